Source: an optimization exercise on an open RTL-to-GDS flow (aim: small area). Production flows keep margins and buffers that such runs may drop.
The RTL was checked by simulation tests, not by an equivalence proof against the original design.
Runs are listed by start time; runs that overlapped did not see each other's results, and the first one shown may already differ from the original design.
The series may have gaps, and a smaller design here may also do less where the tests do not look.
Power is estimated from default activity; no workload was simulated.

--- flow/config.mk ---
export PLATFORM = sky130hd
export DESIGN_NAME = u_rf_sb
export DESIGN_NICKNAME = u_rf_sb
export VERILOG_FILES = /design/flow/design.v
export SDC_FILE = /design/flow/constraint.sdc
export NUM_CORES = 4
export LEC_CHECK = 0
export CAP_MARGIN = 20
export CORE_MARGIN = 2
export CORE_UTILIZATION = 25
export PLACE_DENSITY = 0.35
export SETUP_SLACK_MARGIN = 0.3
export SLEW_MARGIN = 20
--- flow/constraint.sdc ---
create_clock -name core_clock -period 10.0 [get_ports {clk}]
set_input_delay 2.0000 -clock core_clock [delete_from_list [all_inputs] [get_ports {clk}]]
set_output_delay 2.0000 -clock core_clock [all_outputs]
set_load 0.01 [all_outputs]
--- flow/design.v ---
module u_rf_sb #(
    parameter int unsigned CNT_W = 3
) (
    input  logic        clk,
    input  logic        rst,
    input  logic [4:0]  rs1_a,
    input  logic [4:0]  rs2_a,
    input  logic        rs1_use,
    input  logic        rs2_use,
    output logic [31:0] rf_rs1_o,
    output logic [31:0] rf_rs2_o,
    input  logic        rf_rd_e,
    input  logic [4:0]  rf_rd_a,
    input  logic [31:0] rf_rd_i,
    input  logic        issue_e,
    input  logic [4:0]  issue_a,
    input  logic        issue_kill,
    output logic        stall,
    output logic        sb_err
);
    localparam int unsigned SUM_W = CNT_W + 2;
    localparam logic [SUM_W-1:0] CNT_MAX = SUM_W'((1 << CNT_W) - 1);
    localparam logic [SUM_W-1:0] BIAS    = SUM_W'(2);
    logic [31:0]      regs    [31:1];
    logic [CNT_W-1:0] cnt     [31:1];
    logic [CNT_W-1:0] cnt_nxt [31:1];
    logic             li_v;
    logic [4:0]       li_a;
    logic             err_nxt;
    logic [SUM_W-1:0] sum_t;
    logic [31:0]      raw1, raw2;
    logic [CNT_W-1:0] cnt1, cnt2;
    logic             busy1, busy2;
    always_comb begin
        err_nxt = 1'b0;
        sum_t   = '0;
        for (int unsigned r = 1; r < 32; r++) begin
            sum_t = SUM_W'(cnt[r]) + BIAS
                  + SUM_W'(issue_e && (issue_a == 5'(r)))
                  - SUM_W'(rf_rd_e && (rf_rd_a == 5'(r)))
                  - SUM_W'(issue_kill && li_v && (li_a == 5'(r)));
            if (sum_t < BIAS) begin
                cnt_nxt[r] = '0;
                err_nxt    = 1'b1;
            end else if ((sum_t - BIAS) > CNT_MAX) begin
                cnt_nxt[r] = CNT_MAX[CNT_W-1:0];
                err_nxt    = 1'b1;
            end else begin
                cnt_nxt[r] = CNT_W'(sum_t - BIAS);
            end
        end
    end
    always_ff @(posedge clk) begin
        if (rst) begin
            for (int unsigned r = 1; r < 32; r++) begin
                regs[r] <= '0;
                cnt[r]  <= '0;
            end
            li_v   <= 1'b0;
            li_a   <= '0;
            sb_err <= 1'b0;
        end else begin
            for (int unsigned r = 1; r < 32; r++) begin
                if (rf_rd_e && (rf_rd_a == 5'(r))) begin
                    regs[r] <= rf_rd_i;
                end
            end
            for (int unsigned r = 1; r < 32; r++) begin
                cnt[r] <= cnt_nxt[r];
            end
            li_v   <= issue_e && (issue_a != 5'd0);
            li_a   <= issue_a;
            sb_err <= sb_err | err_nxt;
        end
    end
    always_comb begin
        raw1 = '0;
        raw2 = '0;
        cnt1 = '0;
        cnt2 = '0;
        for (int unsigned r = 1; r < 32; r++) begin
            if (rs1_a == 5'(r)) begin
                raw1 = regs[r];
                cnt1 = cnt[r];
            end
            if (rs2_a == 5'(r)) begin
                raw2 = regs[r];
                cnt2 = cnt[r];
            end
        end
    end
    logic hit1, hit2, mask1, mask2;
    always_comb begin
        hit1     = rf_rd_e && (rf_rd_a == rs1_a) && (rs1_a != 5'd0);
        hit2     = rf_rd_e && (rf_rd_a == rs2_a) && (rs2_a != 5'd0);
        mask1    = hit1 && (cnt1 == CNT_W'(1)) && !(issue_e && (issue_a == rs1_a));
        mask2    = hit2 && (cnt2 == CNT_W'(1)) && !(issue_e && (issue_a == rs2_a));
        rf_rs1_o = hit1 ? rf_rd_i : raw1;
        rf_rs2_o = hit2 ? rf_rd_i : raw2;
        busy1    = (cnt1 != '0) && !mask1;
        busy2    = (cnt2 != '0) && !mask2;
    end
    assign stall = (rs1_use && busy1) || (rs2_use && busy2);
endmodule
--- flow/run.sh ---
#!/bin/bash
# synth_recipe.tcl (not shown) runs the flow's synth.tcl, then flattens the netlist and writes it again
# the make line also repeats each setting of config.mk as NAME=value (left out here)
make -C /OpenROAD-flow-scripts/flow DESIGN_CONFIG=/design/flow/config.mk WORK_HOME=/design/flow/orfs CLKGATE_MAP_FILE= SYNTH_SCRIPT=/design/flow/synth_recipe.tcl finish
==> flow_summary.json, run 1 <==
{
  "row_count": 183,
  "rsz0062_at_grt": "no",
  "path_max_fanout": 35,
  "coreArea_mm2": 0.2482,
  "dieWidth_um": 503.1,
  "power.share.clock": 0.415,
  "port_buffers": 124,
  "synth_seq_area_share": 0.3511,
  "ant_nets": 0,
  "grt_pass1_wl_um": 603600,
  "cts_tree": "built",
  "synth_fp_nets": 8870,
  "whs_ns": 0.4602,
  "p_leak_uw": 0.02474,
  "slowest_delay_ns": 1.23,
  "async_flop_share": 0,
  "routed_wl_um": 454300,
  "synth_enable_flop_cells": 0,
  "synth.distinct_cells": 98,
  "finalCritPeriodShare": 0.9404,
  "startpoint_type": "input pin",
  "netlist.area_leader.share": 0.3511,
  "path_clk_slew_ns": 0.05,
  "crit_chain": "buf_2 > nand2b_1 > a21oi_1 > a221oi_1 > a31oi_1 > a2111oi_0 > o21ai_1 > clkdlybuf4s50_1",
  "area_growth_pct": 17.18,
  "clock_latency_ns": 0.86,
  "finalCriticalPeriod_ns": 9.404,
  "die_area_mm2": 0.2531,
  "drc": 0,
  "grt_max_degree": 183,
  "crit_required_ns": 8.00,
  "viasPerCell": 6.043,
  "synthTopCellsByArea": "dfxtp_1 (35%), nand2_1 (14%), a21oi_1 (11%)",
  "finalNonFillerCells": 11893,
  "outcome": "complete, no violations",
  "peakVddDrop_uv": 164.7,
  "combinationalPowerShare": 0.232,
  "finalSetupViolations": 0,
  "path_class": "input pin to primary output",
  "final_max_slew_viol_count": 0,
  "final_design_area_no_fill_mm2": 0.07297,
  "setup_tns_ns": 0,
  "cts.sinks": 1092,
  "powerDensity_mw_per_mm2": 190.4,
  "htreeDepth": 4,
  "wire_per_inst_um": 38.20,
  "start_util": 0.2509,
  "crit_arrival_ns": 7.40,
  "crit_path_top_delay_cell": "a21oi_1",
  "skew_ns": 0.04648,
  "setup_ws_ns": 0.5955,
  "gp_congestion": 0.9887,
  "track_usage": 0.3462,
  "root_buffer": "clkbuf_16",
  "place_inst": 11610,
  "hold_violations": 0,
  "syn_avg_cell_area_um2": 7.272,
  "finalNetCount": 8737,
  "syn-cell-area_mm2": 0.06227,
  "fmax_mhz": 106.3,
  "worstMarginPinSlew_ns": 1.287,
  "dr.pass1.iters": 6,
  "dpl.hpwl_um": 324700,
  "vias": 71867,
  "synth_warnings": 4,
  "power.switching_uw": 4982,
  "p_int_uw": 8910,
  "synth_largest_area_cell": "dfxtp_1",
  "postCtsSetupBuffers": 0,
  "cts_hold_repair.buffers": 0,
  "ios": 125,
  "hold_class": "flip-flop to flip-flop",
  "antenna_found_initial": 21,
  "ys_ff_latch": 1092,
  "synth_ff_type": "dfxtp_1",
  "max_slew_margin": 0.1420,
  "die_y_um": 503.1,
  "cts_buffers": 147,
  "syn_inst": 8563,
  "drt_iter0_markers": 10943,
  "ctsResizeCount": 0,
  "dpl_cell_area_mm2": 0.06778,
  "drive_gt1_frac": 0.09977,
  "cts_buffer_depth": 3,
  "sequentialPowerShare": 0.354,
  "critPathCaptureType": "primary output",
  "cap_viol_max_count": 0,
  "place_ws_ns": 0.8610,
  "first_global_vias": 66038,
  "overflow": 0,
  "p_sw_frac": 0.3586
}
## metrics by stage
step             util  total power (uW)
4_1_cts        0.2937             13900
5_1_grt        0.2939             14330
2_1_floorplan       -              6566
6_report       0.2940             13890
3_3_place_gp   0.2729              8107
3_5_place_dp   0.2731              8140
## logic make-up (layout without fill, tap and decap cells)
| group | count (synthesis) | count (layout) | share of synthesized area |
|---|---|---|---|
| xor gates and xnor gates | 18 | 18 | 0.002532 |
| other | 0 | 13 | 0 |
| DFF | 1092 | 1092 | 0.3511 |
| AOI/OAI and AO/OA | 2753 | 2753 | 0.2676 |
| muxes | 225 | 225 | 0.04171 |
| adders and majority gates | 248 | 248 | 0.05731 |
| buffers and inverters | 942 | 929 | 0.06177 |
| and+or+nand+nor | 3285 | 3285 | 0.2180 |
## worst paths after layout
| kind | start | to | slack (ns) | cells past startpoint |
|---|---|---|---|---|
| setup / recovery | rs2_a[4] | rf_rs2_o[10] | 0.60 | 8 |
| hold / removal | regs[29][21] | regs[29][21] | 0.46 | 2 |
| setup reg to reg | li_a[2] | sb_err | 4.63 | 14 |
| hold reg to reg | regs[29][21] | regs[29][21] | 0.46 | 2 |
## state kept, by name, indices dropped and copies added (netlist names)
name,cells
regs,992
cnt,93
li_a,5
li_v,1
sb_err,1
## synthesized netlist by cell type (16+ instances only)
cell / instances
buf_1: 31
mux2i_1: 156
a2111oi_0: 27
a22o_1: 26
o22ai_1: 215
nor2b_1: 32
nand2_1: 2347
inv_1: 149
buf_2: 122
o2bb2ai_1: 22
dfxtp_1: 1092
nand2b_1: 36
nand3b_1: 17
o221ai_1: 60
a21oi_1: 1334
nor3_1: 126
nor4_1: 43
ha_1: 186
a311oi_1: 37
o211ai_1: 58
o21ai_1: 43
o31ai_1: 36
or3_1: 26
a222oi_1: 21
a221oi_1: 62
a32oi_1: 16
fa_1: 62
a221o_1: 25
a211oi_1: 76
mux2_2: 44
a22oi_1: 159
mux4_2: 23
o21ai_0: 317
and3_1: 21
a31oi_1: 79
nand3_1: 75
o21a_1: 17
nor2_1: 442
buf_4: 20
nand4_1: 22
clkbuf_1: 593
## layout by cell type (no fill, tap or decap), types with 74 or more instances in the layout
cell and count:
nand2_1 2346, inv_1 141, buf_4 360, a22oi_1 159, o21ai_0 317, a211oi_1 74
o22ai_1 214, nand3_1 74, nor3_1 114, dfxtp_1 1092, ha_1 186, a21oi_1 1333
clkdlybuf4s50_1 81, clkbuf_16 148, nor2_1 404, mux2i_1 156, a31oi_1 78
## power groups by stage
| stage | combinational, uW | sequential, uW | clock [uW] |
|---|---|---|---|
| after floorplan | 1820 | 4740 | 0 |
| after global placement | 3110 | 5000 | 0 |
| after global routing | 3430 | 4920 | 5980 |
| final | 3220 | 4910 | 5760 |
| after detailed placement | 3150 | 4990 | 0 |
| after CTS | 3170 | 4890 | 5830 |
## layer usage
metal	wire, um	up-vias	track usage	share of wire
li1	-	29916	-	-
met4	29050	8	0.1863	0.064
met2	190900	4697	0.5134	0.42
met5	53	-	0	0.00012
met1	192000	36295	0.4719	0.42
met3	42300	951	0.06538	0.093
## final cells by class
cell class                 count  area [um2]
antenna                       13       32.53
clock buffer                 214        4222
clock inverter                55       910.9
fill                       27022      175200
inverter                     155       583.1
multi-input combinational   6529       36960
sequential                  1092       21860
tap                         3330        4167
timing repair buffer         505        4229
## critical path: cells and delay by family
family                 cells  cell delay [ns]
AOI/OAI and AO/OA          5             2.93
and+or+nand+nor            1             0.85
buffers and inverters      2             1.52
==> run 2: changes to the inputs <==
==> flow/design.v (replaced) <==
module u_rf_sb #(
    parameter int unsigned CNT_W = 3
) (
    input  logic        clk,
    input  logic        rst,
    input  logic [4:0]  rs1_a,
    input  logic [4:0]  rs2_a,
    input  logic        rs1_use,
    input  logic        rs2_use,
    output logic [31:0] rf_rs1_o,
    output logic [31:0] rf_rs2_o,
    input  logic        rf_rd_e,
    input  logic [4:0]  rf_rd_a,
    input  logic [31:0] rf_rd_i,
    input  logic        issue_e,
    input  logic [4:0]  issue_a,
    input  logic        issue_kill,
    output logic        stall,
    output logic        sb_err
);
    logic [31:0] regs [1:31];
    logic [2:0]  cnt  [1:31];
    logic        li_v;
    logic [4:0]  li_a;
    logic [31:1] wen, wdec, idec, kdec, err_r, busy_r;
    logic [31:0] sel1, sel2, wdata;
    logic        li_v_nxt, err_nxt;
    logic [2:0]  cnt_nxt [1:31];
    u_rf_sb_ctl u_ctl (
        .rst(rst), .rs1_a(rs1_a), .rs2_a(rs2_a), .rs1_use(rs1_use), .rs2_use(rs2_use),
        .rf_rd_e(rf_rd_e), .rf_rd_a(rf_rd_a), .rf_rd_i(rf_rd_i),
        .issue_e(issue_e), .issue_a(issue_a), .issue_kill(issue_kill),
        .li_v(li_v), .li_a(li_a), .sb_err(sb_err), .err_r(err_r), .busy_r(busy_r),
        .wen(wen), .wdec(wdec), .idec(idec), .kdec(kdec), .sel1(sel1), .sel2(sel2),
        .wdata(wdata), .li_v_nxt(li_v_nxt), .err_nxt(err_nxt), .stall(stall)
    );
    for (genvar r = 1; r < 32; r++) begin : g_cnt
        u_rf_sb_cnt u_cnt (
            .rst(rst), .i(idec[r]), .w(wdec[r]), .k(kdec[r]), .c(cnt[r]),
            .nx(cnt_nxt[r]), .err(err_r[r]), .busy(busy_r[r])
        );
    end
    always_ff @(posedge clk) begin
        for (int r = 1; r < 32; r++) begin
            if (wen[r]) regs[r] <= wdata;
            cnt[r] <= cnt_nxt[r];
        end
        li_v   <= li_v_nxt;
        li_a   <= issue_a;
        sb_err <= err_nxt;
    end
    for (genvar b = 0; b < 32; b++) begin : g_bit
        logic [31:0] col;
        assign col[0] = rf_rd_i[b];
        for (genvar r = 1; r < 32; r++) begin : g_r
            assign col[r] = regs[r][b];
        end
        u_rf_sb_rdbit u_rd1 (.d(col), .s(sel1), .y(rf_rs1_o[b]));
        u_rf_sb_rdbit u_rd2 (.d(col), .s(sel2), .y(rf_rs2_o[b]));
    end
endmodule
module u_rf_sb_rdbit (
    input  logic [31:0] d,
    input  logic [31:0] s,
    output logic        y
);
    logic [9:0] n;
    logic       p0, p1, p2, x;
    for (genvar g = 0; g < 10; g++) begin : g_grp
        u_rf_sb_g_a222oi_1 u_ao (.A1(d[3*g]), .A2(s[3*g]), .B1(d[3*g+1]), .B2(s[3*g+1]),
                                 .C1(d[3*g+2]), .C2(s[3*g+2]), .Y(n[g]));
    end
    u_rf_sb_g_a22o_1  u_x  (.A1(d[30]), .A2(s[30]), .B1(d[31]), .B2(s[31]), .X(x));
    u_rf_sb_g_nand4_1 u_p0 (.A(n[0]), .B(n[1]), .C(n[2]), .D(n[3]), .Y(p0));
    u_rf_sb_g_nand4_1 u_p1 (.A(n[4]), .B(n[5]), .C(n[6]), .D(n[7]), .Y(p1));
    u_rf_sb_g_nand2_1 u_p2 (.A(n[8]), .B(n[9]), .Y(p2));
    u_rf_sb_g_or4_1   u_y  (.A(p0), .B(p1), .C(p2), .D(x), .X(y));
endmodule
module u_rf_sb_ctl(rst, rs1_a, rs2_a, rs1_use, rs2_use, rf_rd_e, rf_rd_a, rf_rd_i, issue_e, issue_a, issue_kill, li_v, li_a, sb_err, err_r, busy_r, wen, wdec, idec, kdec, sel1
, sel2, wdata, li_v_nxt, err_nxt, stall);
  input rst;
  wire rst;
  input [4:0] rs1_a;
  wire [4:0] rs1_a;
  input [4:0] rs2_a;
  wire [4:0] rs2_a;
  input rs1_use;
  wire rs1_use;
  input rs2_use;
  wire rs2_use;
  input rf_rd_e;
  wire rf_rd_e;
  input [4:0] rf_rd_a;
  wire [4:0] rf_rd_a;
  input [31:0] rf_rd_i;
  wire [31:0] rf_rd_i;
  input issue_e;
  wire issue_e;
  input [4:0] issue_a;
  wire [4:0] issue_a;
  input issue_kill;
  wire issue_kill;
  input li_v;
  wire li_v;
  input [4:0] li_a;
  wire [4:0] li_a;
  input sb_err;
  wire sb_err;
  input [31:1] err_r;
  wire [31:1] err_r;
  input [31:1] busy_r;
  wire [31:1] busy_r;
  output [31:1] wen;
  wire [31:1] wen;
  output [31:1] wdec;
  wire [31:1] wdec;
  output [31:1] idec;
  wire [31:1] idec;
  output [31:1] kdec;
  wire [31:1] kdec;
  output [31:0] sel1;
  wire [31:0] sel1;
  output [31:0] sel2;
  wire [31:0] sel2;
  output [31:0] wdata;
  wire [31:0] wdata;
  output li_v_nxt;
  wire li_v_nxt;
  output err_nxt;
  wire err_nxt;
  output stall;
  wire stall;
  wire _000_;
  wire _001_;
  wire _002_;
  wire _003_;
  wire _004_;
  wire _005_;
  wire _006_;
  wire _007_;
  wire _008_;
  wire _009_;
  wire _010_;
  wire _011_;
  wire _012_;
  wire _013_;
  wire _014_;
  wire _015_;
  wire _016_;
  wire _017_;
  wire _018_;
  wire _019_;
  wire _020_;
  wire _021_;
  wire _022_;
  wire _023_;
  wire _024_;
  wire _025_;
  wire _026_;
  wire _027_;
  wire _028_;
  wire _029_;
  wire _030_;
  wire _031_;
  wire _032_;
  wire _033_;
  wire _034_;
  wire _035_;
  wire _036_;
  wire _037_;
  wire _038_;
  wire _039_;
  wire _040_;
  wire _041_;
  wire _042_;
  wire _043_;
  wire _044_;
  wire _045_;
  wire _046_;
  wire _047_;
  wire _048_;
  wire _049_;
  wire _050_;
  wire _051_;
  wire _052_;
  wire _053_;
  wire _054_;
  wire _055_;
  wire _056_;
  wire _057_;
  wire _058_;
  wire _059_;
  wire _060_;
  wire _061_;
  wire _062_;
  wire _063_;
  wire _064_;
  wire _065_;
  wire _066_;
  wire _067_;
  wire _068_;
  wire _069_;
  wire _070_;
  wire _071_;
  wire _072_;
  wire _073_;
  wire _074_;
  wire _075_;
  wire _076_;
  wire _077_;
  wire _078_;
  wire _079_;
  wire _080_;
  wire _081_;
  wire _082_;
  wire _083_;
  wire _084_;
  wire _085_;
  wire _086_;
  wire _087_;
  wire _088_;
  wire _089_;
  wire _090_;
  wire _091_;
  wire _092_;
  wire _093_;
  wire _094_;
  wire _095_;
  wire _096_;
  wire _097_;
  wire _098_;
  wire _099_;
  wire _100_;
  wire _101_;
  wire _102_;
  wire _103_;
  wire _104_;
  wire _105_;
  wire _106_;
  wire _107_;
  wire _108_;
  wire _109_;
  wire _110_;
  wire _111_;
  wire _112_;
  wire _113_;
  wire _114_;
  wire _115_;
  wire _116_;
  wire _117_;
  wire _118_;
  wire _119_;
  wire _120_;
  wire _121_;
  wire _122_;
  wire _123_;
  wire _124_;
  wire _125_;
  wire _126_;
  wire _127_;
  wire _128_;
  wire _129_;
  wire _130_;
  wire _131_;
  wire _132_;
  wire _133_;
  wire _134_;
  wire _135_;
  wire _136_;
  wire _137_;
  wire _138_;
  wire _139_;
  wire _140_;
  wire _141_;
  wire _142_;
  wire _143_;
  wire _144_;
  wire _145_;
  wire _146_;
  wire _147_;
  wire _148_;
  wire _149_;
  wire _150_;
  wire _151_;
  wire _152_;
  wire _153_;
  wire _154_;
  wire _155_;
  wire _156_;
  wire _157_;
  wire _158_;
  wire _159_;
  wire _160_;
  wire _161_;
  wire _162_;
  wire _163_;
  wire _164_;
  wire _165_;
  wire _166_;
  wire _167_;
  wire _168_;
  wire _169_;
  wire _170_;
  wire _171_;
  wire _172_;
  wire _173_;
  wire _174_;
  wire _175_;
  wire _176_;
  wire _177_;
  wire _178_;
  wire _179_;
  wire _180_;
  wire _181_;
  wire _182_;
  wire _183_;
  wire _184_;
  wire _185_;
  wire _186_;
  wire _187_;
  wire _188_;
  wire _189_;
  wire _190_;
  wire _191_;
  wire _192_;
  wire _193_;
  wire _194_;
  wire _195_;
  wire _196_;
  wire _197_;
  wire [31:0] busy0;
  wire hit1;
  wire hit2;
  u_rf_sb_g_clkinv_1 g0 (.A(rst), .Y(_000_));
  u_rf_sb_g_clkinv_1 g1 (.A(rs1_a[2]), .Y(_001_));
  u_rf_sb_g_clkinv_1 g2 (.A(rs1_a[3]), .Y(_002_));
  u_rf_sb_g_clkinv_1 g3 (.A(rs1_a[4]), .Y(_003_));
  u_rf_sb_g_clkinv_1 g4 (.A(busy_r[1]), .Y(_004_));
  u_rf_sb_g_clkinv_1 g5 (.A(busy_r[2]), .Y(_005_));
  u_rf_sb_g_clkinv_1 g6 (.A(rs2_a[2]), .Y(_006_));
  u_rf_sb_g_clkinv_1 g7 (.A(rs2_a[4]), .Y(_007_));
  u_rf_sb_g_clkinv_1 g8 (.A(li_a[2]), .Y(_008_));
  u_rf_sb_g_and2_0 g9 (.A(rf_rd_i[25]), .B(_000_), .X(wdata[25]));
  u_rf_sb_g_and2_0 g10 (.A(_000_), .B(rf_rd_i[24]), .X(wdata[24]));
  u_rf_sb_g_and2_0 g11 (.A(_000_), .B(rf_rd_i[23]), .X(wdata[23]));
  u_rf_sb_g_and2_0 g12 (.A(_000_), .B(rf_rd_i[22]), .X(wdata[22]));
  u_rf_sb_g_and2_0 g13 (.A(_000_), .B(rf_rd_i[21]), .X(wdata[21]));
  u_rf_sb_g_and2_0 g14 (.A(_000_), .B(rf_rd_i[20]), .X(wdata[20]));
  u_rf_sb_g_and2_0 g15 (.A(_000_), .B(rf_rd_i[19]), .X(wdata[19]));
  u_rf_sb_g_and2_0 g16 (.A(_000_), .B(rf_rd_i[18]), .X(wdata[18]));
  u_rf_sb_g_and2_0 g17 (.A(_000_), .B(rf_rd_i[17]), .X(wdata[17]));
  u_rf_sb_g_and2_0 g18 (.A(_000_), .B(rf_rd_i[16]), .X(wdata[16]));
  u_rf_sb_g_and2_0 g19 (.A(_000_), .B(rf_rd_i[15]), .X(wdata[15]));
  u_rf_sb_g_and2_0 g20 (.A(_000_), .B(rf_rd_i[14]), .X(wdata[14]));
  u_rf_sb_g_and2_0 g21 (.A(_000_), .B(rf_rd_i[13]), .X(wdata[13]));
  u_rf_sb_g_and2_0 g22 (.A(_000_), .B(rf_rd_i[12]), .X(wdata[12]));
  u_rf_sb_g_and2_0 g23 (.A(_000_), .B(rf_rd_i[11]), .X(wdata[11]));
  u_rf_sb_g_and2_0 g24 (.A(_000_), .B(rf_rd_i[10]), .X(wdata[10]));
  u_rf_sb_g_and2_0 g25 (.A(_000_), .B(rf_rd_i[9]), .X(wdata[9]));
  u_rf_sb_g_and2_0 g26 (.A(_000_), .B(rf_rd_i[8]), .X(wdata[8]));
  u_rf_sb_g_and2_0 g27 (.A(_000_), .B(rf_rd_i[7]), .X(wdata[7]));
  u_rf_sb_g_and2_0 g28 (.A(_000_), .B(rf_rd_i[6]), .X(wdata[6]));
  u_rf_sb_g_and2_0 g29 (.A(_000_), .B(rf_rd_i[5]), .X(wdata[5]));
  u_rf_sb_g_and2_0 g30 (.A(_000_), .B(rf_rd_i[4]), .X(wdata[4]));
  u_rf_sb_g_and2_0 g31 (.A(_000_), .B(rf_rd_i[3]), .X(wdata[3]));
  u_rf_sb_g_and2_0 g32 (.A(_000_), .B(rf_rd_i[2]), .X(wdata[2]));
  u_rf_sb_g_and2_0 g33 (.A(_000_), .B(rf_rd_i[1]), .X(wdata[1]));
  u_rf_sb_g_and2_0 g34 (.A(_000_), .B(rf_rd_i[0]), .X(wdata[0]));
  u_rf_sb_g_and2_0 g35 (.A(_000_), .B(rf_rd_i[30]), .X(wdata[30]));
  u_rf_sb_g_and2_0 g36 (.A(_000_), .B(rf_rd_i[29]), .X(wdata[29]));
  u_rf_sb_g_and2_0 g37 (.A(_000_), .B(rf_rd_i[28]), .X(wdata[28]));
  u_rf_sb_g_and2_0 g38 (.A(_000_), .B(rf_rd_i[27]), .X(wdata[27]));
  u_rf_sb_g_and2_0 g39 (.A(_000_), .B(rf_rd_i[26]), .X(wdata[26]));
  u_rf_sb_g_and2_0 g40 (.A(_000_), .B(rf_rd_i[31]), .X(wdata[31]));
  u_rf_sb_g_or2_0 g41 (.A(issue_a[1]), .B(issue_a[0]), .X(_009_));
  u_rf_sb_g_or3_1 g42 (.A(issue_a[1]), .B(issue_a[0]), .C(issue_a[2]), .X(_010_));
  u_rf_sb_g_nor2_1 g43 (.A(issue_a[4]), .B(issue_a[3]), .Y(_011_));
  u_rf_sb_g_o311a_1 g44 (.A1(issue_a[4]), .A2(issue_a[3]), .A3(_010_), .B1(issue_e), .C1(_000_), .X(li_v_nxt));
  u_rf_sb_g_or4_1 g45 (.A(err_r[22]), .B(err_r[21]), .C(err_r[24]), .D(err_r[23]), .X(_012_));
  u_rf_sb_g_or4_1 g46 (.A(err_r[18]), .B(err_r[17]), .C(err_r[20]), .D(err_r[19]), .X(_013_));
  u_rf_sb_g_or4_1 g47 (.A(err_r[30]), .B(err_r[29]), .C(err_r[31]), .D(sb_err), .X(_014_));
  u_rf_sb_g_or4_1 g48 (.A(err_r[26]), .B(err_r[25]), .C(err_r[28]), .D(err_r[27]), .X(_015_));
  u_rf_sb_g_or4_1 g49 (.A(_012_), .B(_013_), .C(_014_), .D(_015_), .X(_016_));
  u_rf_sb_g_or4_1 g50 (.A(err_r[6]), .B(err_r[5]), .C(err_r[8]), .D(err_r[7]), .X(_017_));
  u_rf_sb_g_or4_1 g51 (.A(err_r[2]), .B(err_r[1]), .C(err_r[4]), .D(err_r[3]), .X(_018_));
  u_rf_sb_g_or4_1 g52 (.A(err_r[14]), .B(err_r[13]), .C(err_r[16]), .D(err_r[15]), .X(_019_));
  u_rf_sb_g_or4_1 g53 (.A(err_r[10]), .B(err_r[9]), .C(err_r[12]), .D(err_r[11]), .X(_020_));
  u_rf_sb_g_or4_1 g54 (.A(_017_), .B(_018_), .C(_019_), .D(_020_), .X(_021_));
  u_rf_sb_g_nor2_1 g55 (.A(_016_), .B(_021_), .Y(_022_));
  u_rf_sb_g_nor2_1 g56 (.A(rst), .B(_022_), .Y(err_nxt));
  u_rf_sb_g_nor2_1 g57 (.A(rs2_a[2]), .B(rs2_a[3]), .Y(_023_));
  u_rf_sb_g_clkinv_1 g58 (.A(_023_), .Y(_024_));
  u_rf_sb_g_nand2b_1 g59 (.A_N(rs2_a[1]), .B(rs2_a[0]), .Y(_025_));
  u_rf_sb_g_nand2_1 g60 (.A(rs2_a[1]), .B(rs2_a[0]), .Y(_026_));
  u_rf_sb_g_nand2b_1 g61 (.A_N(rs2_a[0]), .B(rs2_a[1]), .Y(_027_));
  u_rf_sb_g_nor2_1 g62 (.A(busy_r[18]), .B(_027_), .Y(_028_));
  u_rf_sb_g_or2_0 g63 (.A(rs2_a[1]), .B(rs2_a[0]), .X(_029_));
  u_rf_sb_g_o21ai_0 g64 (.A1(busy_r[19]), .A2(_026_), .B1(_023_), .Y(_030_));
  u_rf_sb_g_o22ai_1 g65 (.A1(busy_r[17]), .A2(_025_), .B1(_029_), .B2(busy_r[16]), .Y(_031_));
  u_rf_sb_g_nor2_1 g66 (.A(_006_), .B(rs2_a[3]), .Y(_032_));
  u_rf_sb_g_o21ai_0 g67 (.A1(busy_r[21]), .A2(_025_), .B1(_032_), .Y(_033_));
  u_rf_sb_g_o22ai_1 g68 (.A1(busy_r[23]), .A2(_026_), .B1(_029_), .B2(busy_r[20]), .Y(_034_));
  u_rf_sb_g_nor2_1 g69 (.A(_033_), .B(_034_), .Y(_035_));
  u_rf_sb_g_o21ai_0 g70 (.A1(busy_r[22]), .A2(_027_), .B1(_035_), .Y(_036_));
  u_rf_sb_g_and2_0 g71 (.A(_006_), .B(rs2_a[3]), .X(_037_));
  u_rf_sb_g_o21ai_0 g72 (.A1(busy_r[25]), .A2(_025_), .B1(_037_), .Y(_038_));
  u_rf_sb_g_o22ai_1 g73 (.A1(busy_r[27]), .A2(_026_), .B1(_027_), .B2(busy_r[26]), .Y(_039_));
  u_rf_sb_g_nor2_1 g74 (.A(_038_), .B(_039_), .Y(_040_));
  u_rf_sb_g_o21ai_0 g75 (.A1(busy_r[24]), .A2(_029_), .B1(_040_), .Y(_041_));
  u_rf_sb_g_nand2_1 g76 (.A(rs2_a[2]), .B(rs2_a[3]), .Y(_042_));
  u_rf_sb_g_nor2_1 g77 (.A(busy_r[30]), .B(_027_), .Y(_043_));
  u_rf_sb_g_nor2_1 g78 (.A(busy_r[29]), .B(_025_), .Y(_044_));
  u_rf_sb_g_o22ai_1 g79 (.A1(busy_r[31]), .A2(_026_), .B1(_029_), .B2(busy_r[28]), .Y(_045_));
  u_rf_sb_g_or4_1 g80 (.A(_042_), .B(_043_), .C(_044_), .D(_045_), .X(_046_));
  u_rf_sb_g_and3_1 g81 (.A(_036_), .B(_041_), .C(_046_), .X(_047_));
  u_rf_sb_g_o311a_1 g82 (.A1(_028_), .A2(_030_), .A3(_031_), .B1(_047_), .C1(rs2_a[4]), .X(_048_));
  u_rf_sb_g_nor2_1 g83 (.A(busy_r[11]), .B(_026_), .Y(_049_));
  u_rf_sb_g_o22ai_1 g84 (.A1(busy_r[9]), .A2(_025_), .B1(_027_), .B2(busy_r[10]), .Y(_050_));
  u_rf_sb_g_o21ai_0 g85 (.A1(busy_r[8]), .A2(_029_), .B1(_037_), .Y(_051_));
  u_rf_sb_g_o22ai_1 g86 (.A1(_004_), .A2(_025_), .B1(_027_), .B2(_005_), .Y(_052_));
  u_rf_sb_g_a31oi_1 g87 (.A1(busy_r[3]), .A2(rs2_a[1]), .A3(rs2_a[0]), .B1(_052_), .Y(_053_));
  u_rf_sb_g_nor2_1 g88 (.A(busy_r[12]), .B(_029_), .Y(_054_));
  u_rf_sb_g_nor2_1 g89 (.A(busy_r[13]), .B(_025_), .Y(_055_));
  u_rf_sb_g_o22ai_1 g90 (.A1(busy_r[15]), .A2(_026_), .B1(_027_), .B2(busy_r[14]), .Y(_056_));
  u_rf_sb_g_or3_1 g91 (.A(_042_), .B(_054_), .C(_055_), .X(_057_));
  u_rf_sb_g_o21ai_0 g92 (.A1(busy_r[5]), .A2(_025_), .B1(_032_), .Y(_058_));
  u_rf_sb_g_o22ai_1 g93 (.A1(busy_r[7]), .A2(_026_), .B1(_027_), .B2(busy_r[6]), .Y(_059_));
  u_rf_sb_g_nor2_1 g94 (.A(_058_), .B(_059_), .Y(_060_));
  u_rf_sb_g_o21ai_0 g95 (.A1(busy_r[4]), .A2(_029_), .B1(_060_), .Y(_061_));
  u_rf_sb_g_o21ai_0 g96 (.A1(_056_), .A2(_057_), .B1(_007_), .Y(_062_));
  u_rf_sb_g_o31a_1 g97 (.A1(_049_), .A2(_050_), .A3(_051_), .B1(_061_), .X(_063_));
  u_rf_sb_g_o21ai_0 g98 (.A1(_024_), .A2(_053_), .B1(_063_), .Y(_064_));
  u_rf_sb_g_o21ai_0 g99 (.A1(_062_), .A2(_064_), .B1(rs2_use), .Y(_065_));
  u_rf_sb_g_nor2_1 g100 (.A(rs1_a[2]), .B(_002_), .Y(_066_));
  u_rf_sb_g_nand2_1 g101 (.A(_001_), .B(rs1_a[3]), .Y(_067_));
  u_rf_sb_g_or2_0 g102 (.A(rs1_a[1]), .B(rs1_a[0]), .X(_068_));
  u_rf_sb_g_nor2_1 g103 (.A(busy_r[24]), .B(_068_), .Y(_069_));
  u_rf_sb_g_nand2_1 g104 (.A(rs1_a[1]), .B(rs1_a[0]), .Y(_070_));
  u_rf_sb_g_nand2b_1 g105 (.A_N(rs1_a[1]), .B(rs1_a[0]), .Y(_071_));
  u_rf_sb_g_nand2b_1 g106 (.A_N(rs1_a[0]), .B(rs1_a[1]), .Y(_072_));
  u_rf_sb_g_o21ai_0 g107 (.A1(busy_r[25]), .A2(_071_), .B1(_066_), .Y(_073_));
  u_rf_sb_g_o22ai_1 g108 (.A1(busy_r[27]), .A2(_070_), .B1(_072_), .B2(busy_r[26]), .Y(_074_));
  u_rf_sb_g_or3_1 g109 (.A(_069_), .B(_073_), .C(_074_), .X(_075_));
  u_rf_sb_g_nor2_1 g110 (.A(_001_), .B(rs1_a[3]), .Y(_076_));
  u_rf_sb_g_nand2_1 g111 (.A(rs1_a[2]), .B(_002_), .Y(_077_));
  u_rf_sb_g_nor2_1 g112 (.A(busy_r[20]), .B(_068_), .Y(_078_));
  u_rf_sb_g_o21ai_0 g113 (.A1(busy_r[21]), .A2(_071_), .B1(_076_), .Y(_079_));
  u_rf_sb_g_o22ai_1 g114 (.A1(busy_r[23]), .A2(_070_), .B1(_072_), .B2(busy_r[22]), .Y(_080_));
  u_rf_sb_g_nand2_1 g115 (.A(_001_), .B(_002_), .Y(_081_));
  u_rf_sb_g_nor2_1 g116 (.A(busy_r[18]), .B(_072_), .Y(_082_));
  u_rf_sb_g_nor2_1 g117 (.A(busy_r[17]), .B(_071_), .Y(_083_));
  u_rf_sb_g_o22ai_1 g118 (.A1(busy_r[16]), .A2(_068_), .B1(_070_), .B2(busy_r[19]), .Y(_084_));
  u_rf_sb_g_or4_1 g119 (.A(_081_), .B(_082_), .C(_083_), .D(_084_), .X(_085_));
  u_rf_sb_g_nor2_1 g120 (.A(_001_), .B(_002_), .Y(_086_));
  u_rf_sb_g_nand2_1 g121 (.A(rs1_a[2]), .B(rs1_a[3]), .Y(_087_));
  u_rf_sb_g_o21ai_0 g122 (.A1(busy_r[29]), .A2(_071_), .B1(_086_), .Y(_088_));
  u_rf_sb_g_o22ai_1 g123 (.A1(busy_r[28]), .A2(_068_), .B1(_072_), .B2(busy_r[30]), .Y(_089_));
  u_rf_sb_g_nor2_1 g124 (.A(_088_), .B(_089_), .Y(_090_));
  u_rf_sb_g_o21ai_0 g125 (.A1(busy_r[31]), .A2(_070_), .B1(_090_), .Y(_091_));
  u_rf_sb_g_o31a_1 g126 (.A1(_078_), .A2(_079_), .A3(_080_), .B1(rs1_a[4]), .X(_092_));
  u_rf_sb_g_nand4_1 g127 (.A(_075_), .B(_085_), .C(_091_), .D(_092_), .Y(_093_));
  u_rf_sb_g_o21ai_0 g128 (.A1(busy_r[15]), .A2(_070_), .B1(_086_), .Y(_094_));
  u_rf_sb_g_nor2_1 g129 (.A(busy_r[14]), .B(_072_), .Y(_095_));
  u_rf_sb_g_o22ai_1 g130 (.A1(busy_r[12]), .A2(_068_), .B1(_071_), .B2(busy_r[13]), .Y(_096_));
  u_rf_sb_g_or3_1 g131 (.A(_094_), .B(_095_), .C(_096_), .X(_097_));
  u_rf_sb_g_nand3_1 g132 (.A(rs1_a[1]), .B(rs1_a[0]), .C(busy_r[3]), .Y(_098_));
  u_rf_sb_g_o221a_1 g133 (.A1(_004_), .A2(_071_), .B1(_072_), .B2(_005_), .C1(_098_), .X(_099_));
  u_rf_sb_g_o21ai_0 g134 (.A1(busy_r[6]), .A2(_072_), .B1(_076_), .Y(_100_));
  u_rf_sb_g_o22a_1 g135 (.A1(busy_r[4]), .A2(_068_), .B1(_071_), .B2(busy_r[5]), .X(_101_));
  u_rf_sb_g_o21ai_0 g136 (.A1(busy_r[7]), .A2(_070_), .B1(_101_), .Y(_102_));
  u_rf_sb_g_nor2_1 g137 (.A(busy_r[11]), .B(_070_), .Y(_103_));
  u_rf_sb_g_nor2_1 g138 (.A(busy_r[8]), .B(_068_), .Y(_104_));
  u_rf_sb_g_o22ai_1 g139 (.A1(busy_r[9]), .A2(_071_), .B1(_072_), .B2(busy_r[10]), .Y(_105_));
  u_rf_sb_g_or4_1 g140 (.A(_067_), .B(_103_), .C(_104_), .D(_105_), .X(_106_));
  u_rf_sb_g_o21ai_0 g141 (.A1(_100_), .A2(_102_), .B1(_097_), .Y(_107_));
  u_rf_sb_g_o21ai_0 g142 (.A1(_081_), .A2(_099_), .B1(_106_), .Y(_108_));
  u_rf_sb_g_or3_1 g143 (.A(rs1_a[4]), .B(_107_), .C(_108_), .X(_109_));
  u_rf_sb_g_nand3_1 g144 (.A(rs1_use), .B(_093_), .C(_109_), .Y(_110_));
  u_rf_sb_g_o21ai_0 g145 (.A1(_048_), .A2(_065_), .B1(_110_), .Y(stall));
  u_rf_sb_g_nor2_1 g146 (.A(_024_), .B(_029_), .Y(_111_));
  u_rf_sb_g_o21ai_0 g147 (.A1(rf_rd_a[4]), .A2(_111_), .B1(_007_), .Y(_112_));
  u_rf_sb_g_nand2b_1 g148 (.A_N(rf_rd_a[3]), .B(rf_rd_e), .Y(_113_));
  u_rf_sb_g_xnor2_1 g149 (.A(rs2_a[2]), .B(rf_rd_a[2]), .Y(_114_));
  u_rf_sb_g_xor2_1 g150 (.A(rs2_a[0]), .B(rf_rd_a[0]), .X(_115_));
  u_rf_sb_g_and2_0 g151 (.A(rf_rd_a[3]), .B(rf_rd_e), .X(_116_));
  u_rf_sb_g_xnor2_1 g152 (.A(rs2_a[1]), .B(rf_rd_a[1]), .Y(_117_));
  u_rf_sb_g_nand2_1 g153 (.A(rs2_a[3]), .B(_116_), .Y(_118_));
  u_rf_sb_g_o21ai_0 g154 (.A1(rs2_a[3]), .A2(_113_), .B1(_118_), .Y(_119_));
  u_rf_sb_g_nand4_1 g155 (.A(_112_), .B(_114_), .C(_117_), .D(_119_), .Y(_120_));
  u_rf_sb_g_nor2_1 g156 (.A(_115_), .B(_120_), .Y(_121_));
  u_rf_sb_g_o21a_1 g157 (.A1(_007_), .A2(rf_rd_a[4]), .B1(_121_), .X(sel2[0]));
  u_rf_sb_g_nor2_1 g158 (.A(_007_), .B(sel2[0]), .Y(_122_));
  u_rf_sb_g_nand3_1 g159 (.A(rs2_a[2]), .B(rs2_a[3]), .C(_122_), .Y(_123_));
  u_rf_sb_g_nor2_1 g160 (.A(_026_), .B(_123_), .Y(sel2[31]));
  u_rf_sb_g_nor2_1 g161 (.A(_068_), .B(_081_), .Y(_124_));
  u_rf_sb_g_o21ai_0 g162 (.A1(rf_rd_a[4]), .A2(_124_), .B1(_003_), .Y(_125_));
  u_rf_sb_g_xnor2_1 g163 (.A(rs1_a[1]), .B(rf_rd_a[1]), .Y(_126_));
  u_rf_sb_g_xor2_1 g164 (.A(rs1_a[0]), .B(rf_rd_a[0]), .X(_127_));
  u_rf_sb_g_xnor2_1 g165 (.A(rs1_a[2]), .B(rf_rd_a[2]), .Y(_128_));
  u_rf_sb_g_nand2_1 g166 (.A(rs1_a[3]), .B(_116_), .Y(_129_));
  u_rf_sb_g_o21ai_0 g167 (.A1(rs1_a[3]), .A2(_113_), .B1(_129_), .Y(_130_));
  u_rf_sb_g_nand4_1 g168 (.A(_125_), .B(_126_), .C(_128_), .D(_130_), .Y(_131_));
  u_rf_sb_g_nor2_1 g169 (.A(_127_), .B(_131_), .Y(_132_));
  u_rf_sb_g_o21a_1 g170 (.A1(_003_), .A2(rf_rd_a[4]), .B1(_132_), .X(sel1[0]));
  u_rf_sb_g_or3_1 g171 (.A(_003_), .B(_070_), .C(sel1[0]), .X(_133_));
  u_rf_sb_g_nor2_1 g172 (.A(_087_), .B(_133_), .Y(sel1[31]));
  u_rf_sb_g_nor2_1 g173 (.A(_027_), .B(_123_), .Y(sel2[30]));
  u_rf_sb_g_or3_1 g174 (.A(_003_), .B(_072_), .C(sel1[0]), .X(_134_));
  u_rf_sb_g_nor2_1 g175 (.A(_087_), .B(_134_), .Y(sel1[30]));
  u_rf_sb_g_nor2_1 g176 (.A(_025_), .B(_123_), .Y(sel2[29]));
  u_rf_sb_g_or3_1 g177 (.A(_003_), .B(_071_), .C(sel1[0]), .X(_135_));
  u_rf_sb_g_nor2_1 g178 (.A(_087_), .B(_135_), .Y(sel1[29]));
  u_rf_sb_g_nor2_1 g179 (.A(_029_), .B(_123_), .Y(sel2[28]));
  u_rf_sb_g_or3_1 g180 (.A(_003_), .B(_068_), .C(sel1[0]), .X(_136_));
  u_rf_sb_g_nor2_1 g181 (.A(_087_), .B(_136_), .Y(sel1[28]));
  u_rf_sb_g_nand2_1 g182 (.A(_037_), .B(_122_), .Y(_137_));
  u_rf_sb_g_nor2_1 g183 (.A(_026_), .B(_137_), .Y(sel2[27]));
  u_rf_sb_g_nor2_1 g184 (.A(_067_), .B(_133_), .Y(sel1[27]));
  u_rf_sb_g_nor2_1 g185 (.A(_027_), .B(_137_), .Y(sel2[26]));
  u_rf_sb_g_nor2_1 g186 (.A(_067_), .B(_134_), .Y(sel1[26]));
  u_rf_sb_g_nor2_1 g187 (.A(_025_), .B(_137_), .Y(sel2[25]));
  u_rf_sb_g_nor2_1 g188 (.A(_067_), .B(_135_), .Y(sel1[25]));
  u_rf_sb_g_nor2_1 g189 (.A(_029_), .B(_137_), .Y(sel2[24]));
  u_rf_sb_g_nor2_1 g190 (.A(_067_), .B(_136_), .Y(sel1[24]));
  u_rf_sb_g_nand2_1 g191 (.A(_032_), .B(_122_), .Y(_138_));
  u_rf_sb_g_nor2_1 g192 (.A(_026_), .B(_138_), .Y(sel2[23]));
  u_rf_sb_g_nor2_1 g193 (.A(_077_), .B(_133_), .Y(sel1[23]));
  u_rf_sb_g_nor2_1 g194 (.A(_027_), .B(_138_), .Y(sel2[22]));
  u_rf_sb_g_nor2_1 g195 (.A(_077_), .B(_134_), .Y(sel1[22]));
  u_rf_sb_g_nor2_1 g196 (.A(_025_), .B(_138_), .Y(sel2[21]));
  u_rf_sb_g_nor2_1 g197 (.A(_077_), .B(_135_), .Y(sel1[21]));
  u_rf_sb_g_nor2_1 g198 (.A(_029_), .B(_138_), .Y(sel2[20]));
  u_rf_sb_g_nor2_1 g199 (.A(_077_), .B(_136_), .Y(sel1[20]));
  u_rf_sb_g_nand2_1 g200 (.A(_023_), .B(_122_), .Y(_139_));
  u_rf_sb_g_nor2_1 g201 (.A(_026_), .B(_139_), .Y(sel2[19]));
  u_rf_sb_g_nor2_1 g202 (.A(_081_), .B(_133_), .Y(sel1[19]));
  u_rf_sb_g_nor2_1 g203 (.A(_027_), .B(_139_), .Y(sel2[18]));
  u_rf_sb_g_nor2_1 g204 (.A(_081_), .B(_134_), .Y(sel1[18]));
  u_rf_sb_g_nor2_1 g205 (.A(_025_), .B(_139_), .Y(sel2[17]));
  u_rf_sb_g_nor2_1 g206 (.A(_081_), .B(_135_), .Y(sel1[17]));
  u_rf_sb_g_nor2_1 g207 (.A(_029_), .B(_139_), .Y(sel2[16]));
  u_rf_sb_g_nor2_1 g208 (.A(_081_), .B(_136_), .Y(sel1[16]));
  u_rf_sb_g_nor2_1 g209 (.A(rs2_a[4]), .B(_121_), .Y(_140_));
  u_rf_sb_g_nand3_1 g210 (.A(rs2_a[2]), .B(rs2_a[3]), .C(_140_), .Y(_141_));
  u_rf_sb_g_nor2_1 g211 (.A(_026_), .B(_141_), .Y(sel2[15]));
  u_rf_sb_g_nor2_1 g212 (.A(rs1_a[4]), .B(_132_), .Y(_142_));
  u_rf_sb_g_nand2_1 g213 (.A(_086_), .B(_142_), .Y(_143_));
  u_rf_sb_g_nor2_1 g214 (.A(_070_), .B(_143_), .Y(sel1[15]));
  u_rf_sb_g_nor2_1 g215 (.A(_027_), .B(_141_), .Y(sel2[14]));
  u_rf_sb_g_nor2_1 g216 (.A(_072_), .B(_143_), .Y(sel1[14]));
  u_rf_sb_g_nor2_1 g217 (.A(_025_), .B(_141_), .Y(sel2[13]));
  u_rf_sb_g_nor2_1 g218 (.A(_071_), .B(_143_), .Y(sel1[13]));
  u_rf_sb_g_nor2_1 g219 (.A(_029_), .B(_141_), .Y(sel2[12]));
  u_rf_sb_g_nor2_1 g220 (.A(_068_), .B(_143_), .Y(sel1[12]));
  u_rf_sb_g_nand2_1 g221 (.A(_037_), .B(_140_), .Y(_144_));
  u_rf_sb_g_nor2_1 g222 (.A(_026_), .B(_144_), .Y(sel2[11]));
  u_rf_sb_g_nand2_1 g223 (.A(_066_), .B(_142_), .Y(_145_));
  u_rf_sb_g_nor2_1 g224 (.A(_070_), .B(_145_), .Y(sel1[11]));
  u_rf_sb_g_nor2_1 g225 (.A(_027_), .B(_144_), .Y(sel2[10]));
  u_rf_sb_g_nor2_1 g226 (.A(_072_), .B(_145_), .Y(sel1[10]));
  u_rf_sb_g_nor2_1 g227 (.A(_025_), .B(_144_), .Y(sel2[9]));
  u_rf_sb_g_nor2_1 g228 (.A(_071_), .B(_145_), .Y(sel1[9]));
  u_rf_sb_g_nor2_1 g229 (.A(_029_), .B(_144_), .Y(sel2[8]));
  u_rf_sb_g_nor2_1 g230 (.A(_068_), .B(_145_), .Y(sel1[8]));
  u_rf_sb_g_nand2_1 g231 (.A(_032_), .B(_140_), .Y(_146_));
  u_rf_sb_g_nor2_1 g232 (.A(_026_), .B(_146_), .Y(sel2[7]));
  u_rf_sb_g_nand2_1 g233 (.A(_076_), .B(_142_), .Y(_147_));
  u_rf_sb_g_nor2_1 g234 (.A(_070_), .B(_147_), .Y(sel1[7]));
  u_rf_sb_g_nor2_1 g235 (.A(_027_), .B(_146_), .Y(sel2[6]));
  u_rf_sb_g_nor2_1 g236 (.A(_072_), .B(_147_), .Y(sel1[6]));
  u_rf_sb_g_nor2_1 g237 (.A(_025_), .B(_146_), .Y(sel2[5]));
  u_rf_sb_g_nor2_1 g238 (.A(_071_), .B(_147_), .Y(sel1[5]));
  u_rf_sb_g_nor2_1 g239 (.A(_029_), .B(_146_), .Y(sel2[4]));
  u_rf_sb_g_nor2_1 g240 (.A(_068_), .B(_147_), .Y(sel1[4]));
  u_rf_sb_g_nand2_1 g241 (.A(_023_), .B(_140_), .Y(_148_));
  u_rf_sb_g_nor2_1 g242 (.A(_026_), .B(_148_), .Y(sel2[3]));
  u_rf_sb_g_nand3_1 g243 (.A(_001_), .B(_002_), .C(_142_), .Y(_149_));
  u_rf_sb_g_nor2_1 g244 (.A(_070_), .B(_149_), .Y(sel1[3]));
  u_rf_sb_g_nor2_1 g245 (.A(_027_), .B(_148_), .Y(sel2[2]));
  u_rf_sb_g_nor2_1 g246 (.A(_072_), .B(_149_), .Y(sel1[2]));
  u_rf_sb_g_nor2_1 g247 (.A(_025_), .B(_148_), .Y(sel2[1]));
  u_rf_sb_g_nor2_1 g248 (.A(_071_), .B(_149_), .Y(sel1[1]));
  u_rf_sb_g_nand2_1 g249 (.A(li_v), .B(issue_kill), .Y(_150_));
  u_rf_sb_g_and3_1 g250 (.A(li_v), .B(issue_kill), .C(li_a[4]), .X(_151_));
  u_rf_sb_g_nand3_1 g251 (.A(li_a[1]), .B(li_a[2]), .C(_151_), .Y(_152_));
  u_rf_sb_g_nand2_1 g252 (.A(li_a[0]), .B(li_a[3]), .Y(_153_));
  u_rf_sb_g_nor2_1 g253 (.A(_152_), .B(_153_), .Y(kdec[31]));
  u_rf_sb_g_nand2_1 g254 (.A(issue_a[1]), .B(issue_a[0]), .Y(_154_));
  u_rf_sb_g_nand3_1 g255 (.A(issue_e), .B(issue_a[4]), .C(issue_a[3]), .Y(_155_));
  u_rf_sb_g_nand4_1 g256 (.A(issue_e), .B(issue_a[4]), .C(issue_a[2]), .D(issue_a[3]), .Y(_156_));
  u_rf_sb_g_nor2_1 g257 (.A(_154_), .B(_156_), .Y(idec[31]));
  u_rf_sb_g_nand2_1 g258 (.A(rf_rd_a[0]), .B(rf_rd_a[1]), .Y(_157_));
  u_rf_sb_g_nand3_1 g259 (.A(rf_rd_a[0]), .B(rf_rd_a[1]), .C(_116_), .Y(_158_));
  u_rf_sb_g_nand2_1 g260 (.A(rf_rd_a[2]), .B(rf_rd_a[4]), .Y(_159_));
  u_rf_sb_g_nor2_1 g261 (.A(_158_), .B(_159_), .Y(wdec[31]));
  u_rf_sb_g_o21ai_0 g262 (.A1(_158_), .A2(_159_), .B1(_000_), .Y(wen[31]));
  u_rf_sb_g_nand2b_1 g263 (.A_N(li_a[0]), .B(li_a[3]), .Y(_160_));
  u_rf_sb_g_nor2_1 g264 (.A(_152_), .B(_160_), .Y(kdec[30]));
  u_rf_sb_g_nand2b_1 g265 (.A_N(issue_a[0]), .B(issue_a[1]), .Y(_161_));
  u_rf_sb_g_nor2_1 g266 (.A(_156_), .B(_161_), .Y(idec[30]));
  u_rf_sb_g_nand2b_1 g267 (.A_N(rf_rd_a[0]), .B(rf_rd_a[1]), .Y(_162_));
  u_rf_sb_g_nand2b_1 g268 (.A_N(_162_), .B(_116_), .Y(_163_));
  u_rf_sb_g_nor2_1 g269 (.A(_159_), .B(_163_), .Y(wdec[30]));
  u_rf_sb_g_o21ai_0 g270 (.A1(_159_), .A2(_163_), .B1(_000_), .Y(wen[30]));
  u_rf_sb_g_nor2_1 g271 (.A(li_a[1]), .B(_008_), .Y(_164_));
  u_rf_sb_g_nand2_1 g272 (.A(_151_), .B(_164_), .Y(_165_));
  u_rf_sb_g_nor2_1 g273 (.A(_153_), .B(_165_), .Y(kdec[29]));
  u_rf_sb_g_nand2b_1 g274 (.A_N(issue_a[1]), .B(issue_a[0]), .Y(_166_));
  u_rf_sb_g_nor2_1 g275 (.A(_156_), .B(_166_), .Y(idec[29]));
  u_rf_sb_g_nand2b_1 g276 (.A_N(rf_rd_a[1]), .B(rf_rd_a[0]), .Y(_167_));
  u_rf_sb_g_nand2b_1 g277 (.A_N(_167_), .B(_116_), .Y(_168_));
  u_rf_sb_g_nor2_1 g278 (.A(_159_), .B(_168_), .Y(wdec[29]));
  u_rf_sb_g_o21ai_0 g279 (.A1(_159_), .A2(_168_), .B1(_000_), .Y(wen[29]));
  u_rf_sb_g_nor2_1 g280 (.A(_160_), .B(_165_), .Y(kdec[28]));
  u_rf_sb_g_nor2_1 g281 (.A(_009_), .B(_156_), .Y(idec[28]));
  u_rf_sb_g_or2_0 g282 (.A(rf_rd_a[0]), .B(rf_rd_a[1]), .X(_169_));
  u_rf_sb_g_nand2b_1 g283 (.A_N(_169_), .B(_116_), .Y(_170_));
  u_rf_sb_g_nor2_1 g284 (.A(_159_), .B(_170_), .Y(wdec[28]));
  u_rf_sb_g_o21ai_0 g285 (.A1(_159_), .A2(_170_), .B1(_000_), .Y(wen[28]));
  u_rf_sb_g_and2_0 g286 (.A(li_a[1]), .B(_008_), .X(_171_));
  u_rf_sb_g_nand2_1 g287 (.A(_151_), .B(_171_), .Y(_172_));
  u_rf_sb_g_nor2_1 g288 (.A(_153_), .B(_172_), .Y(kdec[27]));
  u_rf_sb_g_or2_0 g289 (.A(issue_a[2]), .B(_154_), .X(_173_));
  u_rf_sb_g_nor2_1 g290 (.A(_155_), .B(_173_), .Y(idec[27]));
  u_rf_sb_g_nand2b_1 g291 (.A_N(rf_rd_a[2]), .B(rf_rd_a[4]), .Y(_174_));
  u_rf_sb_g_nor2_1 g292 (.A(_158_), .B(_174_), .Y(wdec[27]));
  u_rf_sb_g_o21ai_0 g293 (.A1(_158_), .A2(_174_), .B1(_000_), .Y(wen[27]));
  u_rf_sb_g_nor2_1 g294 (.A(_160_), .B(_172_), .Y(kdec[26]));
  u_rf_sb_g_or2_0 g295 (.A(issue_a[2]), .B(_161_), .X(_175_));
  u_rf_sb_g_nor2_1 g296 (.A(_155_), .B(_175_), .Y(idec[26]));
  u_rf_sb_g_nor2_1 g297 (.A(_163_), .B(_174_), .Y(wdec[26]));
  u_rf_sb_g_o21ai_0 g298 (.A1(_163_), .A2(_174_), .B1(_000_), .Y(wen[26]));
  u_rf_sb_g_nor2_1 g299 (.A(li_a[1]), .B(li_a[2]), .Y(_176_));
  u_rf_sb_g_nand2_1 g300 (.A(_151_), .B(_176_), .Y(_177_));
  u_rf_sb_g_nor2_1 g301 (.A(_153_), .B(_177_), .Y(kdec[25]));
  u_rf_sb_g_or2_0 g302 (.A(issue_a[2]), .B(_166_), .X(_178_));
  u_rf_sb_g_nor2_1 g303 (.A(_155_), .B(_178_), .Y(idec[25]));
  u_rf_sb_g_nor2_1 g304 (.A(_168_), .B(_174_), .Y(wdec[25]));
  u_rf_sb_g_o21ai_0 g305 (.A1(_168_), .A2(_174_), .B1(_000_), .Y(wen[25]));
  u_rf_sb_g_nor2_1 g306 (.A(_160_), .B(_177_), .Y(kdec[24]));
  u_rf_sb_g_nor2_1 g307 (.A(_010_), .B(_155_), .Y(idec[24]));
  u_rf_sb_g_nor2_1 g308 (.A(_170_), .B(_174_), .Y(wdec[24]));
  u_rf_sb_g_o21ai_0 g309 (.A1(_170_), .A2(_174_), .B1(_000_), .Y(wen[24]));
  u_rf_sb_g_nand2b_1 g310 (.A_N(li_a[3]), .B(li_a[0]), .Y(_179_));
  u_rf_sb_g_nor2_1 g311 (.A(_152_), .B(_179_), .Y(kdec[23]));
  u_rf_sb_g_nand3b_1 g312 (.A_N(issue_a[3]), .B(issue_a[4]), .C(issue_e), .Y(_180_));
  u_rf_sb_g_nand2b_1 g313 (.A_N(_180_), .B(issue_a[2]), .Y(_181_));
  u_rf_sb_g_nor2_1 g314 (.A(_154_), .B(_181_), .Y(idec[23]));
  u_rf_sb_g_or2_0 g315 (.A(_113_), .B(_159_), .X(_182_));
  u_rf_sb_g_nor2_1 g316 (.A(_157_), .B(_182_), .Y(wdec[23]));
  u_rf_sb_g_o21ai_0 g317 (.A1(_157_), .A2(_182_), .B1(_000_), .Y(wen[23]));
  u_rf_sb_g_or2_0 g318 (.A(li_a[0]), .B(li_a[3]), .X(_183_));
  u_rf_sb_g_nor2_1 g319 (.A(_152_), .B(_183_), .Y(kdec[22]));
  u_rf_sb_g_nor2_1 g320 (.A(_161_), .B(_181_), .Y(idec[22]));
  u_rf_sb_g_nor2_1 g321 (.A(_162_), .B(_182_), .Y(wdec[22]));
  u_rf_sb_g_o21ai_0 g322 (.A1(_162_), .A2(_182_), .B1(_000_), .Y(wen[22]));
  u_rf_sb_g_nor2_1 g323 (.A(_165_), .B(_179_), .Y(kdec[21]));
  u_rf_sb_g_nor2_1 g324 (.A(_166_), .B(_181_), .Y(idec[21]));
  u_rf_sb_g_nor2_1 g325 (.A(_167_), .B(_182_), .Y(wdec[21]));
  u_rf_sb_g_o21ai_0 g326 (.A1(_167_), .A2(_182_), .B1(_000_), .Y(wen[21]));
  u_rf_sb_g_nor2_1 g327 (.A(_165_), .B(_183_), .Y(kdec[20]));
  u_rf_sb_g_nor2_1 g328 (.A(_009_), .B(_181_), .Y(idec[20]));
  u_rf_sb_g_nor2_1 g329 (.A(_169_), .B(_182_), .Y(wdec[20]));
  u_rf_sb_g_o21ai_0 g330 (.A1(_169_), .A2(_182_), .B1(_000_), .Y(wen[20]));
  u_rf_sb_g_nor2_1 g331 (.A(_172_), .B(_179_), .Y(kdec[19]));
  u_rf_sb_g_nor2_1 g332 (.A(_173_), .B(_180_), .Y(idec[19]));
  u_rf_sb_g_or2_0 g333 (.A(_113_), .B(_174_), .X(_184_));
  u_rf_sb_g_nor2_1 g334 (.A(_157_), .B(_184_), .Y(wdec[19]));
  u_rf_sb_g_o21ai_0 g335 (.A1(_157_), .A2(_184_), .B1(_000_), .Y(wen[19]));
  u_rf_sb_g_nor2_1 g336 (.A(_172_), .B(_183_), .Y(kdec[18]));
  u_rf_sb_g_nor2_1 g337 (.A(_175_), .B(_180_), .Y(idec[18]));
  u_rf_sb_g_nor2_1 g338 (.A(_162_), .B(_184_), .Y(wdec[18]));
  u_rf_sb_g_o21ai_0 g339 (.A1(_162_), .A2(_184_), .B1(_000_), .Y(wen[18]));
  u_rf_sb_g_nor2_1 g340 (.A(_177_), .B(_179_), .Y(kdec[17]));
  u_rf_sb_g_nor2_1 g341 (.A(_178_), .B(_180_), .Y(idec[17]));
  u_rf_sb_g_nor2_1 g342 (.A(_167_), .B(_184_), .Y(wdec[17]));
  u_rf_sb_g_o21ai_0 g343 (.A1(_167_), .A2(_184_), .B1(_000_), .Y(wen[17]));
  u_rf_sb_g_nor2_1 g344 (.A(_177_), .B(_183_), .Y(kdec[16]));
  u_rf_sb_g_nor2_1 g345 (.A(_010_), .B(_180_), .Y(idec[16]));
  u_rf_sb_g_nor2_1 g346 (.A(_169_), .B(_184_), .Y(wdec[16]));
  u_rf_sb_g_o21ai_0 g347 (.A1(_169_), .A2(_184_), .B1(_000_), .Y(wen[16]));
  u_rf_sb_g_nor2_1 g348 (.A(li_a[4]), .B(_150_), .Y(_185_));
  u_rf_sb_g_nand3_1 g349 (.A(li_a[1]), .B(li_a[2]), .C(_185_), .Y(_186_));
  u_rf_sb_g_nor2_1 g350 (.A(_153_), .B(_186_), .Y(kdec[15]));
  u_rf_sb_g_nand3b_1 g351 (.A_N(issue_a[4]), .B(issue_a[3]), .C(issue_e), .Y(_187_));
  u_rf_sb_g_nand2b_1 g352 (.A_N(_187_), .B(issue_a[2]), .Y(_188_));
  u_rf_sb_g_nor2_1 g353 (.A(_154_), .B(_188_), .Y(idec[15]));
  u_rf_sb_g_nand2b_1 g354 (.A_N(rf_rd_a[4]), .B(rf_rd_a[2]), .Y(_189_));
  u_rf_sb_g_nor2_1 g355 (.A(_158_), .B(_189_), .Y(wdec[15]));
  u_rf_sb_g_o21ai_0 g356 (.A1(_158_), .A2(_189_), .B1(_000_), .Y(wen[15]));
  u_rf_sb_g_nor2_1 g357 (.A(_160_), .B(_186_), .Y(kdec[14]));
  u_rf_sb_g_nor2_1 g358 (.A(_161_), .B(_188_), .Y(idec[14]));
  u_rf_sb_g_nor2_1 g359 (.A(_163_), .B(_189_), .Y(wdec[14]));
  u_rf_sb_g_o21ai_0 g360 (.A1(_163_), .A2(_189_), .B1(_000_), .Y(wen[14]));
  u_rf_sb_g_nand2_1 g361 (.A(_164_), .B(_185_), .Y(_190_));
  u_rf_sb_g_nor2_1 g362 (.A(_153_), .B(_190_), .Y(kdec[13]));
  u_rf_sb_g_nor2_1 g363 (.A(_166_), .B(_188_), .Y(idec[13]));
  u_rf_sb_g_nor2_1 g364 (.A(_168_), .B(_189_), .Y(wdec[13]));
  u_rf_sb_g_o21ai_0 g365 (.A1(_168_), .A2(_189_), .B1(_000_), .Y(wen[13]));
  u_rf_sb_g_nor2_1 g366 (.A(_160_), .B(_190_), .Y(kdec[12]));
  u_rf_sb_g_nor2_1 g367 (.A(_009_), .B(_188_), .Y(idec[12]));
  u_rf_sb_g_nor2_1 g368 (.A(_170_), .B(_189_), .Y(wdec[12]));
  u_rf_sb_g_o21ai_0 g369 (.A1(_170_), .A2(_189_), .B1(_000_), .Y(wen[12]));
  u_rf_sb_g_nand2_1 g370 (.A(_171_), .B(_185_), .Y(_191_));
  u_rf_sb_g_nor2_1 g371 (.A(_153_), .B(_191_), .Y(kdec[11]));
  u_rf_sb_g_nor2_1 g372 (.A(_173_), .B(_187_), .Y(idec[11]));
  u_rf_sb_g_or2_0 g373 (.A(rf_rd_a[2]), .B(rf_rd_a[4]), .X(_192_));
  u_rf_sb_g_nor2_1 g374 (.A(_158_), .B(_192_), .Y(wdec[11]));
  u_rf_sb_g_o21ai_0 g375 (.A1(_158_), .A2(_192_), .B1(_000_), .Y(wen[11]));
  u_rf_sb_g_nor2_1 g376 (.A(_160_), .B(_191_), .Y(kdec[10]));
  u_rf_sb_g_nor2_1 g377 (.A(_175_), .B(_187_), .Y(idec[10]));
  u_rf_sb_g_nor2_1 g378 (.A(_163_), .B(_192_), .Y(wdec[10]));
  u_rf_sb_g_o21ai_0 g379 (.A1(_163_), .A2(_192_), .B1(_000_), .Y(wen[10]));
  u_rf_sb_g_nand2_1 g380 (.A(_176_), .B(_185_), .Y(_193_));
  u_rf_sb_g_nor2_1 g381 (.A(_153_), .B(_193_), .Y(kdec[9]));
  u_rf_sb_g_nor2_1 g382 (.A(_178_), .B(_187_), .Y(idec[9]));
  u_rf_sb_g_nor2_1 g383 (.A(_168_), .B(_192_), .Y(wdec[9]));
  u_rf_sb_g_o21ai_0 g384 (.A1(_168_), .A2(_192_), .B1(_000_), .Y(wen[9]));
  u_rf_sb_g_nor2_1 g385 (.A(_160_), .B(_193_), .Y(kdec[8]));
  u_rf_sb_g_nor2_1 g386 (.A(_010_), .B(_187_), .Y(idec[8]));
  u_rf_sb_g_nor2_1 g387 (.A(_170_), .B(_192_), .Y(wdec[8]));
  u_rf_sb_g_o21ai_0 g388 (.A1(_170_), .A2(_192_), .B1(_000_), .Y(wen[8]));
  u_rf_sb_g_nor2_1 g389 (.A(_179_), .B(_186_), .Y(kdec[7]));
  u_rf_sb_g_nand2_1 g390 (.A(issue_e), .B(_011_), .Y(_194_));
  u_rf_sb_g_nand3_1 g391 (.A(issue_e), .B(issue_a[2]), .C(_011_), .Y(_195_));
  u_rf_sb_g_nor2_1 g392 (.A(_154_), .B(_195_), .Y(idec[7]));
  u_rf_sb_g_or2_0 g393 (.A(_113_), .B(_189_), .X(_196_));
  u_rf_sb_g_nor2_1 g394 (.A(_157_), .B(_196_), .Y(wdec[7]));
  u_rf_sb_g_o21ai_0 g395 (.A1(_157_), .A2(_196_), .B1(_000_), .Y(wen[7]));
  u_rf_sb_g_nor2_1 g396 (.A(_183_), .B(_186_), .Y(kdec[6]));
  u_rf_sb_g_nor2_1 g397 (.A(_161_), .B(_195_), .Y(idec[6]));
  u_rf_sb_g_nor2_1 g398 (.A(_162_), .B(_196_), .Y(wdec[6]));
  u_rf_sb_g_o21ai_0 g399 (.A1(_162_), .A2(_196_), .B1(_000_), .Y(wen[6]));
  u_rf_sb_g_nor2_1 g400 (.A(_179_), .B(_190_), .Y(kdec[5]));
  u_rf_sb_g_nor2_1 g401 (.A(_166_), .B(_195_), .Y(idec[5]));
  u_rf_sb_g_nor2_1 g402 (.A(_167_), .B(_196_), .Y(wdec[5]));
  u_rf_sb_g_o21ai_0 g403 (.A1(_167_), .A2(_196_), .B1(_000_), .Y(wen[5]));
  u_rf_sb_g_nor2_1 g404 (.A(_183_), .B(_190_), .Y(kdec[4]));
  u_rf_sb_g_nor2_1 g405 (.A(_009_), .B(_195_), .Y(idec[4]));
  u_rf_sb_g_nor2_1 g406 (.A(_169_), .B(_196_), .Y(wdec[4]));
  u_rf_sb_g_o21ai_0 g407 (.A1(_169_), .A2(_196_), .B1(_000_), .Y(wen[4]));
  u_rf_sb_g_nor2_1 g408 (.A(_179_), .B(_191_), .Y(kdec[3]));
  u_rf_sb_g_nor2_1 g409 (.A(_173_), .B(_194_), .Y(idec[3]));
  u_rf_sb_g_or2_0 g410 (.A(_113_), .B(_192_), .X(_197_));
  u_rf_sb_g_nor2_1 g411 (.A(_157_), .B(_197_), .Y(wdec[3]));
  u_rf_sb_g_o21ai_0 g412 (.A1(_157_), .A2(_197_), .B1(_000_), .Y(wen[3]));
  u_rf_sb_g_nor2_1 g413 (.A(_183_), .B(_191_), .Y(kdec[2]));
  u_rf_sb_g_nor2_1 g414 (.A(_175_), .B(_194_), .Y(idec[2]));
  u_rf_sb_g_nor2_1 g415 (.A(_162_), .B(_197_), .Y(wdec[2]));
  u_rf_sb_g_o21ai_0 g416 (.A1(_162_), .A2(_197_), .B1(_000_), .Y(wen[2]));
  u_rf_sb_g_nor2_1 g417 (.A(_179_), .B(_193_), .Y(kdec[1]));
  u_rf_sb_g_nor2_1 g418 (.A(_178_), .B(_194_), .Y(idec[1]));
  u_rf_sb_g_nor2_1 g419 (.A(_167_), .B(_197_), .Y(wdec[1]));
  u_rf_sb_g_o21ai_0 g420 (.A1(_167_), .A2(_197_), .B1(_000_), .Y(wen[1]));
  assign busy0 = { busy_r, 1'h0 };
  assign hit2 = sel2[0];
  assign hit1 = sel1[0];
endmodule
module u_rf_sb_cnt(rst, i, w, k, c, nx, err, busy);
  input rst;
  wire rst;
  input i;
  wire i;
  input w;
  wire w;
  input k;
  wire k;
  input [2:0] c;
  wire [2:0] c;
  output [2:0] nx;
  wire [2:0] nx;
  output err;
  wire err;
  output busy;
  wire busy;
  wire _00_;
  wire _01_;
  wire _02_;
  wire _03_;
  wire _04_;
  wire _05_;
  wire _06_;
  wire _07_;
  wire _08_;
  wire _09_;
  wire _10_;
  wire _11_;
  wire _12_;
  wire _13_;
  wire _14_;
  wire _15_;
  wire _16_;
  wire _17_;
  wire _18_;
  wire _19_;
  wire _20_;
  wire e;
  u_rf_sb_g_clkinv_1 g0 (.A(i), .Y(_00_));
  u_rf_sb_g_clkinv_1 g1 (.A(c[0]), .Y(_01_));
  u_rf_sb_g_nor2_1 g2 (.A(k), .B(_01_), .Y(_02_));
  u_rf_sb_g_nor2_1 g3 (.A(_00_), .B(w), .Y(_03_));
  u_rf_sb_g_nor2_1 g4 (.A(_02_), .B(_03_), .Y(_04_));
  u_rf_sb_g_and2_0 g5 (.A(k), .B(_01_), .X(_05_));
  u_rf_sb_g_and2_0 g6 (.A(_00_), .B(w), .X(_06_));
  u_rf_sb_g_o21ai_0 g7 (.A1(_05_), .A2(_06_), .B1(_04_), .Y(_07_));
  u_rf_sb_g_nand2_1 g8 (.A(_02_), .B(_03_), .Y(_08_));
  u_rf_sb_g_and3_1 g9 (.A(c[1]), .B(_02_), .C(_03_), .X(_09_));
  u_rf_sb_g_nand2_1 g10 (.A(c[2]), .B(_09_), .Y(_10_));
  u_rf_sb_g_nor2_1 g11 (.A(c[1]), .B(c[2]), .Y(_11_));
  u_rf_sb_g_nand2b_1 g12 (.A_N(_07_), .B(_11_), .Y(_12_));
  u_rf_sb_g_nand2_1 g13 (.A(_10_), .B(_12_), .Y(err));
  u_rf_sb_g_a21o_1 g14 (.A1(_07_), .A2(_08_), .B1(err), .X(_13_));
  u_rf_sb_g_xor2_1 g15 (.A(c[1]), .B(_13_), .X(_14_));
  u_rf_sb_g_nor2_1 g16 (.A(rst), .B(_14_), .Y(nx[1]));
  u_rf_sb_g_a21o_1 g17 (.A1(_03_), .A2(_10_), .B1(_06_), .X(_15_));
  u_rf_sb_g_o21ai_0 g18 (.A1(_02_), .A2(_05_), .B1(_15_), .Y(_16_));
  u_rf_sb_g_nand2_1 g19 (.A(_04_), .B(_13_), .Y(_17_));
  u_rf_sb_g_nand3b_1 g20 (.A_N(rst), .B(_16_), .C(_17_), .Y(_18_));
  u_rf_sb_g_clkinv_1 g21 (.A(_18_), .Y(nx[0]));
  u_rf_sb_g_nor2_1 g22 (.A(c[1]), .B(_07_), .Y(_19_));
  u_rf_sb_g_o21bai_1 g23 (.A1(c[2]), .A2(_09_), .B1_N(rst), .Y(_20_));
  u_rf_sb_g_nor2_1 g24 (.A(_19_), .B(_20_), .Y(nx[2]));
  u_rf_sb_g_o21ai_0 g25 (.A1(_01_), .A2(_06_), .B1(_11_), .Y(busy));
  assign e = err;
endmodule
module u_rf_sb_g_a21o_1 (input logic A1, A2, B1, output logic X);
  assign X = (A1&A2) | (B1);
endmodule
module u_rf_sb_g_a222oi_1 (input logic A1, A2, B1, B2, C1, C2, output logic Y);
  assign Y = (~A1&~B1&~C1) | (~A1&~B1&~C2) | (~A1&~B2&~C1) | (~A2&~B1&~C1) | (~A1&~B2&~C2) | (~A2&~B1&~C2) | (~A2&~B2&~C1) | (~A2&~B2&~C2);
endmodule
module u_rf_sb_g_a22o_1 (input logic A1, A2, B1, B2, output logic X);
  assign X = (B1&B2) | (A1&A2);
endmodule
module u_rf_sb_g_a31oi_1 (input logic A1, A2, A3, B1, output logic Y);
  assign Y = (~A1&~B1) | (~A2&~B1) | (~A3&~B1);
endmodule
module u_rf_sb_g_and2_0 (input logic A, B, output logic X);
  assign X = (A&B);
endmodule
module u_rf_sb_g_and3_1 (input logic A, B, C, output logic X);
  assign X = (A&B&C);
endmodule
module u_rf_sb_g_clkinv_1 (input logic A, output logic Y);
  assign Y = (~A);
endmodule
module u_rf_sb_g_nand2_1 (input logic A, B, output logic Y);
  assign Y = (~A) | (~B);
endmodule
module u_rf_sb_g_nand2b_1 (input logic A_N, B, output logic Y);
  assign Y = (A_N) | (~B);
endmodule
module u_rf_sb_g_nand3_1 (input logic A, B, C, output logic Y);
  assign Y = (~A) | (~B) | (~C);
endmodule
module u_rf_sb_g_nand3b_1 (input logic A_N, B, C, output logic Y);
  assign Y = (A_N) | (~B) | (~C);
endmodule
module u_rf_sb_g_nand4_1 (input logic A, B, C, D, output logic Y);
  assign Y = (~A) | (~B) | (~C) | (~D);
endmodule
module u_rf_sb_g_nor2_1 (input logic A, B, output logic Y);
  assign Y = (~A&~B);
endmodule
module u_rf_sb_g_o21a_1 (input logic A1, A2, B1, output logic X);
  assign X = (A1&B1) | (A2&B1);
endmodule
module u_rf_sb_g_o21ai_0 (input logic A1, A2, B1, output logic Y);
  assign Y = (~A1&~A2) | (~B1);
endmodule
module u_rf_sb_g_o21bai_1 (input logic A1, A2, B1_N, output logic Y);
  assign Y = (~A1&~A2) | (B1_N);
endmodule
module u_rf_sb_g_o221a_1 (input logic A1, A2, B1, B2, C1, output logic X);
  assign X = (A1&B1&C1) | (A2&B1&C1) | (A1&B2&C1) | (A2&B2&C1);
endmodule
module u_rf_sb_g_o22a_1 (input logic A1, A2, B1, B2, output logic X);
  assign X = (A1&B1) | (A2&B1) | (A1&B2) | (A2&B2);
endmodule
module u_rf_sb_g_o22ai_1 (input logic A1, A2, B1, B2, output logic Y);
  assign Y = (~B1&~B2) | (~A1&~A2);
endmodule
module u_rf_sb_g_o311a_1 (input logic A1, A2, A3, B1, C1, output logic X);
  assign X = (A1&B1&C1) | (A2&B1&C1) | (A3&B1&C1);
endmodule
module u_rf_sb_g_o31a_1 (input logic A1, A2, A3, B1, output logic X);
  assign X = (A1&B1) | (A2&B1) | (A3&B1);
endmodule
module u_rf_sb_g_or2_0 (input logic A, B, output logic X);
  assign X = (A) | (B);
endmodule
module u_rf_sb_g_or3_1 (input logic A, B, C, output logic X);
  assign X = (A) | (B) | (C);
endmodule
module u_rf_sb_g_or4_1 (input logic A, B, C, D, output logic X);
  assign X = (A) | (B) | (C) | (D);
endmodule
module u_rf_sb_g_xnor2_1 (input logic A, B, output logic Y);
  assign Y = (~A&~B) | (A&B);
endmodule
module u_rf_sb_g_xor2_1 (input logic A, B, output logic X);
  assign X = (A&~B) | (~A&B);
endmodule
==> flow/flow/run.sh (new file) <==
#!/bin/bash
# The standard layout (standard.sh: ORFS synthesis through finish) with two
# changes to how the layout is made:
#  - the port buffers that ORFS puts on every input and output are buf_1 cells
#    (ORFS's default pick is the larger clkdlybuf4s50_1);
#  - clock tree synthesis clusters sinks in groups of up to 12 within 50 um,
#    with clkbuf_8 buffers, and inserts no dummy loads.
# Everything else, including synthesis, floorplan, power grid and routing, is
# the standard flow. Its full output goes to standard.log in this folder; ORFS
# keeps each step's own log under orfs/logs/.
set -euo pipefail
export BUFFER_PORTS_ARGS="-buffer_cell sky130_fd_sc_hd__buf_1"
export CTS_ARGS="-sink_clustering_enable -repair_clock_nets -sink_clustering_size 12 -sink_clustering_max_diameter 50 -buf_list sky130_fd_sc_hd__clkbuf_8 -dont_use_dummy_load"
bash standard.sh > standard.log 2>&1
==> flow/standard.sh (new file) <==
#!/bin/bash
# synth_recipe.tcl (not shown) runs the flow's synth.tcl, then flattens the netlist and writes it again
# the make line also repeats each setting of config.mk as NAME=value (left out here)
make -C /OpenROAD-flow-scripts/flow DESIGN_CONFIG=/design/flow/config.mk WORK_HOME=/design/flow/orfs CLKGATE_MAP_FILE= SYNTH_SCRIPT=/design/flow/synth_recipe.tcl "${@:-finish}"
--- a/flow/config.mk
+++ b/flow/config.mk
@@ -7,7 +7,8 @@
 export LEC_CHECK = 0
 export CAP_MARGIN = 20
 export CORE_MARGIN = 2
-export CORE_UTILIZATION = 25
-export PLACE_DENSITY = 0.35
+export CORE_UTILIZATION = 55
+export PLACE_DENSITY = 0.65
 export SETUP_SLACK_MARGIN = 0.3
 export SLEW_MARGIN = 20
+export SYNTH_HIERARCHICAL = 1
removed: flow/run.sh
==> flow_summary.json, run 2 <==
{
  "crit_required_ns": 8.00,
  "track_usage": 0.3975,
  "syn_avg_cell_area_um2": 14.14,
  "combinationalPowerShare": 0.098,
  "cts_buffer_depth": 3,
  "drive_gt1_frac": 0.09454,
  "setup_tns_ns": 0,
  "finalSetupViolations": 0,
  "crit_arrival_ns": 6.63,
  "hold_violations": 0,
  "min_to": "cnt[24][2]",
  "min-delay-start": "cnt[24][1]",
  "p_int_uw": 6615,
  "worstMarginPinSlew_ns": 1.237,
  "dr.pass1.iters": 17,
  "power.share.clock": 0.276,
  "finalCriticalPeriod_ns": 8.635,
  "powerDensity_mw_per_mm2": 173.1,
  "routed_wl_um": 175900,
  "wire_per_inst_um": 37.32,
  "grt_pass1_wl_um": 245600,
  "final_common_cell": "edfxtp_1",
  "finalNetCount": 3689,
  "r2r_slack_ns": 6.60,
  "p_sw_frac": 0.2570,
  "final_max_slew_viol_count": 0,
  "place_ws_ns": 1.564,
  "sequentialPowerShare": 0.625,
  "skew_ns": 0.1076,
  "dieWidth_um": 294.5,
  "ys_ff_latch": 1092,
  "cts_hold_repair.buffers": 0,
  "clock_latency_ns": 0.80,
  "overflow": 0,
  "vias": 37545,
  "rr_worst_depth": 11,
  "mostFrequentLayoutCells": "edfxtp_1 (992), a222oi_1 (640), nor2_1 (345), nand2_1 (218), nand4_1 (132)",
  "area_growth_pct": 10.88,
  "top_regs": "regs (992), cnt (93), li_a (5)",
  "synth_ff_type": "edfxtp_1",
  "finalCritPeriodShare": 0.8635,
  "synth_fp_nets": 3340,
  "peakVddDrop_uv": 159.4,
  "cts_tree": "built",
  "row_count": 106,
  "ctsResizeCount": 0,
  "netlist.area_leader.share": 0.6420,
  "synth_seq_area_share": 0.6852,
  "syn-cell-area_mm2": 0.04640,
  "syn_inst": 3281,
  "dpl.hpwl_um": 102900,
  "first_global_vias": 36573,
  "postCtsSetupBuffers": 0,
  "synthTopCellsByArea": "edfxtp_1 (64%), a222oi_1 (14%), dfxtp_1 (4.3%)",
  "outcome": "complete, no violations",
  "fill_cells": 6339,
  "htreeDepth": 3,
  "drt_iter0_markers": 8901,
  "coreArea_mm2": 0.08356,
  "reg2reg_from": "li_a[3]",
  "startpoint_type": "input pin",
  "p_leak_uw": 0.01772,
  "top_register": "regs",
  "die_area_mm2": 0.08670,
  "max_slew_margin": 0.1733,
  "cap_viol_max_count": 0,
  "path_class": "input pin to primary output",
  "rsz0062_at_grt": "no",
  "port_buffers": 124,
  "antenna_found_initial": 18,
  "drc": 0,
  "synth_warnings": 12,
  "root_buffer": "clkbuf_8",
  "cts.sinks": 1092,
  "critPathCaptureType": "primary output",
  "async_flop_share": 0,
  "gp_congestion": 0.9908,
  "cts_buffers": 116,
  "synth.distinct_cells": 29,
  "power.switching_uw": 2289,
  "fmax_mhz": 115.8,
  "ios": 125,
  "die_y_um": 294.5,
  "synth_commonest_cells": "edfxtp_1 (992), a222oi_1 (640), nor2_1 (407)",
  "viasPerCell": 7.965,
  "reg2reg_to": "sb_err",
  "start_util": 0.5553,
  "grt_max_degree": 95,
  "synth.most_common_cell": "edfxtp_1",
  "path_max_fanout": 36,
  "synth_enable_flop_cells": 992,
  "path_clk_slew_ns": 0.06,
  "hold_path_depth": 2,
  "hold_class": "flip-flop to flip-flop",
  "largest_register_ffs": 992,
  "ant_nets": 0,
  "synth_largest_area_cell": "edfxtp_1",
  "setup_ws_ns": 1.365
}
run 2: worst max-delay path, stage by stage:
cell	delay, ns
buf_1	0.21
or2_1	0.65
nor2_1	0.08
o21ai_1	0.16
nand4_1	0.10
nor2_1	0.17
o21a_1	0.14
buf_4	0.53
or3_1	0.36
nor2_2	0.06
buf_4	0.33
a222oi_1	0.52
nand4_1	0.32
or4_1	0.75
buf_1	0.18
run 2: logic make-up (layout without fill, tap and decap cells):
group / Yosys count / in the layout / share of synthesized area
flops: 1092 / 1092 / 0.6852
compound gates: 969 / 969 / 0.1849
buf+inv: 105 / 452 / 0.008656
simple gates: 1078 / 1078 / 0.1143
xor+xnor: 37 / 37 / 0.006984
other cells: 0 / 6 / 0
run 2: power groups by stage:
| stage | Clock [uW] | Combinational (uW) | Sequential [uW] |
|---|---|---|---|
| after global routing | 2640 | 885 | 5600 |
| after global placement | 0 | 807 | 5630 |
| after detailed placement | 0 | 819 | 5660 |
| after CTS | 2470 | 822 | 5560 |
| after floorplan | 0 | 384 | 5610 |
| final | 2460 | 874 | 5570 |
run 2: worst max-delay path by stage:
stage / start / endpoint / depth (start not counted)
global route: rs1_a[0] / rf_rs1_o[29] / 15
floorplan: rs1_a[0] / rf_rs1_o[0] / 11
finish: rs1_a[0] / rf_rs1_o[29] / 15
global placement: rs1_a[0] / rf_rs1_o[29] / 15
detailed placement: rs1_a[0] / rf_rs1_o[29] / 15
CTS: rs1_a[0] / rf_rs1_o[29] / 15
run 2: metal layers:
| layer | track usage | wire (um) |
|---|---|---|
| met5 | 0.004538 | 144 |
| met4 | 0.1672 | 7644 |
| met3 | 0.1525 | 30620 |
| met2 | 0.5913 | 76380 |
| met1 | 0.5232 | 61140 |
run 2: layout make-up:
cell class / instances / area, um2 / area share
multi-input combinational: 2084 / 14910 / 0.2899
inverter: 103 / 389.1 / 0.007564
antenna: 6 / 15.01 / 0.0002918
timing repair buffer: 233 / 1390 / 0.02702
sequential: 1092 / 31790 / 0.6179
clock buffer: 116 / 1597 / 0.03103
tap: 1080 / 1351 / 0.02627
run 2: per-module statistics from Yosys (local to each module, per instance), a selection:
| module | cells | area, um2 | flops+latches | copies in the design |
|---|---|---|---|---|
| u_rf_sb_g_o21ai_0 | 1 | 5.005 | 0 | 149 |
| u_rf_sb_g_a22o_1 | 1 | 8.758 | 0 | 64 |
| u_rf_sb_g_a222oi_1 | 1 | 10.01 | 0 | 640 |
| u_rf_sb_g_o22ai_1 | 1 | 6.256 | 0 | 14 |
| u_rf_sb_g_clkinv_1 | 1 | 3.754 | 0 | 103 |
| u_rf_sb_g_nand3_1 | 1 | 5.005 | 0 | 10 |
| u_rf_sb_g_nand2_1 | 1 | 3.754 | 0 | 218 |
| u_rf_sb_g_a21o_1 | 1 | 7.507 | 0 | 62 |
| u_rf_sb_g_a31oi_1 | 1 | 6.256 | 0 | 1 |
run 2: per-stage QoR:
stage	utilization	std cells	instance area (um2)	total power (uW)	hold WS (ns)
6_report	0.6157	4714	51450	8904	0.4974
5_1_grt	0.6157	4712	51440	9127	0.5344
4_1_cts	0.6132	4700	51240	8854	0.4954
3_5_place_dp	0.5941	4584	49640	6478	0.5036
3_3_place_gp	0.5941	4584	49640	6438	0.4859
2_1_floorplan	-	3281	46400	5991	0.4781
==> run 3: changes to the inputs <==
==> flow/run.sh (new file) <==
#!/bin/bash
# synth_recipe.tcl (not shown) runs the flow's synth.tcl, then flattens the netlist and writes it again
# the make line also repeats each setting of config.mk as NAME=value (left out here)
make -C /OpenROAD-flow-scripts/flow DESIGN_CONFIG=/design/flow/config.mk WORK_HOME=/design/flow/orfs CLKGATE_MAP_FILE= SYNTH_SCRIPT=/design/flow/synth_recipe.tcl finish
--- a/flow/config.mk
+++ b/flow/config.mk
@@ -8,6 +8,9 @@
 export CAP_MARGIN = 20
 export CORE_MARGIN = 2
 export CORE_UTILIZATION = 55
+export CTS_BUF_LIST = sky130_fd_sc_hd__clkbuf_8
+export CTS_CLUSTER_DIAMETER = 50
+export CTS_CLUSTER_SIZE = 12
 export PLACE_DENSITY = 0.65
 export SETUP_SLACK_MARGIN = 0.3
 export SLEW_MARGIN = 20
removed: flow/flow/run.sh
removed: flow/standard.sh
==> flow_summary.json, run 3 <==
{
  "finalNetCount": 3706,
  "path_class": "input pin to primary output",
  "place_ws_ns": 1.384,
  "synth_seq_area_share": 0.6852,
  "largest_register_ffs": 992,
  "path_max_fanout": 32,
  "crit_path_top_delay_cell": "or4_1",
  "routed_wl_um": 177100,
  "grt_pass1_wl_um": 246500,
  "ios": 125,
  "min_to": "cnt[6][2]",
  "syn_avg_cell_area_um2": 14.14,
  "clock_latency_ns": 0.83,
  "mostFrequentLayoutCells": "edfxtp_1 (992), a222oi_1 (640), nor2_1 (345), nand2_1 (218), nand4_1 (132)",
  "path_clk_slew_ns": 0.08,
  "cap_viol_max_count": 0,
  "htreeDepth": 3,
  "coreArea_mm2": 0.08356,
  "multiInputGateArea_mm2": 0.01483,
  "dieWidth_um": 294.5,
  "wire_per_inst_um": 36.86,
  "hold_path_depth": 2,
  "drc": 0,
  "drt_iter0_markers": 9118,
  "critPathCaptureType": "primary output",
  "ys_ff_latch": 1092,
  "cts_tree": "built",
  "netlist.area_leader.share": 0.6420,
  "cts_hold_repair.buffers": 0,
  "drive_gt1_frac": 0.1083,
  "async_flop_share": 0,
  "setup_tns_ns": 0,
  "min-delay-start": "cnt[6][1]",
  "ctsResizeCount": 0,
  "startpoint_type": "input pin",
  "final_common_cell": "edfxtp_1",
  "area_growth_pct": 14.00,
  "setup_ws_ns": 1.155,
  "rsz0062_at_grt": "no",
  "rr_worst_depth": 11,
  "slowest_delay_ns": 0.72,
  "synth.most_common_cell": "edfxtp_1",
  "die_y_um": 294.5,
  "hold_violations": 0,
  "finalSetupViolations": 0,
  "antenna_found_initial": 10,
  "grt_max_degree": 95,
  "synth_fp_nets": 3340,
  "synth_ff_type": "edfxtp_1",
  "fill_cells": 6252,
  "reg2reg_from": "li_a[3]",
  "fmax_mhz": 113.1,
  "cts_buffers": 118,
  "crit_arrival_ns": 6.84,
  "synthTopCellsByArea": "edfxtp_1 (64%), a222oi_1 (14%), dfxtp_1 (4.3%)",
  "reg2reg_to": "sb_err",
  "synth_commonest_cells": "edfxtp_1 (992), a222oi_1 (640), nor2_1 (407)",
  "finalCritPeriodShare": 0.8845,
  "top_register": "regs",
  "crit_required_ns": 8.00,
  "outcome": "complete, no violations",
  "start_util": 0.5553,
  "ant_nets": 0,
  "cp_common_cell": "nor2_1",
  "synth_warnings": 12,
  "port_buffers": 124,
  "p_leak_uw": 0.01852,
  "regArea_mm2": 0.03179,
  "final_max_slew_viol_count": 0,
  "cts.sinks": 1092,
  "dr.pass1.iters": 15,
  "vias": 37486,
  "synth.distinct_cells": 29,
  "crit_chain": "clkdlybuf4s50_1 > inv_1 > nand2_1 > nor2_1 > o21ai_1 > nand4_1 > nor2_1 > nor2_1 > nand3_1 > nor2_4 > buf_4 > a222oi_1 > nand4_1 > or4_1 > clkdlybuf4s50_1",
  "syn-cell-area_mm2": 0.04640,
  "track_usage": 0.3997,
  "worstMarginPinSlew_ns": 1.227,
  "max_slew_margin": 0.1800,
  "postCtsSetupBuffers": 0,
  "overflow": 0,
  "r2r_slack_ns": 6.64,
  "finalCriticalPeriod_ns": 8.845,
  "die_area_mm2": 0.08670,
  "viasPerCell": 7.801,
  "hold_class": "flip-flop to flip-flop",
  "top_regs": "regs (992), cnt (93), li_a (5)",
  "dpl.hpwl_um": 106200,
  "powerDensity_mw_per_mm2": 180.0,
  "row_count": 106,
  "post-route-util": 0.6331,
  "synth_largest_area_cell": "edfxtp_1",
  "cts_buffer_depth": 3,
  "peakVddDrop_uv": 148.4,
  "root_buffer": "clkbuf_8",
  "synth_enable_flop_cells": 992,
  "skew_ns": 0.04461,
  "syn_inst": 3281,
  "gp_congestion": 0.9740,
  "first_global_vias": 36187
}
[run 3: cell counts after synthesis]
No cell type changed its count.
[run 3: area by class of cell]
cell class	count	share of cell area
diodes	4	0.0001892
clock inverters	74	0.01218
repair buffers	248	0.04220
flip-flops and latches	1092	0.6010
multi-input cells	2084	0.2803
inverters	103	0.007356
well taps	1080	0.02555
clock buffers	120	0.03122
[run 3: per-stage QoR]
stage | std cells | total power (uW) | hold slack [ns] | instance area (um2)
after floorplan | 3281 | 5991 | 0.4781 | 46400
after global placement | 4604 | 6520 | 0.4871 | 50500
after detailed placement | 4604 | 6558 | 0.5002 | 50500
after CTS | 4798 | 9481 | 0.5044 | 52800
after global routing | 4803 | 9756 | 0.5180 | 52890
final | 4805 | 9522 | 0.5013 | 52900
[run 3: modules after synthesis (local to each module, per instance), excerpt]
module / times used / area [um2] / cells
u_rf_sb_g_o22a_1: 1 / 8.758 / 1
u_rf_sb_g_a31oi_1: 1 / 6.256 / 1
u_rf_sb_ctl: 1 / 15.01 / 2
u_rf_sb_g_nor2_1: 407 / 3.754 / 1
u_rf_sb_g_o21bai_1: 31 / 7.507 / 1
u_rf_sb_g_nand2b_1: 49 / 6.256 / 1
u_rf_sb_g_nand3b_1: 33 / 7.507 / 1
u_rf_sb_g_nand2_1: 218 / 3.754 / 1
u_rf_sb_g_and2_0: 97 / 6.256 / 1
u_rf_sb_g_o221a_1: 1 / 11.26 / 1
u_rf_sb_g_o22ai_1: 14 / 6.256 / 1
[run 3: cells by family after synthesis]
| logic type | after synthesis | share of synthesized area |
|---|---|---|
| flops | 1092 | 0.6852 |
| simple gates | 1078 | 0.1143 |
| buf+inv | 105 | 0.008656 |
| xor+xnor | 37 | 0.006984 |
| compound gates | 969 | 0.1849 |
[run 3: routing by layer]
layer	GRT usage	wire length, um
met5	0.01021	93
met4	0.1594	7074
met3	0.1643	31630
met2	0.5751	75340
met1	0.5391	62990
[run 3: power by group]
group          switching (uW)  leakage, uW  internal (uW)  total (uW)
clock                    1640      0.00125           1370        3010
combinational             653      0.00688            295         948
sequential                184       0.0104           5380        5560
total                    2480       0.0185           7040        9520
[run 3: how the worst max path moves through the flow]
stage	slack (ns)	from	cells after the start	end
detailed placement	1.38	rs1_a[3]	15	rf_rs1_o[21]
finish	1.16	rs1_a[3]	15	rf_rs1_o[9]
CTS	1.37	rs1_a[3]	15	rf_rs1_o[29]
floorplan	3.30	rs1_a[0]	11	rf_rs1_o[0]
global route	1.11	rs1_a[3]	15	rf_rs1_o[31]
global placement	1.35	rs1_a[3]	15	rf_rs1_o[25]
[run 3: worst max-delay path: cells and delay by family]
| family | cells | cell delay [ns] |
|---|---|---|
| AO/OA/AOI/OAI | 2 | 0.55 |
| buffers and inverters | 4 | 1.65 |
| AND/OR/NAND/NOR | 9 | 2.62 |
==> run 4: changes to the inputs <==
==> flow/flow/run.sh (new file) <==
#!/bin/bash
# The standard layout (standard.sh: ORFS synthesis through finish) with two
# changes to how the layout is made:
#  - the port buffers that ORFS puts on every input and output are buf_1 cells
#    (ORFS's default pick is the larger clkdlybuf4s50_1);
#  - clock tree synthesis clusters sinks in groups of up to 16 within 60 um,
#    with clkbuf_8 buffers, and inserts no dummy loads.
# Everything else, including synthesis, floorplan, power grid and routing, is
# the standard flow. Its full output goes to standard.log in this folder; ORFS
# keeps each step's own log under orfs/logs/.
set -euo pipefail
export BUFFER_PORTS_ARGS="-buffer_cell sky130_fd_sc_hd__buf_1"
export CTS_ARGS="-sink_clustering_enable -repair_clock_nets -sink_clustering_size 16 -sink_clustering_max_diameter 60 -buf_list sky130_fd_sc_hd__clkbuf_8 -dont_use_dummy_load"
bash standard.sh > standard.log 2>&1
==> flow/standard.sh (new file) <==
#!/bin/bash
# synth_recipe.tcl (not shown) runs the flow's synth.tcl, then flattens the netlist and writes it again
# the make line also repeats each setting of config.mk as NAME=value (left out here)
make -C /OpenROAD-flow-scripts/flow DESIGN_CONFIG=/design/flow/config.mk WORK_HOME=/design/flow/orfs CLKGATE_MAP_FILE= SYNTH_SCRIPT=/design/flow/synth_recipe.tcl "${@:-finish}"
--- a/flow/config.mk
+++ b/flow/config.mk
@@ -8,9 +8,6 @@
 export CAP_MARGIN = 20
 export CORE_MARGIN = 2
 export CORE_UTILIZATION = 55
-export CTS_BUF_LIST = sky130_fd_sc_hd__clkbuf_8
-export CTS_CLUSTER_DIAMETER = 50
-export CTS_CLUSTER_SIZE = 12
 export PLACE_DENSITY = 0.65
 export SETUP_SLACK_MARGIN = 0.3
 export SLEW_MARGIN = 20
removed: flow/run.sh
==> flow_summary.json, run 4 <==
{
  "outcome": "complete, no violations",
  "first_global_vias": 36321,
  "synth_fp_nets": 3340,
  "rr_worst_depth": 11,
  "synth_compound_area_frac": 0.1849,
  "drive_gt1_frac": 0.08752,
  "wire_per_inst_um": 37.43,
  "port_buffers": 124,
  "die_y_um": 294.5,
  "cts_buffer_depth": 3,
  "syn_avg_cell_area_um2": 14.14,
  "reg2reg_to": "sb_err",
  "wl_met1_um": 61080,
  "root_buffer": "clkbuf_8",
  "postCtsSetupBuffers": 0,
  "hold_violations": 0,
  "finalSetupViolations": 0,
  "cap_viol_max_count": 0,
  "drt_iter0_markers": 8945,
  "clock_latency_ns": 0.77,
  "path_max_fanout": 36,
  "startpoint_type": "input pin",
  "final_max_slew_viol_count": 0,
  "final_design_area_no_fill_mm2": 0.05104,
  "path_class": "input pin to primary output",
  "synth_comb_area_leader": "compound AO/OA/AOI/OAI gates",
  "drc": 0,
  "cts.sinks": 1092,
  "dieWidth_um": 294.5,
  "track_usage": 0.3962,
  "p_leak_uw": 0.01751,
  "dpl_cell_area_mm2": 0.04964,
  "setup_tns_ns": 0,
  "cts_tree": "built",
  "ios": 125,
  "cts_hold_repair.buffers": 0,
  "critPathCaptureType": "primary output",
  "area_growth_pct": 9.996,
  "synth_seq_area_share": 0.6852,
  "worstMarginPinSlew_ns": 1.237,
  "die_area_mm2": 0.08670,
  "coreArea_mm2": 0.08356,
  "r2r_slack_ns": 6.53,
  "skew_ns": 0.08317,
  "antenna_found_initial": 18,
  "viasPerCell": 7.975,
  "routed_wl_um": 175400,
  "synth.distinct_cells": 29,
  "synth_ff_type": "edfxtp_1",
  "htreeDepth": 3,
  "synth_enable_flop_cells": 992,
  "dpl.hpwl_um": 102900,
  "overflow": 0,
  "min_to": "cnt[7][2]",
  "max_slew_margin": 0.1731,
  "mostFrequentLayoutCells": "edfxtp_1 (992), a222oi_1 (640), nor2_1 (345), nand2_1 (218), nand4_1 (132)",
  "path_clk_slew_ns": 0.08,
  "hold_path_depth": 2,
  "powerDensity_mw_per_mm2": 169.0,
  "yosys.area_share.simple": 0.1143,
  "reg2reg_from": "li_a[3]",
  "routed.top_layer": "met5",
  "place_inst": 4584,
  "crit_required_ns": 8.00,
  "row_count": 106,
  "async_flop_share": 0,
  "final_common_cell": "edfxtp_1",
  "top_regs": "regs (992), cnt (93), li_a (5)",
  "grt_pass1_wl_um": 244800,
  "synth_commonest_cells": "edfxtp_1 (992), a222oi_1 (640), nor2_1 (407)",
  "synth.mux.area_fraction": 0,
  "synth.most_common_cell": "edfxtp_1",
  "post-route-util": 0.6108,
  "syn-cell-area_mm2": 0.04640,
  "finalNonFillerCells": 4686,
  "finalCritPeriodShare": 0.8654,
  "dr.pass1.iters": 15,
  "ys_ff_latch": 1092,
  "largest_register_ffs": 992,
  "synth_largest_area_cell": "edfxtp_1",
  "gp_congestion": 0.9908,
  "ant_nets": 0,
  "syn_inst": 3281,
  "min-delay-start": "cnt[7][1]",
  "synth-xor-area-share": 0.006984,
  "finalNetCount": 3660,
  "finalCriticalPeriod_ns": 8.654,
  "cts_buffers": 89,
  "rsz0062_at_grt": "no",
  "synth_fa_ha_area_frac": 0,
  "synth_warnings": 12,
  "fmax_mhz": 115.6,
  "hold_class": "flip-flop to flip-flop",
  "ctsResizeCount": 0,
  "vias": 37369,
  "start_util": 0.5553,
  "crit_arrival_ns": 6.65,
  "dr_wl_met2_um": 76050,
  "top_register": "regs",
  "netlist.area_leader.share": 0.6420,
  "route.met3.wl_um": 30530,
  "synthTopCellsByArea": "edfxtp_1 (64%), a222oi_1 (14%), dfxtp_1 (4.3%)",
  "grt_max_degree": 95,
  "peakVddDrop_uv": 123.0
}
run 4: worst max-delay path by stage:
stage	cells after the start	slack (ns)	startpoint	endpoint
2_1_floorplan	11	3.30	rs1_a[0]	rf_rs1_o[0]
3_3_place_gp	15	1.81	rs1_a[0]	rf_rs1_o[29]
3_5_place_dp	15	1.56	rs1_a[0]	rf_rs1_o[29]
4_1_cts	15	1.56	rs1_a[0]	rf_rs1_o[29]
5_1_grt	15	1.25	rs1_a[0]	rf_rs1_o[29]
6_report	15	1.35	rs1_a[0]	rf_rs1_o[29]
run 4: cell type report:
cell class                 instances  area [um2]
clock buffer                      89        1225
timing repair buffer             231        1348
tap                             1080        1351
multi-input combinational       2084       14920
inverter                         103       389.1
fill                            6386       32520
antenna                            7       17.52
sequential                      1092       31790
run 4: critical path, stage by stage:
cell      delay, ns
buf_1          0.22
or2_1          0.67
nor2_1         0.08
o21ai_1        0.17
nand4_1        0.10
nor2_1         0.17
o21a_1         0.14
buf_4          0.52
or3_1          0.41
nor2_4         0.07
buf_4          0.33
a222oi_1       0.47
nand4_1        0.32
or4_1          0.76
buf_1          0.19
run 4: logic make-up after synthesis:
kind of cell,count (synthesis)
AOI/OAI and AO/OA,969
xor gates and xnor gates,37
buffers and inverters,105
DFF,1092
and+or+nand+nor,1078
run 4: modules after synthesis, one instance, submodules excluded, excerpt:
module,cells,flops+latches
u_rf_sb_g_a22o_1,1,0
u_rf_sb_g_a222oi_1,1,0
u_rf_sb_g_o22a_1,1,0
u_rf_sb_g_nand2b_1,1,0
u_rf_sb_g_or3_1,1,0
u_rf_sb_ctl,2,0
u_rf_sb_g_o21ai_0,1,0
u_rf_sb,1092,1092
u_rf_sb_g_o22ai_1,1,0
u_rf_sb_g_o221a_1,1,0
u_rf_sb_g_nand4_1,1,0
u_rf_sb_g_and2_0,1,0
u_rf_sb_g_xor2_1,1,0
run 4: where the power goes:
part / total, uW / leakage, uW / switching (uW) / internal [uW]
clock: 2190 / 0.000640 / 1390 / 795
sequential: 5560 / 0.0104 / 184 / 5380
combinational: 873 / 0.00647 / 662 / 211
run 4: routing by layer:
metal,GRT usage,vias to the layer above
li1,-,14943
met1,0.5232,18261
met2,0.5843,3548
met3,0.1498,599
met4,0.1742,18
met5,0.01531,-
run 4: stage by stage:
step	setup slack [ns]	power (uW)	hold slack [ns]
2_1_floorplan	3.303	5991	0.4781
3_3_place_gp	1.811	6438	0.4859
3_5_place_dp	1.564	6478	0.5036
4_1_cts	1.558	8579	0.4750
5_1_grt	1.249	8840	0.5132
6_report	1.346	8625	0.4907

[static timing again, ports no longer ideal]
In the flow no input, the clock included, has a driving cell. The finished layouts below were timed again as built, in two steps.
Step 1 sets driving cells, clkbuf_16 on the clock port and buf_2 on the other inputs (assumed; they add their load-dependent delay and slew).
Step 2 times the ports against the registers' clock, not the clock port: input delays grow and output delays shrink by t, the midpoint of the rising clock arrivals with the driver on.
a / b / c = ideal / step 1 / step 2; a / b = the first two.
run | shift t [ns] | setup slack, ns | worst hold slack (ns) | worst setup path after step 2 | slew at the worst register clock pin (ns)
run 1 | 0.946 | 0.596 / 0.566 / 0.566 | 0.460 / 0.460 / 0.460 | input to output | 0.07 / 0.07
run 2 | 0.819 | 1.365 / 1.342 / 1.342 | 0.497 / 0.497 / 0.497 | input to output | 0.09 / 0.09
run 3 | 0.875 | 1.155 / 1.132 / 1.132 | 0.501 / 0.501 / 0.501 | input to output | 0.08 / 0.08
run 4 | 0.788 | 1.346 / 1.323 / 1.323 | 0.491 / 0.491 / 0.491 | input to output | 0.11 / 0.11
After both steps every run listed still meets setup and hold. For run 1, which loses most, drivers alone change the setup slack by -0.030 ns; drivers and shift together by -0.030 ns.
